This design comes from an exercise in tuning for small area on the open sky130 flow, not from production work. The RTL was checked by simulation tests, not by an equivalence proof against the original design. Order is by start time. A run may have started before the one above it ended, and the first run may already hold edits. Some runs may be left out. An edit can pass the tests and still lose a function that they never use. No activity file was given, so power comes from the tool's default toggle rates.

--- design/flow/run.sh ---
#!/bin/bash
# synth_recipe.tcl (not shown) runs the flow's synth.tcl, then flattens the netlist and writes it again
# the make line also repeats each setting of config.mk as NAME=value (left out here)
make -C /OpenROAD-flow-scripts/flow DESIGN_CONFIG=/design/flow/config.mk WORK_HOME=/design/flow/orfs CLKGATE_MAP_FILE= SYNTH_SCRIPT=/design/flow/synth_recipe.tcl finish
--- design/flow/config.mk ---
export PLATFORM = sky130hd
export DESIGN_NAME = led_tracker_top
export DESIGN_NICKNAME = led_tracker_top
export VERILOG_FILES = /design/flow/design.v
export SDC_FILE = /design/flow/constraint.sdc
export NUM_CORES = 4
export LEC_CHECK = 0
export CAP_MARGIN = 20
export CORE_MARGIN = 2
export CORE_UTILIZATION = 45
export SLEW_MARGIN = 20
--- design/flow/constraint.sdc ---
create_clock -name core_clock -period 10.0 [get_ports {clk_65mhz}]
set_input_delay 2.0000 -clock core_clock [delete_from_list [all_inputs] [get_ports {clk_65mhz}]]
set_output_delay 2.0000 -clock core_clock [all_outputs]
set_load 0.01 [all_outputs]
--- design/flow/design.v ---
package tracker_pkg;
    typedef logic [9-1:0] coord_x_t;
    typedef logic [8-1:0] coord_y_t;
    typedef struct packed {
        logic        valid;
        logic [11:0] rgb;
        coord_x_t    x;
        coord_y_t    y;
    } pixel_t;
    typedef struct packed {
        logic [16-1:0] count;
        logic [24-1:0]   x_sum;
        logic [24-1:0]   y_sum;
    } blob_sums_t;
    typedef struct packed {
        blob_sums_t p1;
        blob_sums_t p2;
        logic       window_end;
    } frame_stats_t;
    typedef struct packed {
        logic     found;
        coord_x_t x;
        coord_y_t y;
    } centroid_t;
    typedef struct packed {
        logic                  neg;
        logic [13-1:0] mag;
    } axis_motion_t;
    typedef struct packed {
        axis_motion_t dx;
        axis_motion_t dy;
    } motion_t;
endpackage
`timescale 1ns/1ps
module blob_accumulator (
    input  logic         clk_65mhz,
    input  logic         rst_n,
    input  tracker_pkg::pixel_t       pixel,
    input  logic         frame_done,
    output tracker_pkg::frame_stats_t stats,
    output logic         stats_strobe
);
    localparam int FRAME_W = $clog2(16);
    logic [3:0] red;
    logic [3:0] green;
    logic [3:0] blue;
    logic is_p1;
    logic is_p2;
    tracker_pkg::blob_sums_t sums_p1;
    tracker_pkg::blob_sums_t sums_p2;
    logic [FRAME_W-1:0] frame_cnt;
    logic last_frame;
    assign red = pixel.rgb[11:8];
    assign green = pixel.rgb[7:4];
    assign blue = pixel.rgb[3:0];
    assign is_p1 = pixel.valid && (red > 4'(12))
        && (green < 4'(3)) && (blue < 4'(3));
    assign is_p2 = pixel.valid && (red > 4'(12))
        && (green > 4'(12)) && (blue > 4'(12));
    assign last_frame = (frame_cnt == FRAME_W'(16 - 1));
    always_ff @(posedge clk_65mhz or negedge rst_n) begin
        if (!rst_n) begin
            sums_p1 <= '0;
            sums_p2 <= '0;
            frame_cnt <= '0;
            stats_strobe <= 1'b0;
        end else begin
            stats_strobe <= frame_done;
            if (frame_done) begin
                sums_p1 <= '0;
                sums_p2 <= '0;
                frame_cnt <= last_frame ? '0 : frame_cnt + 1'b1;
            end else if (is_p1) begin
                sums_p1.count <= sums_p1.count + 1'b1;
                sums_p1.x_sum <= sums_p1.x_sum
                    + {{(24 - 9){1'b0}}, pixel.x};
                sums_p1.y_sum <= sums_p1.y_sum
                    + {{(24 - 8){1'b0}}, pixel.y};
            end else if (is_p2) begin
                sums_p2.count <= sums_p2.count + 1'b1;
                sums_p2.x_sum <= sums_p2.x_sum
                    + {{(24 - 9){1'b0}}, pixel.x};
                sums_p2.y_sum <= sums_p2.y_sum
                    + {{(24 - 8){1'b0}}, pixel.y};
            end
        end
    end
    always_ff @(posedge clk_65mhz) begin
        if (frame_done) begin
            stats.p1 <= sums_p1;
            stats.p2 <= sums_p2;
            stats.window_end <= last_frame;
        end
    end
endmodule
`timescale 1ns/1ps
module centroid_divider (
    input  logic       clk_65mhz,
    input  logic       rst_n,
    input  tracker_pkg::blob_sums_t sums,
    input  logic       window_end,
    input  logic       start,
    output tracker_pkg::centroid_t  centroid,
    output logic       window_end_out,
    output logic       centroid_strobe
);
    localparam int REM_W = 16 + 1;
    localparam int STEP_W = $clog2(24);
    localparam logic [STEP_W-1:0] LAST_STEP = STEP_W'(24 - 1);
    logic busy;
    logic [STEP_W-1:0] step_cnt;
    logic [16-1:0] divisor;
    logic window_end_hold;
    logic [REM_W-1:0] x_rem;
    logic [REM_W-1:0] y_rem;
    logic [24-1:0] x_quo;
    logic [24-1:0] y_quo;
    logic [REM_W-1:0] x_rem_next;
    logic [REM_W-1:0] y_rem_next;
    logic [24-1:0] x_quo_next;
    logic [24-1:0] y_quo_next;
    function automatic logic [REM_W+24-1:0] div_step(
        input logic [REM_W-1:0]        rem,
        input logic [24-1:0]   quo,
        input logic [16-1:0] den
    );
        logic [REM_W-1:0] trial;
        trial = {rem[REM_W-2:0], quo[24-1]};
        if (trial >= {1'b0, den}) begin
            div_step = {trial - {1'b0, den}, quo[24-2:0], 1'b1};
        end else begin
            div_step = {trial, quo[24-2:0], 1'b0};
        end
    endfunction
    assign {x_rem_next, x_quo_next} = div_step(x_rem, x_quo, divisor);
    assign {y_rem_next, y_quo_next} = div_step(y_rem, y_quo, divisor);
    always_ff @(posedge clk_65mhz) begin
        if (start) begin
            x_rem <= '0;
            y_rem <= '0;
            x_quo <= sums.x_sum;
            y_quo <= sums.y_sum;
            divisor <= sums.count;
            window_end_hold <= window_end;
        end else if (busy) begin
            x_rem <= x_rem_next;
            y_rem <= y_rem_next;
            x_quo <= x_quo_next;
            y_quo <= y_quo_next;
        end
    end
    always_ff @(posedge clk_65mhz or negedge rst_n) begin
        if (!rst_n) begin
            busy <= 1'b0;
            step_cnt <= '0;
            centroid <= '0;
            window_end_out <= 1'b0;
            centroid_strobe <= 1'b0;
        end else begin
            centroid_strobe <= 1'b0;
            if (start) begin
                busy <= 1'b1;
                step_cnt <= '0;
            end else if (busy) begin
                step_cnt <= step_cnt + 1'b1;
                if (step_cnt == LAST_STEP) begin
                    busy <= 1'b0;
                    centroid_strobe <= 1'b1;
                    window_end_out <= window_end_hold;
                    centroid.found <= (divisor != '0);
                    if (divisor != '0) begin
                        centroid.x <= x_quo_next[9-1:0];
                        centroid.y <= y_quo_next[8-1:0];
                    end
                end
            end
        end
    end
endmodule
`timescale 1ns/1ps
module motion_accumulator #(
    parameter int CW = 9
) (
    input  logic         clk_65mhz,
    input  logic         rst_n,
    input  logic [CW-1:0] coord,
    input  logic         found,
    input  logic         update,
    input  logic         window_end,
    output tracker_pkg::axis_motion_t motion,
    output logic         motion_strobe
);
    logic [CW-1:0] prev;
    logic have_prev;
    logic [CW-1:0] diff_mag;
    logic diff_neg;
    tracker_pkg::axis_motion_t step_delta;
    tracker_pkg::axis_motion_t total;
    tracker_pkg::axis_motion_t total_next;
    always_comb begin
        diff_neg = (coord < prev);
        diff_mag = diff_neg ? prev - coord : coord - prev;
        step_delta.neg = diff_neg;
        step_delta.mag = {{(13 - CW){1'b0}}, diff_mag};
    end
    always_comb begin
        total_next = total;
        if (found && have_prev) begin
            if (step_delta.neg == total.neg) begin
                total_next.mag = total.mag + step_delta.mag;
            end else if (total.mag >= step_delta.mag) begin
                total_next.mag = total.mag - step_delta.mag;
            end else begin
                total_next.neg = step_delta.neg;
                total_next.mag = step_delta.mag - total.mag;
            end
            if (total_next.mag == '0) begin
                total_next.neg = 1'b0;
            end
        end
    end
    always_ff @(posedge clk_65mhz or negedge rst_n) begin
        if (!rst_n) begin
            have_prev <= 1'b0;
            total <= '0;
            motion <= '0;
            motion_strobe <= 1'b0;
        end else begin
            motion_strobe <= 1'b0;
            if (update) begin
                if (found) begin
                    have_prev <= 1'b1;
                end
                if (window_end) begin
                    motion <= total_next;
                    motion_strobe <= 1'b1;
                    total <= '0;
                end else begin
                    total <= total_next;
                end
            end
        end
    end
    always_ff @(posedge clk_65mhz) begin
        if (update && found) begin
            prev <= coord;
        end
    end
endmodule
`timescale 1ns/1ps
module led_tracker_top (
    input  logic        clk_65mhz,
    input  logic        rst_n,
    input  logic [29:0] pixel,
    input  logic        frame_done,
    output logic [17:0] centroid_p1,
    output logic [17:0] centroid_p2,
    output logic        centroid_p1_strobe,
    output logic        centroid_p2_strobe,
    output logic [27:0] motion_p1,
    output logic [27:0] motion_p2,
    output logic        motion_p1_strobe,
    output logic        motion_p2_strobe
);
    tracker_pkg::pixel_t    pixel_s;
    tracker_pkg::centroid_t centroid_p1_s;
    tracker_pkg::centroid_t centroid_p2_s;
    tracker_pkg::motion_t   motion_p1_s;
    tracker_pkg::motion_t   motion_p2_s;
    assign pixel_s = pixel;
    assign centroid_p1 = centroid_p1_s;
    assign centroid_p2 = centroid_p2_s;
    assign motion_p1 = motion_p1_s;
    assign motion_p2 = motion_p2_s;
    tracker_pkg::frame_stats_t stats;
    logic stats_strobe;
    logic window_end_p1;
    logic window_end_p2;
    logic strobe_p1_x;
    logic strobe_p1_y;
    logic strobe_p2_x;
    logic strobe_p2_y;
    assign motion_p1_strobe = strobe_p1_x & strobe_p1_y;
    assign motion_p2_strobe = strobe_p2_x & strobe_p2_y;
    blob_accumulator blob_accumulator_inst (
        .clk_65mhz    (clk_65mhz),
        .rst_n        (rst_n),
        .pixel        (pixel_s),
        .frame_done   (frame_done),
        .stats        (stats),
        .stats_strobe (stats_strobe)
    );
    centroid_divider centroid_divider_p1_inst (
        .clk_65mhz       (clk_65mhz),
        .rst_n           (rst_n),
        .sums            (stats.p1),
        .window_end      (stats.window_end),
        .start           (stats_strobe),
        .centroid        (centroid_p1_s),
        .window_end_out  (window_end_p1),
        .centroid_strobe (centroid_p1_strobe)
    );
    centroid_divider centroid_divider_p2_inst (
        .clk_65mhz       (clk_65mhz),
        .rst_n           (rst_n),
        .sums            (stats.p2),
        .window_end      (stats.window_end),
        .start           (stats_strobe),
        .centroid        (centroid_p2_s),
        .window_end_out  (window_end_p2),
        .centroid_strobe (centroid_p2_strobe)
    );
    motion_accumulator #(.CW(9)) motion_p1_x_inst (
        .clk_65mhz     (clk_65mhz),
        .rst_n         (rst_n),
        .coord         (centroid_p1_s.x),
        .found         (centroid_p1_s.found),
        .update        (centroid_p1_strobe),
        .window_end    (window_end_p1),
        .motion        (motion_p1_s.dx),
        .motion_strobe (strobe_p1_x)
    );
    motion_accumulator #(.CW(8)) motion_p1_y_inst (
        .clk_65mhz     (clk_65mhz),
        .rst_n         (rst_n),
        .coord         (centroid_p1_s.y),
        .found         (centroid_p1_s.found),
        .update        (centroid_p1_strobe),
        .window_end    (window_end_p1),
        .motion        (motion_p1_s.dy),
        .motion_strobe (strobe_p1_y)
    );
    motion_accumulator #(.CW(9)) motion_p2_x_inst (
        .clk_65mhz     (clk_65mhz),
        .rst_n         (rst_n),
        .coord         (centroid_p2_s.x),
        .found         (centroid_p2_s.found),
        .update        (centroid_p2_strobe),
        .window_end    (window_end_p2),
        .motion        (motion_p2_s.dx),
        .motion_strobe (strobe_p2_x)
    );
    motion_accumulator #(.CW(8)) motion_p2_y_inst (
        .clk_65mhz     (clk_65mhz),
        .rst_n         (rst_n),
        .coord         (centroid_p2_s.y),
        .found         (centroid_p2_s.found),
        .update        (centroid_p2_strobe),
        .window_end    (window_end_p2),
        .motion        (motion_p2_s.dy),
        .motion_strobe (strobe_p2_y)
    );
endmodule
==> impl_results.md, run 1 <==
* GRT Util Overall at 20.4%
* Slew HR at 30.5%
* Ports at 129
* Initial antenna violation count at 6
* Fmax at 0.137 GHz
* Num CTS Buffers at 76
* Yosys Warn Count at 4
* Routability cong. at 0.924
* Largest net degree at the start of global routing at 141
* Worst min path class: reg -> reg
* Unique masters post-synth at 99
* Top cells by area, synth: edfxtp_1 23%, dfrtp_1 20%, ha_1 8.8%
* Routed wl met2 at 40300 um
* Grt total ovfl at 0
* Max FO, Critical Path at 16
* Ys async rst share at 45.8%
* Simple-gate share of the synthesized area at 12.8%
* Util after Layout at 51.0%
* Post-synth top area share at 22.9%
* Yosys top cell by area: edfxtp_1
* Total negative slack at 0 ns
* Layout Nets at 4184
* Commonest non-fill, non-tap cell in the layout: nor2_1
* Sequential-to-total area share from yosys stat at 45.9%
* Post-synthesis adder-cell area fraction at 10.3%
* Startpoint type of the worst setup path: flip-flop
* Placed Instances at 4918
* CTS root buffer: clkbuf_16
* Hold WS at 0.414 ns
* Clock transition at path regs at 0.06 ns
* Vias at 27600
* Vias in the first global route at 26600
* Syn-to-layout area delta at 12.8%
* Antenna Violating Nets Remaining at 0
* Critical Setup Path Class: reg -> reg
* Mapped Cells at 3770
* Complex-gate fraction of the synthesized area at 14.5%
* Xor/xnor share of the synthesized area at 5.14%
* CTS Hold Buffers Added at 0
* Tcrit/Tclk final at 73.0%
* Sink Count at 657
* Lkg Pwr at 18.5 nW
* HPWL Detailed at 63800 um
* Htree depth at 3
* Fin. Hold Viols at 0
* Core Region at 0.0847 mm2
* Port bufs at 128
* Max-slew violations at 0
* Post-Syn Area per Cell at 10.2 um2
* Die Wd at 296 um
* VDD IR-drop max at 0.158 mV
* Global-route wire length before repair at 144000 um
* DRC violation count after routing at 0
* CP Data Arrival Time at 7.78 ns
* Max-cap violations at 0
* Mux share of post-synthesis cell area at 6.93%
* CTS tree: built
* Post-CTS resize count at 0
* DIE HEIGHT at 296 um
* Primary FF master, synth: dfrtp_1
* Clock skew at 0.0370 ns
* Die footprint at 0.0876 mm2
* Final setup violation count at 0
* Post-Layout Cell Count at 5060
* DRT Pass-1 Iters at 5
* RSZ-0062 raised after global routing: no
* Site Rows at 107
* Largest family of logic cells by synthesized area: compound AO/OA/AOI/OAI gates
* CTS Buffer Depth at 3
* Crit-path leading delay family: compound AO/OA/AOI/OAI gates
* Req. time, crit path at 10.48 ns
* Most frequent cells in the layout: 310 x nor2_1, 298 x dfrtp_1, 292 x edfxtp_1, 284 x nand2_1, 283 x inv_1
* DRT met1 WL at 43200 um
* Status: complete, no violations
* Total power at 7.14 mW
* Metal3 WL at 3510 um
* Tmin final at 7.30 ns
* Share of layout cells above drive strength 1 at 8.76%
* Mapped Area at 0.0383 mm2
* Pwr dens at 165 mW/mm2
* CP max-delay cell: a31oi_2
* Actual slew at the worst max-slew pin at 1.04 ns
* Starting Density at 45.2%
* WP buf/inv at 3
* Setup repair bufs after CTS at 0
* Register bit count reported by yosys at 657
* Worst path max stage delay at 0.80 ns
* Critical Path Sink Type: flip-flop
* Routed wire length per instance at 17.6 um
* Routed wire length at 88900 um
* Clock Latency Late Sink at 0.63 ns
* Post-synth EDFFs at 292
* Detail-routed via count per cell at 5.46
* Uppermost routed layer: met5
* Number of DRC violations after detailed-routing iteration 0 at 1782
## worst reg2reg max path: stages (launching register included)
cell and delay (ns):
dfrtp_1 0.42, inv_1 0.08, ha_1 0.16, inv_1 0.06
fa_1 0.39, a211oi_1 0.21, o21ai_0 0.13, a31oi_2 0.80
mux2i_1 0.33, o21ai_0 0.11, nand2_1 0.08, nand2_1 0.08
nand2_1 0.08, nand2_1 0.05, a221o_1 0.33, xor2_1 0.17
ha_1 0.40, a21oi_1 0.34, o2111ai_1 0.19, a21oi_1 0.70
buf_4 0.33, mux2_2 0.35, o21ai_0 0.19, xor2_1 0.12
nor4_1 0.29, nand4_1 0.12, nor4_1 0.48, o21ai_0 0.15
## cell usage after synthesis, drive strengths merged (82+ instances only)
master and n:
nand2 285, ha 271, o21ai 199, xnor2 139
inv 286, dfrtp 301, nor2 312, edfxtp 292
mux2 142, mux2i 104, a211oi 82, clkbuf 122
a21oi 249, xor2 83
## metrics by stage
| step | instance area (um2) | setup slack [ns] |
|---|---|---|
| final | 43300 | 2.70 |
| after global routing | 43300 | 1.96 |
| after CTS | 43200 | 2.69 |
| after detailed placement | 40700 | 2.73 |
| after global placement | 40700 | 2.89 |
| after floorplan | 38300 | 4.03 |
## state kept, by name, summed over array words and instances, names as in the netlist, 16 cells and up
signal,cells
centroid_divider_p1_inst.centroid,18
centroid_divider_p2_inst.divisor,16
centroid_divider_p1_inst.y_rem,16
centroid_divider_p1_inst.x_rem,16
centroid_divider_p2_inst.y_quo,24
blob_accumulator_inst.sums_p1,64
centroid_divider_p1_inst.y_quo,24
centroid_divider_p2_inst.centroid,18
centroid_divider_p2_inst.x_rem,16
blob_accumulator_inst.stats,129
centroid_divider_p1_inst.divisor,16
blob_accumulator_inst.sums_p2,64
centroid_divider_p2_inst.x_quo,24
centroid_divider_p2_inst.y_rem,16
centroid_divider_p1_inst.x_quo,24
## metal layers
metal | global-route usage (%) | vias to the layer above
met1 | 29.3 | 13300
met2 | 32.4 | 534
li1 | - | 13600
met5 | 0 | -
met4 | 4.87 | 6
met3 | 3.16 | 120
## path summary, 6_finish.rpt
path / start / end / slack [ns] / depth (start not counted)
max in group asynchronous: rst_n / blob_accumulator_inst.sums_p1[17]$_DFFE_PN0P_ / 6.73 / 3
min in group asynchronous: rst_n / motion_p2_y_inst.total[1]$_DFFE_PN0P_ / 1.25 / 1
hold reg to reg: blob_accumulator_inst.stats[123]$_DFFE_PP_ / centroid_divider_p1_inst.divisor[10]$_DFFE_PP_ / 0.41 / 0
setup reg to reg: centroid_divider_p2_inst.centroid[0]$_DFFE_PN0P_ / motion_p2_y_inst.motion[13]$_DFFE_PN0P_ / 2.70 / 27
hold / removal: blob_accumulator_inst.stats[123]$_DFFE_PP_ / centroid_divider_p1_inst.divisor[10]$_DFFE_PP_ / 0.41 / 0
setup / recovery: centroid_divider_p2_inst.centroid[0]$_DFFE_PN0P_ / motion_p2_y_inst.motion[13]$_DFFE_PN0P_ / 2.70 / 27
## layout make-up
type                       instances  area, um2
sequential                       657      17600
clock buffer                     101       2070
multi-input combinational       2672      19100
timing repair buffer             158       1530
antenna                            1       2.50
tap                             1144       1430
inverter                         287       1080
clock inverter                    40        498
fill                            7695      41500
## report_power, final
group | leakage (nW) | switching [mW] | internal (mW) | total [mW]
clock | 1.23 | 1.18 | 1.64 | 2.82
sequential | 7.74 | 0.116 | 2.99 | 3.10
combinational | 9.55 | 0.663 | 0.550 | 1.21
## logic make-up after synthesis
kind of cell,count (synthesis)
muxes,246
AOI/OAI and AO/OA,870
and+or+nand+nor,1035
DFF,657
xor gates and xnor gates,222
adders and majority gates,299
buffers and inverters,441
==> run 2: changes to the inputs <==
==> design/flow/design.v (replaced) <==
`timescale 1ns/1ps
module led_tracker_top (
    input  logic        clk_65mhz,
    input  logic        rst_n,
    input  logic [29:0] pixel,
    input  logic        frame_done,
    output logic [17:0] centroid_p1,
    output logic [17:0] centroid_p2,
    output logic        centroid_p1_strobe,
    output logic        centroid_p2_strobe,
    output logic [27:0] motion_p1,
    output logic [27:0] motion_p2,
    output logic        motion_p1_strobe,
    output logic        motion_p2_strobe
);
    logic [3:0] red, green, blue;
    logic [8:0] px;
    logic [7:0] py;
    logic is_p1, is_p2;
    assign red   = pixel[28:25];
    assign green = pixel[24:21];
    assign blue  = pixel[20:17];
    assign px    = pixel[16:8];
    assign py    = pixel[7:0];
    assign is_p1 = pixel[29] && !frame_done && (red > 4'd12)
        && (green < 4'd3) && (blue < 4'd3);
    assign is_p2 = pixel[29] && !frame_done && (red > 4'd12)
        && (green > 4'd12) && (blue > 4'd12);
    logic        restart;
    logic [15:0] c1, c2;
    logic [23:0] sx1, sy1, sx2, sy2;
    always_ff @(posedge clk_65mhz or negedge rst_n) begin
        if (!rst_n) restart <= 1'b1;
        else        restart <= frame_done;
    end
    always_ff @(posedge clk_65mhz) begin
        c1  <= (restart ? 16'd0 : c1)  + {15'd0, is_p1};
        sx1 <= (restart ? 24'd0 : sx1) + {15'd0, is_p1 ? px : 9'd0};
        sy1 <= (restart ? 24'd0 : sy1) + {16'd0, is_p1 ? py : 8'd0};
        c2  <= (restart ? 16'd0 : c2)  + {15'd0, is_p2};
        sx2 <= (restart ? 24'd0 : sx2) + {15'd0, is_p2 ? px : 9'd0};
        sy2 <= (restart ? 24'd0 : sy2) + {16'd0, is_p2 ? py : 8'd0};
    end
    logic [6:0] step;
    logic [3:0] frame_cnt;
    logic       window_end;
    always_ff @(posedge clk_65mhz or negedge rst_n) begin
        if (!rst_n) begin
            step <= 7'd127;
            frame_cnt <= 4'd0;
        end else begin
            if (frame_done) begin
                step <= 7'd0;
                frame_cnt <= frame_cnt + 4'd1;
            end else if (step != 7'd127) begin
                step <= step + 7'd1;
            end
        end
    end
    assign window_end = (frame_cnt == 4'd0);
    logic [95:0] chain;
    logic [15:0] rem;
    logic [15:0] den;
    logic [15:0] den_p2;
    logic [16:0] trial;
    logic [16:0] diff;
    logic        q;
    logic        rem_clear;
    logic        found;
    assign trial = {rem, chain[95]};
    assign diff  = trial - {1'b0, den};
    assign q     = !diff[16] || rem[15];
    assign rem_clear = (step == 7'd0) || (step == 7'd24)
        || (step == 7'd48) || (step == 7'd72);
    always_ff @(posedge clk_65mhz) begin
        if (step == 7'd0) chain <= {sx1, sy1, sx2, sy2};
        else              chain <= {chain[94:0], q};
        if (rem_clear) rem <= 16'd0;
        else           rem <= q ? diff[15:0] : trial[15:0];
        if (step == 7'd0) begin
            den <= c1;
            den_p2 <= c2;
        end else if (step == 7'd48) begin
            den <= den_p2;
        end
        if (step == 7'd48 || step == 7'd96) found <= (den != 16'd0);
    end
    logic [16:0] last1, last2;
    logic [16:0] ref1, ref2;
    logic        have1, have2;
    logic [16:0] cur, start;
    logic        neg_x, neg_y;
    logic [8:0]  mag_x;
    logic [7:0]  mag_y;
    always_ff @(posedge clk_65mhz or negedge rst_n) begin
        if (!rst_n) begin
            last1 <= 17'd0;
            last2 <= 17'd0;
            have1 <= 1'b0;
            have2 <= 1'b0;
        end else begin
            if (step == 7'd49 && found) last1 <= {chain[32:24], chain[7:0]};
            if (step == 7'd97 && found) last2 <= {chain[32:24], chain[7:0]};
            if (step == 7'd50 && found) have1 <= 1'b1;
            if (step == 7'd98 && found) have2 <= 1'b1;
        end
    end
    always_ff @(posedge clk_65mhz) begin
        if (!have1 || (step == 7'd51 && window_end)) ref1 <= last1;
        if (!have2 || (step == 7'd99 && window_end)) ref2 <= last2;
    end
    assign cur   = step[6] ? last2 : last1;
    assign start = step[6] ? ref2 : ref1;
    assign neg_x = cur[16:8] < start[16:8];
    assign neg_y = cur[7:0] < start[7:0];
    assign mag_x = neg_x ? start[16:8] - cur[16:8] : cur[16:8] - start[16:8];
    assign mag_y = neg_y ? start[7:0] - cur[7:0] : cur[7:0] - start[7:0];
    assign centroid_p1 = {found, last1};
    assign centroid_p2 = {found, last2};
    assign centroid_p1_strobe = (step == 7'd50);
    assign centroid_p2_strobe = (step == 7'd98);
    assign motion_p1 = {neg_x, 4'd0, mag_x, neg_y, 5'd0, mag_y};
    assign motion_p2 = motion_p1;
    assign motion_p1_strobe = (step == 7'd51) && window_end;
    assign motion_p2_strobe = (step == 7'd99) && window_end;
endmodule
==> impl_results.md, run 2 <==
* RSZ-0062 raised after global routing: no
* Sequential-to-total area share from yosys stat at 46.0%
* Ys async rst share at 13.5%
* Post-synth EDFFs at 67
* Pwr dens at 174 mW/mm2
* DRC violation count after routing at 0
* Critical Setup Path Class: reg -> out
* Top cells by area, synth: dfxtp_1 28%, edfxtp_1 12%, nand2_1 8.4%
* Slew HR at 30.3%
* Lkg Pwr at 8.75 nW
* Tmin final at 6.97 ns
* Fmax at 0.144 GHz
* Top-count cell post-synth: nand2_1
* Crit-path leading delay family: buffers and inverters
* Simple-gate share of the synthesized area at 20.6%
* Sw Ratio at 25.3%
* Setup repair bufs after CTS at 0
* Max-cap violations at 0
* Logic pwr share at 12.4%
* CP Data Arrival Time at 4.97 ns
* Post-Syn Area per Cell at 9.32 um2
* Synth top cells by count: 388 x nand2_1, 240 x dfxtp_1, 116 x nor2_1
* Share of layout cells above drive strength 1 at 7.28%
* Final setup violation count at 0
* Startpoint type of the worst setup path: flip-flop
* Register bit count reported by yosys at 355
* Post-synthesis adder-cell area fraction at 7.64%
* CTS Buffer Depth at 3
* CTS tree: built
* Antenna Violating Nets Remaining at 0
* Clock skew at 0.0251 ns
* Starting Density at 45.3%
* Commonest non-fill, non-tap cell in the layout: nand2_1
* Routed wire length per instance at 14.2 um
* DRT Pass-1 Iters at 5
* Global-route wire length before repair at 59600 um
* CTS root buffer: clkbuf_16
* Largest net degree at the start of global routing at 105
* Worst path max stage delay at 0.68 ns
* Die footprint at 0.0403 mm2
* Tcrit/Tclk final at 69.7%
* Layout Nets at 2080
* Vias at 12500
* Routed wire length at 35400 um
* Ports at 129
* Number of DRC violations after detailed-routing iteration 0 at 545
* Status: complete, no violations
* Routability cong. at 0.843
* GRT Util Overall at 17.6%
* Actual slew at the worst max-slew pin at 1.05 ns
* Top reg by flops: chain
* Seq pwr share at 44.2%
* Num CTS Buffers at 40
* Vias in the first global route at 12100
* CTS Hold Buffers Added at 0
* Detail-routed via count per cell at 5.00
* Worst min path class: reg -> reg
* DIE HEIGHT at 201 um
* Mapped Cells at 1871
* Post-synth top area share at 27.6%
* Internal at 2.62 mW
* Sink Count at 355
* Most used cell, CP: mux2i_1
* Antenna cells at 0
* Total power at 3.50 mW
* Post-CTS resize count at 0
* Grt total ovfl at 0
* Initial antenna violation count at 0
* Max-slew violations at 0
* Primary FF master, synth: dfxtp_1
* WP buf/inv at 3
* Mux share of post-synthesis cell area at 5.32%
* Syn-to-layout area delta at 15.7%
* Unique masters post-synth at 81
* Complex-gate fraction of the synthesized area at 9.04%
* Yosys Warn Count at 1
* Clock Latency Late Sink at 0.55 ns
* Port bufs at 110
* Fin. Hold Viols at 0
* Worst path cell trace: buf_4 -> mux2i_1 -> inv_1 -> ha_1 -> nor2b_1 -> o2111ai_1 -> nand3b_1 -> a31oi_1 -> o21bai_1 -> mux2i_1 -> xor2_1 -> clkdlybuf4s50_1
* Die Wd at 201 um
* Most frequent cells in the layout: 388 x nand2_1, 240 x dfxtp_1, 116 x nor2_1, 109 x clkdlybuf4s50_1, 92 x ha_1
* CP max-delay cell: o21bai_1
* Req. time, crit path at 8.00 ns
* Total negative slack at 0 ns
* P_sw at 0.885 mW
* Max FO, Critical Path at 34
* Mapped Area at 0.0174 mm2
* Power share of the clock group at 43.4%
* Largest family of logic cells by synthesized area: simple AND/OR/NAND/NOR gates
* Max reg flops at 96
* Core Region at 0.0385 mm2
* HPWL Detailed at 24600 um
* Xor/xnor share of the synthesized area at 6.18%
* VDD IR-drop max at 0.131 mV
* Htree depth at 2
* Yosys top cell by area: dfxtp_1
* Clock transition at path regs at 0.06 ns
* Critical Path Sink Type: primary output
* Site Rows at 72
## run 2: final cells by class
type | instances | area, um2
flip-flops and latches | 355 | 8030
well taps | 518 | 648
clock buffers | 60 | 1190
fillers | 3536 | 18300
multi-input cells | 1343 | 8600
clock inverters | 13 | 196
inverters | 85 | 322
repair buffers | 121 | 1180
## run 2: final timing paths
path / from / to / slack (ns) / depth (start not counted)
hold / removal: chain[34]$_DFF_P_ / chain[35]$_DFF_P_ / 0.42 / 2
min in group asynchronous: rst_n / last1[6]$_DFFE_PN0P_ / 1.46 / 1
hold reg to reg: chain[34]$_DFF_P_ / chain[35]$_DFF_P_ / 0.42 / 2
setup / recovery: step[6]$_DFFE_PN1P_ / motion_p2[20] / 3.03 / 12
max in group asynchronous: rst_n / frame_cnt[2]$_DFFE_PN0P_ / 8.08 / 1
setup reg to reg: restart$_DFF_PN1_ / sx1[13]$_DFF_P_ / 5.56 / 10
## run 2: cell families (layout without fill, tap and decap cells)
family                   after synthesis  in the layout
AO/OA/AOI/OAI                        240            240
other                                  1             18
XOR/XNOR                             123            123
buffers and inverters                190            279
flip-flops                           355            355
adder cells (fa/ha/maj)              101            101
AND/OR/NAND/NOR                      773            773
multiplexers                          88             88
## run 2: power groups by stage
stage | sequential [mW] | combinational (mW) | clock, mW
finish | 1.55 | 0.433 | 1.52
global route | 1.55 | 0.492 | 1.63
CTS | 1.55 | 0.437 | 1.56
detailed placement | 1.58 | 0.435 | 0
global placement | 1.58 | 0.425 | 0
floorplan | 1.57 | 0.339 | 0
## run 2: per-layer routing
layer  track usage [%]  up-vias  wire [um]
met3              3.43       55       1290
met2              29.4      162      16400
met1              23.3     5831      16900
met5                 0        -          0
met4              5.11        0        823
li1                  -     6416          -
## run 2: stage by stage
step	area [um2]	util [%]	hold WS (ns)	worst slack (ns)	instances
after floorplan	17500	-	0.399	4.15	1888
after global placement	18800	48.8	0.402	3.67	2422
after detailed placement	18800	48.8	0.406	3.52	2422
after CTS	20200	52.4	0.422	3.00	2495
after global routing	20200	52.4	0.432	2.71	2495
final	20200	52.4	0.417	3.03	2495
## run 2: worst reg2reg max path, cell delays in order (launching register included)
cell and delay, ns:
dfstp_4 0.96, buf_4 0.78, nor2b_1 0.22, ha_1 0.33, a21o_1 0.15, a21oi_1 0.24, o21ai_0 0.24, a31o_2 0.30
a21oi_1 0.77, o21ai_0 0.23, a21oi_1 0.16
==> run 3: changes to the inputs <==
==> design/flow/design.v (replaced) <==
`timescale 1ns/1ps
module led_tracker_top (
    input  logic        clk_65mhz,
    input  logic        rst_n,
    input  logic [29:0] pixel,
    input  logic        frame_done,
    output logic [17:0] centroid_p1,
    output logic [17:0] centroid_p2,
    output logic        centroid_p1_strobe,
    output logic        centroid_p2_strobe,
    output logic [27:0] motion_p1,
    output logic [27:0] motion_p2,
    output logic        motion_p1_strobe,
    output logic        motion_p2_strobe
);
    logic [3:0] red, green, blue;
    logic [8:0] px;
    logic [7:0] py;
    logic is_p1, is_p2;
    assign red   = pixel[28:25];
    assign green = pixel[24:21];
    assign blue  = pixel[20:17];
    assign px    = pixel[16:8];
    assign py    = pixel[7:0];
    assign is_p1 = pixel[29] && !frame_done && (red > 4'd12)
        && (green < 4'd3) && (blue < 4'd3);
    assign is_p2 = pixel[29] && !frame_done && (red > 4'd12)
        && (green > 4'd12) && (blue > 4'd12);
    logic        restart;
    logic [15:0] c1, c2, c1_n, c2_n;
    logic [23:0] sx1, sy1, sx2, sy2;
    logic [23:0] sx1_n, sy1_n, sx2_n, sy2_n;
    always_ff @(posedge clk_65mhz or negedge rst_n) begin
        if (!rst_n) restart <= 1'b1;
        else        restart <= frame_done;
    end
    rca #(16) add_c1  (.a(restart ? 16'd0 : c1),  .b(16'd0), .ci(is_p1), .s(c1_n), .co());
    rca #(24) add_sx1 (.a(restart ? 24'd0 : sx1), .b({15'd0, is_p1 ? px : 9'd0}), .ci(1'b0), .s(sx1_n), .co());
    rca #(24) add_sy1 (.a(restart ? 24'd0 : sy1), .b({16'd0, is_p1 ? py : 8'd0}), .ci(1'b0), .s(sy1_n), .co());
    rca #(16) add_c2  (.a(restart ? 16'd0 : c2),  .b(16'd0), .ci(is_p2), .s(c2_n), .co());
    rca #(24) add_sx2 (.a(restart ? 24'd0 : sx2), .b({15'd0, is_p2 ? px : 9'd0}), .ci(1'b0), .s(sx2_n), .co());
    rca #(24) add_sy2 (.a(restart ? 24'd0 : sy2), .b({16'd0, is_p2 ? py : 8'd0}), .ci(1'b0), .s(sy2_n), .co());
    always_ff @(posedge clk_65mhz) begin
        c1  <= c1_n;
        sx1 <= sx1_n;
        sy1 <= sy1_n;
        c2  <= c2_n;
        sx2 <= sx2_n;
        sy2 <= sy2_n;
    end
    logic       ph;
    logic       load;
    logic [6:0] step;
    logic [6:0] step_n;
    logic [3:0] frame_cnt;
    logic [3:0] frame_cnt_n;
    logic       window_end;
    assign load = (frame_done || restart) && ph;
    rca #(7) add_step (.a(step), .b(7'd0), .ci(step != 7'd127), .s(step_n), .co());
    rca #(4) add_frame (.a(frame_cnt), .b(4'd0), .ci(1'b1), .s(frame_cnt_n), .co());
    always_ff @(posedge clk_65mhz or negedge rst_n) begin
        if (!rst_n) begin
            ph <= 1'b0;
            step <= 7'd127;
            frame_cnt <= 4'd0;
        end else begin
            ph <= !ph;
            step <= load ? 7'd1 : step_n;
            if (frame_done) frame_cnt <= frame_cnt_n;
        end
    end
    assign window_end = (frame_cnt == 4'd0);
    logic [96:0] chain;
    logic [15:0] rem;
    logic [15:0] den;
    logic [15:0] den_p2;
    logic [16:0] trial;
    logic [16:0] diff;
    logic        no_borrow;
    logic        q;
    logic        rem_clear;
    logic        found;
    assign trial = {rem, chain[96]};
    rca #(17) sub_den (.a(trial), .b(~{1'b0, den}), .ci(1'b1), .s(diff), .co(no_borrow));
    assign q = no_borrow;
    assign rem_clear = load || (step == 7'd24) || (step == 7'd48)
        || (step == 7'd73);
    always_ff @(posedge clk_65mhz) begin
        if (load) chain <= {sx1, sy1, 1'b0, sx2, sy2};
        else      chain <= {chain[95:0], q};
        if (rem_clear) rem <= 16'd0;
        else           rem <= q ? diff[15:0] : trial[15:0];
        if (load) begin
            den <= c1;
            den_p2 <= c2;
        end else if (step == 7'd49) begin
            den <= den_p2;
        end
        if (step == 7'd48 || step == 7'd97) found <= (den != 16'd0);
    end
    logic [16:0] last_a, last_b;
    logic [16:0] ref_a, ref_b;
    logic        have_a, have_b;
    logic        cap;
    logic        strobe_c;
    logic        strobe_m;
    logic [9:0]  dx;
    logic [8:0]  dy;
    logic [8:0]  mag_x;
    logic [7:0]  mag_y;
    logic [16:0] motion;
    assign cap = (step == 7'd49) || (step == 7'd98);
    assign strobe_c = (step == 7'd51) || (step == 7'd100);
    assign strobe_m = ((step == 7'd53) || (step == 7'd102)) && window_end;
    always_ff @(posedge clk_65mhz or negedge rst_n) begin
        if (!rst_n) begin
            last_a <= 17'd0;
            last_b <= 17'd0;
            have_a <= 1'b0;
            have_b <= 1'b0;
        end else begin
            last_a <= last_b;
            last_b <= (cap && found) ? {chain[32:24], chain[7:0]} : last_a;
            have_a <= have_b;
            have_b <= have_a || (strobe_c && found);
        end
    end
    always_ff @(posedge clk_65mhz) begin
        ref_a <= ref_b;
        ref_b <= (!have_a || strobe_m) ? last_a : ref_a;
    end
    rca #(10) sub_x (.a({1'b0, last_a[16:8]}), .b(~{1'b0, ref_a[16:8]}), .ci(1'b1), .s(dx), .co());
    rca #(9)  sub_y (.a({1'b0, last_a[7:0]}),  .b(~{1'b0, ref_a[7:0]}),  .ci(1'b1), .s(dy), .co());
    rca #(9)  abs_x (.a(dx[8:0] ^ {9{dx[9]}}), .b(9'd0), .ci(dx[9]), .s(mag_x), .co());
    rca #(8)  abs_y (.a(dy[7:0] ^ {8{dy[8]}}), .b(8'd0), .ci(dy[8]), .s(mag_y), .co());
    assign centroid_p1 = {found, last_a};
    assign centroid_p2 = {found, last_a};
    assign centroid_p1_strobe = strobe_c && !ph;
    assign centroid_p2_strobe = strobe_c && ph;
    assign motion_p1 = {dx[9], 4'd0, mag_x, dy[8], 5'd0, mag_y};
    assign motion_p2 = motion_p1;
    assign motion_p1_strobe = strobe_m && !ph;
    assign motion_p2_strobe = strobe_m && ph;
endmodule
module rca #(
    parameter int W = 8
) (
    input  logic [W-1:0] a,
    input  logic [W-1:0] b,
    input  logic         ci,
    output logic [W-1:0] s,
    output logic         co
);
    logic [W:0] c;
    assign c[0] = ci;
    for (genvar i = 0; i < W; i++) begin : g_bit
        assign s[i] = a[i] ^ b[i] ^ c[i];
        assign c[i+1] = (a[i] & b[i]) | (c[i] & (a[i] ^ b[i]));
    end
    assign co = c[W];
endmodule
--- a/design/flow/config.mk
+++ b/design/flow/config.mk
@@ -7,2 +7,3 @@
 export LEC_CHECK = 0
+export ABC_AREA = 1
 export CAP_MARGIN = 20
==> impl_results.md, run 3 <==
* Largest net degree at the start of global routing at 124
* CTS Buffer Depth at 3
* Top cells by area, synth: dfxtp_1 37%, ha_1 9.9%, fa_1 8.1%
* Top-count cell post-synth: dfxtp_1
* Worst path cell trace: inv_1 -> ha_1 -> inv_1 -> fa_1 -> fa_1 -> fa_1 -> fa_1 -> fa_1 -> fa_1 -> inv_1 -> fa_1 -> inv_1 -> fa_1 -> xnor2_1 -> ha_1 -> ha_1 -> ha_1 -> ha_1 -> ha_1 -> ha_1 -> ha_1 -> xnor2_1 -> xor2_1 -> clkdlybuf4s50_1
* Critical Setup Path Class: reg -> out
* Vias at 9040
* Placed cell areas at 0.0159 mm2
* Starting Density at 45.6%
* Register bit count reported by yosys at 357
* Tmin final at 8.85 ns
* Post-synthesis adder-cell area fraction at 18.0%
* Pwr dens at 184 mW/mm2
* Detail-routed via count per cell at 4.42
* Share of layout cells above drive strength 1 at 5.31%
* Routability cong. at 0.783
* Util after Layout at 52.9%
* Hold WS at 0.323 ns
* Die Wd at 186 um
* DIE HEIGHT at 186 um
* Logic pwr share at 6.2%
* Hold-critical path depth at 0
* Post-CTS resize count at 0
* # fillers at 2952
* Mapped Cells at 1512
* Setup repair bufs after CTS at 0
* Layout Nets at 1782
* Most frequent cells in the layout: 275 x dfxtp_1, 228 x nand2_1, 211 x inv_1, 207 x nor2_1, 117 x ha_1
* Synth top cells by count: 275 x dfxtp_1, 228 x nand2_1, 211 x inv_1
* Clock transition at path regs at 0.06 ns
* Worst min path class: reg -> reg
* Mapped Area at 0.0148 mm2
* Slew HR at 45.5%
* Worst r2r dst: sx1[23]$_DFF_P_
* Core Region at 0.0325 mm2
* Req. time, crit path at 8.00 ns
* Complex-gate fraction of the synthesized area at 4.28%
* R2r setup slk at 2.25 ns
* Worst hold path endpoint: ref_a[14]$_DFF_P_
* CTS Hold Buffers Added at 0
* Ys async rst share at 13.7%
* Post-Syn Area per Cell at 9.81 um2
* Total power at 3.17 mW
* Max FO, Critical Path at 10
* Routed wire length at 24300 um
* RSZ-0062 raised after global routing: no
* Simple-gate share of the synthesized area at 13.6%
* HPWL Detailed at 17000 um
* Total negative slack at 0 ns
* Internal at 2.48 mW
* Htree depth at 2
* VDD IR-drop max at 0.119 mV
* Crit-path leading delay family: adder cells
* Top reg by flops: chain
* Fmax at 0.113 GHz
* Num CTS Buffers at 39
* Sw Ratio at 21.9%
* WP buf/inv at 5
* Die footprint at 0.0344 mm2
* Initial antenna violation count at 0
* CTS root buffer: clkbuf_16
* Yosys top cell by area: dfxtp_1
* Antenna cells at 0
* Cells on worst reg2reg path at 28
* Launching point of the worst reg2reg path: restart$_DFF_PN1_
* Largest family of logic cells by synthesized area: adder cells
* Startpoint type of the worst setup path: flip-flop
* Lkg Pwr at 7.78 nW
* Status: complete, no violations
* GRT Util Overall at 14.9%
* Site Rows at 66
* Actual slew at the worst max-slew pin at 0.818 ns
* Unique masters post-synth at 36
* Clock skew at 0.0156 ns
* Primary FF master, synth: dfxtp_1
* Fin. Hold Viols at 0
* Post-route cell area at 0.0172 mm2
* Power share of the clock group at 46.2%
* Worst path max stage delay at 0.58 ns
* Critical Path Sink Type: primary output
* Worst hold start: ref_b[14]$_DFF_P_
* Routed wire length per instance at 11.9 um
* Post-synth top area share at 37.1%
* Mux share of post-synthesis cell area at 0.143%
* Syn-to-layout area delta at 16.1%
* Storage cell area at 0.00774 mm2
* Clock Latency Late Sink at 0.52 ns
* DRT Pass-1 Iters at 5
* Max-slew violations at 0
* Seq pwr share at 47.6%
* Grt total ovfl at 0
* CTS tree: built
* Port bufs at 110
* Max reg flops at 97
* CP Data Arrival Time at 6.85 ns
* Sequential-to-total area share from yosys stat at 52.1%
* Post-synth EDFFs at 33
* CP Depth at 24
* Vias in the first global route at 8681
* Yosys Warn Count at 1
* Tcrit/Tclk final at 88.5%
* CP max-delay cell: fa_1
* Number of DRC violations after detailed-routing iteration 0 at 405
* Final setup violation count at 0
* Global-route wire length before repair at 41700 um
* Max-cap violations at 0
* Antenna Violating Nets Remaining at 0
* P_sw at 0.693 mW
* Multi-input logic area at 0.00565 mm2
* Commonest non-fill, non-tap cell in the layout: dfxtp_1
* Ports at 129
* Sink Count at 357
* Xor/xnor share of the synthesized area at 1.54%
* DRC violation count after routing at 0
## run 3: how the worst max path moves through the flow
stage,from,end,slack (ns)
floorplan,pixel[26],sx2[23]$_DFF_P_,1.93
global placement,frame_done,sx2[23]$_DFF_P_,0.96
detailed placement,frame_done,sx2[23]$_DFF_P_,0.85
CTS,last_a[8]$_DFF_PN0_,motion_p2[22],1.05
global route,last_a[8]$_DFF_PN0_,motion_p2[22],0.76
finish,last_a[8]$_DFF_PN0_,motion_p2[22],1.15
## run 3: worst reg2reg max path, delay by kind of cell, from the launching register on
kind,cells,cell delay (ns)
buffers and inverters,3,0.82
flip-flops,1,0.91
adder cells (fa/ha/maj),23,5.59
XOR/XNOR,1,0.12
AND/OR/NAND/NOR,1,0.20
## run 3: metal layers
layer	vias to the layer above	global-route usage (%)	share of wire [%]
li1	4709	-	-
met1	4116	21.2	50
met2	178	23.3	43
met3	37	2.68	5.3
met4	0	4.06	2.0
met5	-	0	0
## run 3: power by group through the flow
stage	Sequential, mW	Combinational, mW	Clock, mW
after floorplan	1.53	0.153	0
after global placement	1.54	0.190	0
after detailed placement	1.54	0.196	0
after CTS	1.51	0.197	1.51
after global routing	1.51	0.234	1.57
final	1.51	0.195	1.47
## run 3: metrics by stage
step                      instances  setup slack, ns
after CTS                      2043             1.05
final                          2044             1.15
after global routing           2044            0.755
after global placement         1972            0.955
after detailed placement       1972            0.846
after floorplan                1529             1.93
## run 3: kinds of logic after synthesis
kind of cell | Yosys count
AOI/OAI and AO/OA | 126
and+or+nand+nor | 497
xor gates and xnor gates | 26
other | 1
adders and majority gates | 177
DFF | 357
buffers and inverters | 326
muxes | 2
## run 3: layout make-up
| cell class | instances | area share, % |
|---|---|---|
| Multi-Input combinational cell | 846 | 32.8 |
| Clock buffer | 59 | 6.64 |
| Inverter | 213 | 4.64 |
| Sequential cell | 357 | 44.9 |
| Timing Repair Buffer | 115 | 6.67 |
| Clock inverter | 12 | 1.10 |
| Tap cell | 442 | 3.21 |
==> run 4: changes to the inputs <==
==> design/flow/flow/run.sh (new file) <==
#!/bin/bash
# The standard layout, with two changes: the port buffers use the smallest
# buffer cell, and clock tree synthesis clusters more sinks per buffer and
# adds no dummy loads.
set -e
export BUFFER_PORTS_ARGS="-buffer_cell sky130_fd_sc_hd__buf_1"
export CTS_ARGS="-sink_clustering_enable -repair_clock_nets -sink_clustering_size 25 -sink_clustering_max_diameter 150 -dont_use_dummy_load"
bash standard.sh > standard.log 2>&1
==> design/flow/standard.sh (new file) <==
#!/bin/bash
# synth_recipe.tcl (not shown) runs the flow's synth.tcl, then flattens the netlist and writes it again
# the make line also repeats each setting of config.mk as NAME=value (left out here)
make -C /OpenROAD-flow-scripts/flow DESIGN_CONFIG=/design/flow/config.mk WORK_HOME=/design/flow/orfs CLKGATE_MAP_FILE= SYNTH_SCRIPT=/design/flow/synth_recipe.tcl "${@:-finish}"
removed: design/flow/run.sh
==> impl_results.md, run 4 <==
* Post-place setup slack at 1.17 ns
* DRT Pass-1 Iters at 4
* Vias at 8857
* Lkg Pwr at 7.09 nW
* Critical Setup Path Class: reg -> out
* Hold WS at 0.333 ns
* Top-count cell post-synth: dfxtp_1
* Unique masters post-synth at 36
* Max-slew violations at 0
* Tmin final at 8.49 ns
* Core Region at 0.0325 mm2
* Crit-path leading delay family: adder cells
* # fillers at 3064
* CTS Hold Buffers Added at 0
* Worst path max stage delay at 0.58 ns
* CP max-delay cell: fa_1
* Ys async rst share at 13.7%
* Status: complete, no violations
* Fin. Hold Viols at 0
* Syn-to-layout area delta at 5.42%
* Actual slew at the worst max-slew pin at 0.958 ns
* Most frequent cells in the layout: 275 x dfxtp_1, 228 x nand2_1, 211 x inv_1, 207 x nor2_1, 117 x ha_1
* Worst path cell trace: inv_1 -> ha_1 -> inv_1 -> fa_1 -> fa_1 -> fa_1 -> fa_1 -> fa_1 -> fa_1 -> inv_1 -> fa_1 -> inv_1 -> fa_1 -> xnor2_1 -> ha_1 -> ha_1 -> ha_1 -> ha_1 -> ha_1 -> ha_1 -> ha_1 -> xnor2_1 -> xor2_1 -> buf_1
* Commonest non-fill, non-tap cell in the layout: dfxtp_1
* Post-CTS resize count at 0
* Setup repair bufs after CTS at 0
* Starting Density at 45.6%
* Fmax at 0.118 GHz
* Global-route wire length before repair at 40100 um
* HPWL Detailed at 16700 um
* Startpoint type of the worst setup path: flip-flop
* CTS Buffer Depth at 3
* Placed cell areas at 0.0152 mm2
* Routed wire length per instance at 11.7 um
* Site Rows at 66
* Final setup margin at 1.51 ns
* Post-Syn Area per Cell at 9.81 um2
* Critical Path Sink Type: primary output
* Mapped Cells at 1512
* Sink Count at 357
* Placed Instances at 1973
* DRC violation count after routing at 0
* Yosys Warn Count at 1
* VDD IR-drop max at 0.117 mV
* Synth top cells by count: 275 x dfxtp_1, 228 x nand2_1, 211 x inv_1
* Top reg by flops: chain
* Clock skew at 0.0857 ns
* Req. time, crit path at 8.00 ns
* GRT Util Overall at 14.2%
* Primary FF master, synth: dfxtp_1
* Yosys top cell by area: dfxtp_1
* Top cells by area, synth: dfxtp_1 37%, ha_1 9.9%, fa_1 8.1%
* Routed wire length at 23400 um
* Die Wd at 186 um
* Initial antenna violation count at 2
* Clock transition at path regs at 0.10 ns
* Routability cong. at 0.781
* Pwr dens at 156 mW/mm2
* CP Data Arrival Time at 6.49 ns
* Sequential-to-total area share from yosys stat at 52.1%
* Number of DRC violations after detailed-routing iteration 0 at 479
* Post-synth EDFFs at 33
* DIE HEIGHT at 186 um
* Largest net degree at the start of global routing at 116
* RSZ-0062 raised after global routing: no
* Max-cap violations at 0
* CTS root buffer: clkbuf_16
* Mapped Area at 0.0148 mm2
* Max FO, Critical Path at 10
* Slew HR at 36.1%
* Post-Layout Cell Count at 1992
* Post-synth top area share at 37.1%
* Vias in the first global route at 8339
* Worst min path class: reg -> reg
* Share of layout cells above drive strength 1 at 3.03%
* Ports at 129
* CTS tree: built
* Grt total ovfl at 0
* Register bit count reported by yosys at 357
* Port bufs at 110
* Detail-routed via count per cell at 4.45
* Clock Latency Late Sink at 0.52 ns
* Antenna Violating Nets Remaining at 0
* Num CTS Buffers at 18
* Final setup violation count at 0
* Die footprint at 0.0344 mm2
* Max reg flops at 97
* Post-route cell area at 0.0156 mm2
* Tcrit/Tclk final at 84.9%
* Total negative slack at 0 ns
* Layout Nets at 1761
* Htree depth at 1
* WP buf/inv at 5
## run 4: final cells by class
class                      instances  area, um2  share of cell area, %
sequential                       357       7740                   49.5
multi-input combinational        846       5650                   36.1
inverter                         213        800                   5.11
antenna                            1       2.50                 0.0160
timing repair buffer             115        452                   2.89
clock buffer                      18        450                   2.88
tap                              442        553                   3.54
## run 4: logic make-up (layout without fill, tap and decap cells)
| family | count (synthesis) | after routing | share of synthesized area, % |
|---|---|---|---|
| flops | 357 | 357 | 52.1 |
| simple gates | 497 | 497 | 13.6 |
| other cells | 1 | 19 | 0.0253 |
| compound gates | 126 | 126 | 4.28 |
| fa+ha+maj | 177 | 177 | 18.0 |
| mux | 2 | 2 | 0.143 |
| buf+inv | 326 | 346 | 10.4 |
| xor+xnor | 26 | 26 | 1.54 |
## run 4: stage by stage
stage / util [%] / power (mW)
floorplan: - / 1.68
global placement: 46.7 / 1.71
detailed placement: 46.7 / 1.72
CTS: 48.0 / 2.47
global route: 48.1 / 2.56
finish: 48.1 / 2.43
## run 4: path summary, 6_finish.rpt
check,cells after the start,slack (ns),start,endpoint
setup reg to reg,28,2.21,restart$_DFF_PN1_,sx1[23]$_DFF_P_
hold reg to reg,0,0.33,ref_b[0]$_DFF_P_,ref_a[0]$_DFF_P_
hold / removal,0,0.33,ref_b[0]$_DFF_P_,ref_a[0]$_DFF_P_
setup / recovery,24,1.51,last_a[8]$_DFF_PN0_,motion_p1[22]
max in group asynchronous,2,8.03,rst_n,last_b[12]$_DFF_PN0_
min in group asynchronous,2,1.55,rst_n,have_a$_DFF_PN0_
## run 4: metal layers
metal / global-route usage [%] / wire length (um)
met4: 2.83 / 382
met5: 0 / 11
met3: 2.21 / 1090
met1: 20.5 / 11900
met2: 22.7 / 9960
## run 4: report_power, final
group | switching [mW] | internal, mW | total (mW)
clock network | 0.421 | 0.323 | 0.744
registers | 0.0254 | 1.48 | 1.51
logic | 0.121 | 0.0608 | 0.182
## run 4: worst reg2reg max path: cells and delay by family (launching register included)
family | cells | cell delay, ns
buf+inv | 3 | 0.84
flops | 1 | 0.95
xor+xnor | 1 | 0.13
fa+ha+maj | 23 | 5.63
simple gates | 1 | 0.13
==> run 5: changes to the inputs <==
--- a/design/flow/design.v
+++ b/design/flow/design.v
@@ -58,3 +58,3 @@
     assign load = (frame_done || restart) && ph;
-    rca #(7) add_step (.a(step), .b(7'd0), .ci(step != 7'd127), .s(step_n), .co());
+    rca #(7) add_step (.a(step), .b(7'd0), .ci(step != 7'd0), .s(step_n), .co());
     rca #(4) add_frame (.a(frame_cnt), .b(4'd0), .ci(1'b1), .s(frame_cnt_n), .co());
@@ -63,3 +63,3 @@
             ph <= 1'b0;
-            step <= 7'd127;
+            step <= 7'd0;
             frame_cnt <= 4'd0;
@@ -116,4 +116,2 @@
         if (!rst_n) begin
-            last_a <= 17'd0;
-            last_b <= 17'd0;
             have_a <= 1'b0;
@@ -121,4 +119,2 @@
         end else begin
-            last_a <= last_b;
-            last_b <= (cap && found) ? {chain[32:24], chain[7:0]} : last_a;
             have_a <= have_b;
@@ -126,2 +122,8 @@
         end
+    end
+    always_ff @(posedge clk_65mhz) begin
+        last_a <= last_b;
+        if (cap && found)        last_b <= {chain[32:24], chain[7:0]};
+        else if (cap && !have_a) last_b <= 17'd0;
+        else                     last_b <= last_a;
     end
==> impl_results.md, run 5 <==
* Sink Count at 357
* Fin. Hold Viols at 0
* Grt total ovfl at 0
* Top reg by flops: chain
* Post-CTS resize count at 0
* GRT Util Overall at 14.4%
* Max FO, Critical Path at 16
* Die footprint at 0.0340 mm2
* Most used cell, CP: ha_1
* CTS root buffer: clkbuf_16
* Worst min path class: reg -> reg
* Detail-routed via count per cell at 4.41
* Worst hold path endpoint: ref_a[9]$_DFF_P_
* Critical Path Sink Type: flip-flop
* Lkg Pwr at 6.89 nW
* CP max-delay cell: fa_1
* Global-route wire length before repair at 40100 um
* Max-slew violations at 0
* Setup repair bufs after CTS at 0
* VDD IR-drop max at 0.0860 mV
* Number of DRC violations after detailed-routing iteration 0 at 459
* CTS Buffer Depth at 3
* Slew HR at 40.8%
* Yosys top cell by area: dfxtp_1
* Antenna cells at 0
* Routability cong. at 0.791
* Tcrit/Tclk final at 84.1%
* Post-synthesis adder-cell area fraction at 18.4%
* Req. time, crit path at 10.40 ns
* Final setup violation count at 0
* Post-synth top area share at 42.2%
* Yosys Warn Count at 1
* Routed wire length at 23600 um
* Largest family of logic cells by synthesized area: adder cells
* Status: complete, no violations
* Port bufs at 110
* Hold WS at 0.334 ns
* Htree depth at 1
* Antenna Violating Nets Remaining at 0
* Register bit count reported by yosys at 357
* Routed wire length per instance at 11.8 um
* CP Data Arrival Time at 8.81 ns
* Commonest non-fill, non-tap cell in the layout: dfxtp_1
* Top-count cell post-synth: dfxtp_1
* HPWL Detailed at 16500 um
* Top cells by area, synth: dfxtp_1 42%, ha_1 10%, fa_1 8.2%
* Max reg flops at 97
* Mapped Area at 0.0147 mm2
* Critical Setup Path Class: in -> reg
* DRT Pass-1 Iters at 4
* DIE HEIGHT at 185 um
* Num CTS Buffers at 18
* Starting Density at 45.4%
* Unique masters post-synth at 36
* R2r setup slk at 2.29 ns
* Worst hold start: ref_b[9]$_DFF_P_
* Synth top cells by count: 309 x dfxtp_1, 234 x nand2_1, 215 x inv_1
* Cells on worst reg2reg path at 28
* Startpoint type of the worst setup path: primary input
* Actual slew at the worst max-slew pin at 0.888 ns
* Hold-critical path depth at 0
* Ports at 129
* Pwr dens at 155 mW/mm2
* Largest net degree at the start of global routing at 133
* Complex-gate fraction of the synthesized area at 4.46%
* Clock skew at 0.0450 ns
* Site Rows at 66
* Primary FF master, synth: dfxtp_1
* Most frequent cells in the layout: 309 x dfxtp_1, 234 x nand2_1, 215 x inv_1, 201 x nor2_1, 120 x ha_1
* Ys async rst share at 4.20%
* Post-Syn Area per Cell at 9.65 um2
* Layout Nets at 1773
* Syn-to-layout area delta at 5.61%
* Worst path max stage delay at 0.40 ns
* Clock transition at path regs at 0.09 ns
* Vias at 8817
* Clock Latency Late Sink at 0.50 ns
* Die Wd at 185 um
* Launching point of the worst reg2reg path: restart$_DFF_PN1_
* Core Region at 0.0323 mm2
* Sequential-to-total area share from yosys stat at 51.5%
* Fmax at 0.119 GHz
* Total negative slack at 0 ns
* Worst r2r dst: sx2[23]$_DFF_P_
* Simple-gate share of the synthesized area at 13.3%
* Mux share of post-synthesis cell area at 0.0683%
* Xor/xnor share of the synthesized area at 1.55%
* Max-cap violations at 0
* CTS Hold Buffers Added at 0
* Mapped Cells at 1519
* RSZ-0062 raised after global routing: no
* Tmin final at 8.41 ns
* Initial antenna violation count at 0
* Vias in the first global route at 8378
* CTS tree: built
* Share of layout cells above drive strength 1 at 2.44%
* DRC violation count after routing at 0
* Post-synth EDFFs at 33
-- run 5: cell types whose count changed after synthesis, moves of 4 or more --
cell	before	now
dfstp_2	8	1
dfrtp_1	41	14
o21ai_0	106	62
buf_4	69	59
inv_1	211	215
o21ai_1	1	46
nor2_1	208	202
buf_2	15	24
nand2_1	228	234
nand2_4	5	1
dfxtp_1	275	309
-- run 5: worst max-delay path: cells and delay by family --
| kind | cells | cell delay, ns |
|---|---|---|
| xor gates and xnor gates | 1 | 0.12 |
| adders and majority gates | 23 | 5.55 |
| buffers and inverters | 6 | 0.76 |
| and+or+nand+nor | 3 | 0.33 |
-- run 5: logic make-up (layout without fill, tap and decap cells) --
kind of cell / count (synthesis) / in the layout
AO/OA/AOI/OAI: 129 / 129
XOR/XNOR: 26 / 26
adder cells (fa/ha/maj): 180 / 180
buffers and inverters: 331 / 353
flip-flops: 357 / 357
multiplexers: 1 / 1
other: 1 / 18
AND/OR/NAND/NOR: 494 / 494
-- run 5: worst max-delay path by stage --
stage                      end  slack [ns]         startpoint  cells after the start
2_1_floorplan  sx2[23]$_DFF_P_        1.67          pixel[26]                     33
3_3_place_gp   sx2[23]$_DFF_P_        1.17         frame_done                     33
3_5_place_dp   sx2[23]$_DFF_P_        1.05         frame_done                     33
4_1_cts          motion_p2[22]        1.52  last_a[8]$_DFF_P_                     24
5_1_grt        sx2[23]$_DFF_P_        1.21         frame_done                     33
6_report       sx2[23]$_DFF_P_        1.59         frame_done                     33
-- run 5: layout make-up --
type,count,area [um2]
clock buffer,18,450
fill,3037,16800
inverter,218,828
multi-input combinational,848,5630
sequential,357,7560
tap,442,553
timing repair buffer,117,465
-- run 5: layer usage --
metal  routed length (um)  track usage (%)
met1                11700             19.6
met2                10700             24.6
met3                  836             1.76
met4                  317             2.91
met5                    0                0
-- run 5: metrics by stage --
step                      util (%)  area (um2)  power, mW  cells  setup slack [ns]
final                         48.0       15500       2.40   2000              1.59
after global routing          48.0       15500       2.51   2000              1.21
after CTS                     47.9       15500       2.43   2000              1.52
after detailed placement      46.5       15000       1.68   1982              1.05
after global placement        46.5       15000       1.68   1982              1.17
after floorplan                  -       14700       1.65   1536              1.67
-- run 5: report_power, final --
part	internal, mW	leakage, nW	total, mW	switching (mW)
Clock	0.324	0.222	0.749	0.425
Combinational	0.0491	3.72	0.148	0.0987
Sequential	1.47	2.94	1.50	0.0265
Total	1.85	6.89	2.40	0.551
==> run 6: changes to the inputs <==
--- a/design/flow/design.v
+++ b/design/flow/design.v
@@ -29,26 +29,70 @@
     logic        restart;
+    logic        rst_first;
+    logic        clr_lo;
+    logic        div_on;
+    logic [15:0] rem_n;
+    logic        clr_hi;
     logic [15:0] c1, c2, c1_n, c2_n;
     logic [23:0] sx1, sy1, sx2, sy2;
-    logic [23:0] sx1_n, sy1_n, sx2_n, sy2_n;
+    logic [15:0] sx1_n, sy1_n, sx2_n, sy2_n;
+    logic [7:0]  sx1_h, sy1_h, sx2_h, sy2_h;
+    logic        sx1_c, sy1_c, sx2_c, sy2_c;
+    logic        load;
+    logic [6:0]  step;
     always_ff @(posedge clk_65mhz or negedge rst_n) begin
-        if (!rst_n) restart <= 1'b1;
-        else        restart <= frame_done;
-    end
-    rca #(16) add_c1  (.a(restart ? 16'd0 : c1),  .b(16'd0), .ci(is_p1), .s(c1_n), .co());
-    rca #(24) add_sx1 (.a(restart ? 24'd0 : sx1), .b({15'd0, is_p1 ? px : 9'd0}), .ci(1'b0), .s(sx1_n), .co());
-    rca #(24) add_sy1 (.a(restart ? 24'd0 : sy1), .b({16'd0, is_p1 ? py : 8'd0}), .ci(1'b0), .s(sy1_n), .co());
-    rca #(16) add_c2  (.a(restart ? 16'd0 : c2),  .b(16'd0), .ci(is_p2), .s(c2_n), .co());
-    rca #(24) add_sx2 (.a(restart ? 24'd0 : sx2), .b({15'd0, is_p2 ? px : 9'd0}), .ci(1'b0), .s(sx2_n), .co());
-    rca #(24) add_sy2 (.a(restart ? 24'd0 : sy2), .b({16'd0, is_p2 ? py : 8'd0}), .ci(1'b0), .s(sy2_n), .co());
-    always_ff @(posedge clk_65mhz) begin
-        c1  <= c1_n;
-        sx1 <= sx1_n;
-        sy1 <= sy1_n;
-        c2  <= c2_n;
-        sx2 <= sx2_n;
-        sy2 <= sy2_n;
+        if (!rst_n) begin
+            restart <= 1'b0;
+            rst_first <= 1'b1;
+        end else begin
+            restart <= frame_done;
+            rst_first <= 1'b0;
+        end
+    end
+    assign clr_lo = restart || rst_first;
+    assign clr_hi = rst_first || (step == 7'd127);
+    assign div_on = load || (step != 7'd0);
+    rca #(16) add_c1  (.a(clr_lo ? 16'd0 : c1),  .b(16'd0), .ci(is_p1), .s(c1_n), .co());   
+    rca #(16) add_sx1 (.a(clr_lo ? 16'd0 : sx1[15:0]), .b({7'd0, is_p1 ? px : 9'd0}), .ci(1'b0), .s(sx1_n), .co(sx1_c));
+    rca #(16) add_sy1 (.a(clr_lo ? 16'd0 : sy1[15:0]), .b({8'd0, is_p1 ? py : 8'd0}), .ci(1'b0), .s(sy1_n), .co(sy1_c));
+    rca #(16) add_c2  (.a(clr_lo ? 16'd0 : c2),  .b(16'd0), .ci(is_p2), .s(c2_n), .co());
+    rca #(16) add_sx2 (.a(clr_lo ? 16'd0 : sx2[15:0]), .b({7'd0, is_p2 ? px : 9'd0}), .ci(1'b0), .s(sx2_n), .co(sx2_c));
+    rca #(16) add_sy2 (.a(clr_lo ? 16'd0 : sy2[15:0]), .b({8'd0, is_p2 ? py : 8'd0}), .ci(1'b0), .s(sy2_n), .co(sy2_c));
+    rca #(8) inc_sx1 (.a(sx1[23:16]), .b(8'd0), .ci(sx1_c), .s(sx1_h), .co());
+    rca #(8) inc_sy1 (.a(sy1[23:16]), .b(8'd0), .ci(sy1_c), .s(sy1_h), .co());
+    rca #(8) inc_sx2 (.a(sx2[23:16]), .b(8'd0), .ci(sx2_c), .s(sx2_h), .co());
+    rca #(8) inc_sy2 (.a(sy2[23:16]), .b(8'd0), .ci(sy2_c), .s(sy2_h), .co());
+    always_ff @(posedge clk_65mhz) begin
+        c1[7:0] <= c1_n[7:0];
+        c2[7:0] <= c2_n[7:0];
+        if (clr_hi) begin
+            c1[15:8] <= 8'd0;
+            c2[15:8] <= 8'd0;
+        end else if (div_on) begin
+            {c1[15:8], c2[15:8]} <= rem_n;
+        end else begin
+            c1[15:8] <= c1_n[15:8];
+            c2[15:8] <= c2_n[15:8];
+        end
+        sx1[15:0] <= sx1_n;
+        sy1[15:0] <= sy1_n;
+        sx2[15:0] <= sx2_n;
+        sy2[15:0] <= sy2_n;
+        if (load) begin
+            sx1[23:16] <= c1[15:8];
+            sy1[23:16] <= c1[7:0];
+            sx2[23:16] <= c2[15:8];
+            sy2[23:16] <= c2[7:0];
+        end else if (clr_hi) begin
+            sx1[23:16] <= 8'd0;
+            sy1[23:16] <= 8'd0;
+            sx2[23:16] <= 8'd0;
+            sy2[23:16] <= 8'd0;
+        end else begin
+            sx1[23:16] <= sx1_h;
+            sy1[23:16] <= sy1_h;
+            sx2[23:16] <= sx2_h;
+            sy2[23:16] <= sy2_h;
+        end
     end
     logic       ph;
-    logic       load;
-    logic [6:0] step;
     logic [6:0] step_n;
@@ -74,4 +118,4 @@
     logic [15:0] rem;
+    assign rem = {c1[15:8], c2[15:8]};
     logic [15:0] den;
-    logic [15:0] den_p2;
     logic [16:0] trial;
@@ -82,2 +126,3 @@
     logic        found;
+    assign den = (step > 7'd48) ? {sx2[23:16], sy2[23:16]} : {sx1[23:16], sy1[23:16]};
     assign trial = {rem, chain[96]};
@@ -85,15 +130,9 @@
     assign q = no_borrow;
-    assign rem_clear = load || (step == 7'd24) || (step == 7'd48)
+    assign rem_n = rem_clear ? 16'd0 : (q ? diff[15:0] : trial[15:0]);
+    assign rem_clear = load || (step == 7'd24) || (step == 7'd49)
         || (step == 7'd73);
     always_ff @(posedge clk_65mhz) begin
-        if (load) chain <= {sx1, sy1, 1'b0, sx2, sy2};
-        else      chain <= {chain[95:0], q};
-        if (rem_clear) rem <= 16'd0;
-        else           rem <= q ? diff[15:0] : trial[15:0];
-        if (load) begin
-            den <= c1;
-            den_p2 <= c2;
-        end else if (step == 7'd49) begin
-            den <= den_p2;
-        end
+        chain[48] <= chain[47];
+        if (load) {chain[96:49], chain[47:0]} <= {sx1, sy1, sx2, sy2};
+        else      {chain[96:49], chain[47:0]} <= {chain[95:48], chain[46:0], q};
         if (step == 7'd48 || step == 7'd97) found <= (den != 16'd0);
==> impl_results.md, run 6 <==
* Status: complete, no violations
* Internal at 1.67 mW
* Clock Latency Late Sink at 0.50 ns
* Top-count cell post-synth: dfxtp_1
* Largest net degree at the start of global routing at 217
* Mapped Cells at 1536
* Critical Path Sink Type: flip-flop
* Top cells by area, synth: dfxtp_1 43%, ha_1 11%, fa_1 8.7%
* Mapped Area at 0.0138 mm2
* CTS tree: built
* Post-synthesis adder-cell area fraction at 19.5%
* Num CTS Buffers at 16
* Post-CTS resize count at 0
* CP Data Arrival Time at 9.31 ns
* Critical Setup Path Class: reg -> reg
* Max-slew violations at 0
* Syn-to-layout area delta at 4.98%
* CP max-delay cell: nand2_1
* CTS Hold Buffers Added at 0
* Post-synth top area share at 42.6%
* Max-cap violations at 0
* Tcrit/Tclk final at 88.9%
* Htree depth at 1
* CTS root buffer: clkbuf_16
* CTS Buffer Depth at 3
* Slew HR at 37.3%
* Power share of the clock group at 29.3%
* Total negative slack at 0 ns
* DRT Pass-1 Iters at 5
* Antenna Violating Nets Remaining at 0
* Worst r2r dst: c1[14]$_SDFF_PN0_
* Simple-gate share of the synthesized area at 16.0%
* R2r setup slk at 1.11 ns
* Detail-routed via count per cell at 4.71
* Worst min path class: reg -> reg
* Xor/xnor share of the synthesized area at 1.65%
* Startpoint type of the worst setup path: flip-flop
* Most frequent cells in the layout: 293 x dfxtp_1, 279 x nand2_1, 191 x inv_1, 148 x nor2_1, 134 x o21ai_0
* Register bit count reported by yosys at 310
* Fin. Hold Viols at 0
* Actual slew at the worst max-slew pin at 0.940 ns
* Lkg Pwr at 6.58 nW
* Setup repair bufs after CTS at 0
* Worst path max stage delay at 0.64 ns
* Share of layout cells above drive strength 1 at 2.31%
* Grt total ovfl at 0
* Core Region at 0.0303 mm2
* Logic pwr share at 12.7%
* Vias at 9217
* Mux share of post-synthesis cell area at 0.291%
* Starting Density at 45.4%
* Initial antenna violation count at 0
* DRC violation count after routing at 0
* Sink Count at 310
* Total power at 2.26 mW
* Vias in the first global route at 8619
* Max reg flops at 97
* Number of DRC violations after detailed-routing iteration 0 at 609
* RSZ-0062 raised after global routing: no
* # fillers at 2922
* Top reg by flops: chain
* Storage cell area at 0.00630 mm2
* Max FO, Critical Path at 19
* Multi-input logic area at 0.00608 mm2
* Site Rows at 64
* Worst hold start: last_b[7]$_DFF_P_
* Sw Ratio at 26.2%
* Final setup violation count at 0
* P_sw at 0.591 mW
* Commonest non-fill, non-tap cell in the layout: dfxtp_1
* Seq pwr share at 58.0%
* Primary FF master, synth: dfxtp_1
* Most used cell, CP: fa_1
* Complex-gate fraction of the synthesized area at 6.13%
* Largest family of logic cells by synthesized area: adder cells
* Antenna cells at 0
* Synth top cells by count: 293 x dfxtp_1, 279 x nand2_1, 191 x inv_1
* Post-synth EDFFs at 1
* Global-route wire length before repair at 42300 um
* Layout Nets at 1775
* Fmax at 0.112 GHz
* Ys async rst share at 5.16%
* Clock transition at path regs at 0.10 ns
* Tmin final at 8.89 ns
* GRT Util Overall at 16.2%
* Worst hold path endpoint: last_a[7]$_DFF_P_
* Sequential-to-total area share from yosys stat at 45.7%
* Clock skew at 0.0409 ns
* DIE HEIGHT at 179 um
* Routed wire length at 25300 um
* Port bufs at 110
* HPWL Detailed at 18300 um
* Yosys Warn Count at 1
* Yosys top cell by area: dfxtp_1
* Pwr dens at 156 mW/mm2
* Cells on worst reg2reg path at 29
* Routability cong. at 0.859
* VDD IR-drop max at 0.0914 mV
* Unique masters post-synth at 39
* Hold-critical path depth at 0
* Die footprint at 0.0320 mm2
* Req. time, crit path at 10.41 ns
* Worst Setup SP: step[0]$_DFF_PN0_
* Post-Syn Area per Cell at 8.96 um2
* Die Wd at 179 um
* Ports at 129
* Launching point of the worst reg2reg path: step[0]$_DFF_PN0_
* Routed wire length per instance at 12.9 um
==> run 6: worst max path at each step <==
| stage | to | slack, ns | cells past startpoint |
|---|---|---|---|
| 2_1_floorplan | sy2[23]$_DFF_P_ | 1.52 | 35 |
| 3_3_place_gp | sx1[23]$_DFF_P_ | 0.82 | 34 |
| 3_5_place_dp | sx2[23]$_DFF_P_ | 0.66 | 33 |
| 4_1_cts | c1[14]$_SDFF_PN0_ | 1.13 | 29 |
| 5_1_grt | c1[15]$_SDFF_PN0_ | 0.54 | 30 |
| 6_report | c1[14]$_SDFF_PN0_ | 1.11 | 29 |
==> run 6: power by group through the flow <==
stage	clock network, mW	registers (mW)	logic [mW]
after floorplan	0	1.33	0.226
after global placement	0	1.34	0.283
after detailed placement	0	1.34	0.287
after CTS	0.689	1.31	0.289
after global routing	0.730	1.32	0.335
final	0.663	1.31	0.287
==> run 6: kinds of logic (layout without fill, tap and decap cells) <==
logic type               after synthesis  in the layout
adder cells (fa/ha/maj)              179            179
AO/OA/AOI/OAI                        163            163
AND/OR/NAND/NOR                      536            536
flip-flops                           310            310
other                                  1             19
buffers and inverters                317            324
XOR/XNOR                              26             26
multiplexers                           4              4
==> run 6: per-layer routing <==
metal	share of wire [%]	GRT usage, %
met1	49	22.7
met2	45	26.9
met3	4.3	2.44
met4	1.5	2.81
met5	0	0
==> run 6: worst max-delay path, delay by kind of cell (launching register included) <==
kind | cells | cell delay (ns)
multiplexers | 1 | 0.26
flip-flops | 1 | 0.43
buffers and inverters | 3 | 0.24
adder cells (fa/ha/maj) | 17 | 6.30
AND/OR/NAND/NOR | 7 | 1.38
AO/OA/AOI/OAI | 1 | 0.18
==> run 6: area by class of cell <==
type | instances | area share, %
repair buffers | 114 | 3.15
well taps | 396 | 3.43
clock buffers | 16 | 2.77
inverters | 194 | 5.04
multi-input cells | 927 | 42.0
flip-flops and latches | 310 | 43.6
==> run 6: metrics by stage <==
step | cells | utilization (%) | instance area [um2] | hold WS, ns | setup WS, ns
after floorplan | 1554 | - | 13800 | 0.310 | 1.52
after global placement | 1941 | 46.3 | 14100 | 0.310 | 0.817
after detailed placement | 1941 | 46.3 | 14100 | 0.312 | 0.660
after CTS | 1957 | 47.6 | 14500 | 0.330 | 1.13
after global routing | 1957 | 47.6 | 14500 | 0.338 | 0.540
final | 1957 | 47.6 | 14500 | 0.329 | 1.11
==> run 7: changes to the inputs <==
--- a/design/flow/design.v
+++ b/design/flow/design.v
@@ -29,3 +29,2 @@
     logic        restart;
-    logic        rst_first;
     logic        clr_lo;
@@ -42,12 +41,7 @@
     always_ff @(posedge clk_65mhz or negedge rst_n) begin
-        if (!rst_n) begin
-            restart <= 1'b0;
-            rst_first <= 1'b1;
-        end else begin
-            restart <= frame_done;
-            rst_first <= 1'b0;
-        end
+        if (!rst_n) restart <= 1'b1;
+        else        restart <= frame_done;
     end
-    assign clr_lo = restart || rst_first;
-    assign clr_hi = rst_first || (step == 7'd127);
+    assign clr_lo = restart;
+    assign clr_hi = (step == 7'd127);
     assign div_on = load || (step != 7'd0);
@@ -107,3 +101,3 @@
             ph <= 1'b0;
-            step <= 7'd0;
+            step <= 7'd127;
             frame_cnt <= 4'd0;
==> impl_results.md, run 7 <==
* Status: complete, no violations
* Tmin final at 8.86 ns
* Pwr dens at 173 mW/mm2
* Global-route wire length before repair at 41900 um
* Logic pwr share at 17.6%
* Top reg by flops: chain
* Placed cell areas at 0.0140 mm2
* DIE HEIGHT at 179 um
* DRT Pass-1 Iters at 4
* Top-count cell post-synth: dfxtp_1
* Sink Count at 309
* Layout Nets at 1769
* CP max-delay cell: nand2_1
* Htree depth at 1
* Starting Density at 46.0%
* Post-synth EDFFs at 1
* Syn-to-layout area delta at 4.99%
* Worst min path class: reg -> reg
* CTS tree: built
* Unique masters post-synth at 40
* Startpoint type of the worst setup path: primary input
* CTS root buffer: clkbuf_16
* Internal at 1.79 mW
* Most frequent cells in the layout: 293 x dfxtp_1, 276 x nand2_1, 189 x inv_1, 152 x nor2_1, 120 x ha_1
* CTS Buffer Depth at 3
* Clock skew at 0.0568 ns
* Clock transition at path regs at 0.10 ns
* Number of DRC violations after detailed-routing iteration 0 at 628
* Lkg Pwr at 6.61 nW
* Worst Setup SP: frame_done
* Register bit count reported by yosys at 309
* Fmax at 0.113 GHz
* Worst r2r dst: c2[14]$_SDFF_PN0_
* Port bufs at 110
* Actual slew at the worst max-slew pin at 1.02 ns
* P_sw at 0.705 mW
* Most used cell, CP: ha_1
* Post-CTS resize count at 0
* Core Region at 0.0299 mm2
* Critical Path Sink Type: flip-flop
* Max FO, Critical Path at 14
* R2r setup slk at 1.18 ns
* Post-synth top area share at 42.7%
* Tcrit/Tclk final at 88.6%
* Initial antenna violation count at 0
* Sw Ratio at 28.3%
* Site Rows at 63
* Cells on worst reg2reg path at 29
* VDD IR-drop max at 0.121 mV
* Die Wd at 179 um
* Worst path max stage delay at 0.39 ns
* Share of layout cells above drive strength 1 at 2.77%
* Seq pwr share at 55.7%
* Fin. Hold Viols at 0
* Ys async rst share at 4.85%
* Ports at 129
* Primary FF master, synth: dfxtp_1
* HPWL Detailed at 18400 um
* Largest net degree at the start of global routing at 217
* Routability cong. at 0.830
* RSZ-0062 raised after global routing: no
* Sequential-to-total area share from yosys stat at 45.7%
* GRT Util Overall at 16.2%
* Critical Setup Path Class: in -> reg
* DRC violation count after routing at 0
* Top cells by area, synth: dfxtp_1 43%, ha_1 11%, fa_1 8.7%
* Mapped Cells at 1528
* CP Data Arrival Time at 9.23 ns
* Yosys top cell by area: dfxtp_1
* Yosys Warn Count at 1
* Worst setup path endpoint: sx1[23]$_DFF_P_
* Clock Latency Late Sink at 0.50 ns
* Launching point of the worst reg2reg path: step[0]$_DFF_PN1_
* Die footprint at 0.0320 mm2
* Mapped Area at 0.0137 mm2
* Vias at 9102
* Max reg flops at 97
* Max-slew violations at 0
* CTS Hold Buffers Added at 0
* Post-Syn Area per Cell at 9.00 um2
* Antenna Violating Nets Remaining at 0
* Power share of the clock group at 26.7%
* Max-cap violations at 0
* Post-route cell area at 0.0144 mm2
* Routed wire length at 25400 um
* Setup repair bufs after CTS at 0
* Vias in the first global route at 8550
* Synth top cells by count: 293 x dfxtp_1, 276 x nand2_1, 189 x inv_1
* Req. time, crit path at 10.37 ns
* Final setup violation count at 0
* Commonest non-fill, non-tap cell in the layout: dfxtp_1
* Slew HR at 31.8%
* Num CTS Buffers at 16
* Routed wire length per instance at 13.1 um
* Antenna cells at 0
* Detail-routed via count per cell at 4.68
* Total negative slack at 0 ns
* Grt total ovfl at 0
[run 7: changes by cell type after synthesis, moves of 2 or more]
cell and change:
a21oi_1 +9, dfrtp_1 -8, dfstp_2 +7, inv_1 -2, nand2_1 -3, nand3_1 -11
nand3b_1 +2, nor2_1 +4, nor2_4 +2, nor3b_1 +2, o21ai_0 -24, o21ai_1 +15
[run 7: power groups by stage]
stage | combinational (mW) | sequential, mW | clock (mW)
after CTS | 0.445 | 1.39 | 0.690
after floorplan | 0.350 | 1.40 | 0
after detailed placement | 0.444 | 1.42 | 0
after global routing | 0.512 | 1.40 | 0.732
final | 0.438 | 1.39 | 0.666
after global placement | 0.436 | 1.42 | 0
[run 7: layer usage]
layer | up-vias | GRT usage [%] | part of all wire [%]
met4 | 0 | 3.15 | 1.7
met2 | 151 | 25.6 | 43
li1 | 4716 | - | -
met3 | 25 | 1.65 | 3.3
met1 | 4210 | 24.0 | 52
met5 | - | 0 | 0
[run 7: cells by family after synthesis]
logic type                 share of synthesized area (%)
and+or+nand+nor                                     16.0
buffers and inverters                               10.5
DFF                                                 45.7
adders and majority gates                           19.7
AOI/OAI and AO/OA                                   6.25
xor gates and xnor gates                            1.66
muxes                                              0.218
other                                             0.0273
[run 7: final cells by class]
type                       count  area (um2)
clock buffer                  16         400
multi-input combinational    922        6080
fill                        2839       15400
timing repair buffer         114         455
inverter                     193         724
sequential                   309        6280
tap                          390         488
[run 7: through the flow]
step	setup slack [ns]	utilization [%]	std cells	power [mW]	hold slack, ns
after global placement	0.672	47.0	1928	1.85	0.310
after detailed placement	0.583	47.0	1928	1.86	0.312
after floorplan	1.50	-	1545	1.75	0.310
after CTS	1.13	48.3	1944	2.53	0.322
after global routing	0.732	48.3	1944	2.65	0.339
final	1.14	48.3	1944	2.49	0.329
[run 7: worst max-delay path: cells and delay by family]
family                   cells  cell delay (ns)
buffers and inverters        4             0.53
XOR/XNOR                     1             0.14
AO/OA/AOI/OAI                1             0.08
adder cells (fa/ha/maj)     23             5.70
AND/OR/NAND/NOR              5             0.78
[run 7: worst min path at each step]
| stage | from | to | cells past startpoint |
|---|---|---|---|
| after floorplan | chain[47]$_DFF_P_ | chain[48]$_DFF_P_ | 0 |
| after global placement | last_b[2]$_DFF_P_ | last_a[2]$_DFF_P_ | 0 |
| after detailed placement | last_b[11]$_DFF_P_ | last_a[11]$_DFF_P_ | 0 |
| after CTS | chain[47]$_DFF_P_ | chain[48]$_DFF_P_ | 0 |
| after global routing | chain[47]$_DFF_P_ | chain[48]$_DFF_P_ | 0 |
| final | chain[47]$_DFF_P_ | chain[48]$_DFF_P_ | 0 |
==> run 8: changes to the inputs <==
==> design/flow/flow/run.sh (replaced) <==
#!/bin/bash
# The standard layout, with two changes: the port buffers use the smallest
# buffer cell, and clock tree synthesis uses clkbuf_8 sink clusters of up to
# 14 flip-flops and adds no dummy loads.
set -e
export BUFFER_PORTS_ARGS="-buffer_cell sky130_fd_sc_hd__buf_1"
export CTS_ARGS="-sink_clustering_enable -repair_clock_nets -sink_clustering_size 14 -sink_clustering_max_diameter 100 -buf_list sky130_fd_sc_hd__clkbuf_8 -dont_use_dummy_load"
bash standard.sh > standard.log 2>&1
==> impl_results.md, run 8 <==
* Clock Latency Late Sink at 0.58 ns
* Syn-to-layout area delta at 4.68%
* Critical Setup Path Class: in -> reg
* # fillers at 2852
* Lkg Pwr at 6.60 nW
* Mapped Area at 0.0137 mm2
* Post-synth top area share at 42.7%
* Number of DRC violations after detailed-routing iteration 0 at 615
* Worst Setup SP: frame_done
* Post-synth EDFFs at 1
* Status: complete, no violations
* Fin. Hold Viols at 0
* Max-slew violations at 0
* Total negative slack at 0 ns
* DRT Pass-1 Iters at 4
* Worst hold start: ref_b[15]$_DFF_P_
* VDD IR-drop max at 0.112 mV
* Startpoint type of the worst setup path: primary input
* Worst min path class: reg -> reg
* Die Wd at 179 um
* DIE HEIGHT at 179 um
* Die footprint at 0.0320 mm2
* Port bufs at 110
* Top reg by flops: chain
* Critical Path Sink Type: flip-flop
* Post-CTS resize count at 0
* Worst r2r dst: c1[8]$_SDFF_PN0_
* WP buf/inv at 4
* Sequential-to-total area share from yosys stat at 45.7%
* Routed wire length at 25500 um
* Share of layout cells above drive strength 1 at 3.39%
* Worst setup path endpoint: sx1[23]$_DFF_P_
* Ys async rst share at 4.85%
* CP Depth at 34
* Largest net degree at the start of global routing at 217
* Synth top cells by count: 293 x dfxtp_1, 276 x nand2_1, 189 x inv_1
* RSZ-0062 raised after global routing: no
* Routed wire length per instance at 13.1 um
* Launching point of the worst reg2reg path: step[0]$_DFF_PN1_
* Mapped Cells at 1528
* Yosys Warn Count at 1
* CTS Buffer Depth at 3
* Commonest non-fill, non-tap cell in the layout: dfxtp_1
* Primary FF master, synth: dfxtp_1
* Unique masters post-synth at 40
* Setup repair bufs after CTS at 0
* Post-Syn Area per Cell at 9.00 um2
* Register bit count reported by yosys at 309
* Cells on worst reg2reg path at 30
* Most used cell, CP: ha_1
* CTS tree: built
* Site Rows at 63
* GRT Util Overall at 16.3%
* HPWL Detailed at 18400 um
* Slew HR at 33.4%
* Vias in the first global route at 8627
* Vias at 9148
* Tmin final at 8.85 ns
* Fmax at 0.113 GHz
* Final setup violation count at 0
* Req. time, crit path at 10.42 ns
* Num CTS Buffers at 26
* Max reg flops at 97
* CTS Hold Buffers Added at 0
* Antenna Violating Nets Remaining at 0
* Hold WS at 0.321 ns
* DRC violation count after routing at 0
* Layout Nets at 1779
* Clock transition at path regs at 0.09 ns
* Ports at 129
* Top cells by area, synth: dfxtp_1 43%, ha_1 11%, fa_1 8.7%
* Tcrit/Tclk final at 88.5%
* Yosys top cell by area: dfxtp_1
* Top-count cell post-synth: dfxtp_1
* Sink Count at 309
* Max-cap violations at 0
* Crit-path leading delay family: adder cells
* Htree depth at 1
* CP Data Arrival Time at 9.27 ns
* Pwr dens at 170 mW/mm2
* Global-route wire length before repair at 42200 um
* Initial antenna violation count at 0
* R2r setup slk at 1.22 ns
* Actual slew at the worst max-slew pin at 0.997 ns
* Most frequent cells in the layout: 293 x dfxtp_1, 276 x nand2_1, 189 x inv_1, 152 x nor2_1, 120 x ha_1
* CP max-delay cell: fa_1
* Worst path max stage delay at 0.40 ns
* Detail-routed via count per cell at 4.68
* Starting Density at 46.0%
* Clock skew at 0.0589 ns
* Routability cong. at 0.830
* Max FO, Critical Path at 14
* Antenna cells at 0
* CTS root buffer: clkbuf_8
* Core Region at 0.0299 mm2
* Total power at 2.44 mW
* Grt total ovfl at 0
run 8: cell counts after synthesis:
Identical to the previous run, type by type.
run 8: worst min-delay path by stage:
stage	depth (start not counted)	to	slack [ns]
final	0	ref_a[15]$_DFF_P_	0.32
after global routing	0	ref_a[15]$_DFF_P_	0.33
after CTS	0	ref_a[15]$_DFF_P_	0.32
after detailed placement	0	last_a[11]$_DFF_P_	0.31
after global placement	0	last_a[2]$_DFF_P_	0.31
after floorplan	0	chain[48]$_DFF_P_	0.31
run 8: final cells by class:
class / instances / area, um2 / share of cell area (%)
inverters: 193 / 724 / 5.03
clock buffers: 26 / 358 / 2.49
multi-input cells: 922 / 6080 / 42.3
well taps: 390 / 488 / 3.39
repair buffers: 114 / 455 / 3.16
flip-flops and latches: 309 / 6280 / 43.6
run 8: kinds of logic after synthesis:
logic type / Yosys count / synth area share [%]
other: 1 / 0.0273
buffers and inverters: 314 / 10.5
adder cells (fa/ha/maj): 180 / 19.7
AND/OR/NAND/NOR: 531 / 16.0
flip-flops: 309 / 45.7
XOR/XNOR: 26 / 1.66
multiplexers: 3 / 0.218
AO/OA/AOI/OAI: 164 / 6.25
run 8: through the flow:
stage	cells	area, um2	utilization (%)	setup slack, ns
5_1_grt	1954	14400	48.2	0.725
3_3_place_gp	1928	14000	47.0	0.672
2_1_floorplan	1545	13800	-	1.50
6_report	1954	14400	48.2	1.15
3_5_place_dp	1928	14000	47.0	0.583
4_1_cts	1954	14400	48.2	1.20
run 8: routing by layer:
| metal | GRT usage, % | up-vias | wire [um] |
|---|---|---|---|
| met5 | 0 | - | 0 |
| met4 | 3.83 | 0 | 533 |
| met3 | 2.08 | 36 | 1060 |
| met2 | 25.5 | 175 | 10800 |
| met1 | 24.1 | 4206 | 13100 |
| li1 | - | 4731 | - |
run 8: power breakdown:
part           switching [mW]  leakage [nW]  total [mW]  internal [mW]
Combinational           0.269          3.87       0.436          0.167
Sequential             0.0572          2.55        1.39           1.33
Clock                   0.384         0.187       0.616          0.232
==> run 9: changes to the inputs <==
--- a/design/flow/design.v
+++ b/design/flow/design.v
@@ -123,3 +123,3 @@
     rca #(17) sub_den (.a(trial), .b(~{1'b0, den}), .ci(1'b1), .s(diff), .co(no_borrow));
-    assign q = no_borrow;
+    assign q = no_borrow && (den != 16'd0);
     assign rem_n = rem_clear ? 16'd0 : (q ? diff[15:0] : trial[15:0]);
@@ -158,5 +158,4 @@
         last_a <= last_b;
-        if (cap && found)        last_b <= {chain[32:24], chain[7:0]};
-        else if (cap && !have_a) last_b <= 17'd0;
-        else                     last_b <= last_a;
+        if (cap && (found || !have_a)) last_b <= {chain[32:24], chain[7:0]};
+        else                           last_b <= last_a;
     end
==> impl_results.md, run 9 <==
* Status: complete, no violations
* Clock skew at 0.0573 ns
* Mapped Area at 0.0137 mm2
* Most frequent cells in the layout: 293 x dfxtp_1, 290 x nand2_1, 190 x inv_1, 147 x nor2_1, 128 x o21ai_0
* Ys async rst share at 4.85%
* Most used cell, CP: fa_1
* Sink Count at 309
* Initial antenna violation count at 0
* Die Wd at 178 um
* Setup repair bufs after CTS at 0
* Post-CTS resize count at 0
* Yosys Warn Count at 1
* Antenna cells at 0
* Total power at 2.50 mW
* Vias at 9020
* Worst hold path endpoint: last_a[9]$_DFF_P_
* Share of layout cells above drive strength 1 at 3.95%
* R2r setup slk at 1.23 ns
* Port bufs at 110
* CP max-delay cell: dfstp_2
* Worst Setup SP: step[0]$_DFF_PN1_
* # fillers at 2875
* Crit-path leading delay family: adder cells
* WP buf/inv at 3
* Top cells by area, synth: dfxtp_1 43%, ha_1 11%, fa_1 8.8%
* Multi-input logic area at 0.00604 mm2
* Tmin final at 8.77 ns
* Req. time, crit path at 10.51 ns
* Launching point of the worst reg2reg path: step[0]$_DFF_PN1_
* CTS tree: built
* Worst r2r dst: c2[10]$_SDFF_PN0_
* Antenna Violating Nets Remaining at 0
* Num CTS Buffers at 26
* Hold WS at 0.324 ns
* Site Rows at 63
* Util after Layout at 48.4%
* Max-cap violations at 0
* Post-Syn Area per Cell at 8.97 um2
* CP Depth at 29
* Slew HR at 36.9%
* Register bit count reported by yosys at 309
* Primary FF master, synth: dfxtp_1
* DRT Pass-1 Iters at 5
* DRC violation count after routing at 0
* Worst min path class: reg -> reg
* Routed wire length per instance at 12.5 um
* Fmax at 0.114 GHz
* Ports at 129
* Die footprint at 0.0318 mm2
* Starting Density at 45.9%
* Pwr dens at 173 mW/mm2
* Core Region at 0.0298 mm2
* Grt total ovfl at 0
* Actual slew at the worst max-slew pin at 0.944 ns
* Number of DRC violations after detailed-routing iteration 0 at 366
* Htree depth at 1
* Post-synth EDFFs at 1
* Clock Latency Late Sink at 0.57 ns
* Worst hold start: last_b[9]$_DFF_P_
* Startpoint type of the worst setup path: flip-flop
* Tcrit/Tclk final at 87.7%
* Max-slew violations at 0
* Largest net degree at the start of global routing at 172
* Cells on worst reg2reg path at 29
* Synth top cells by count: 293 x dfxtp_1, 290 x nand2_1, 191 x inv_1
* Max FO, Critical Path at 18
* Post-synth top area share at 42.9%
* Routability cong. at 0.856
* Critical Setup Path Class: reg -> reg
* Commonest non-fill, non-tap cell in the layout: dfxtp_1
* Top reg by flops: chain
* CTS root buffer: clkbuf_8
* Syn-to-layout area delta at 5.50%
* Fin. Hold Viols at 0
* Max reg flops at 97
* Critical Path Sink Type: flip-flop
* Lkg Pwr at 6.65 nW
* DIE HEIGHT at 178 um
* Sequential-to-total area share from yosys stat at 46.0%
* Mapped Cells at 1523
* Vias in the first global route at 8373
* Hold-critical path depth at 0
* GRT Util Overall at 15.7%
* Final setup violation count at 0
* Placed cell areas at 0.0140 mm2
* Post-route cell area at 0.0144 mm2
* Detail-routed via count per cell at 4.60
* Yosys top cell by area: dfxtp_1
* Worst path max stage delay at 0.58 ns
* Unique masters post-synth at 39
* Global-route wire length before repair at 40500 um
* Top-count cell post-synth: dfxtp_1
* RSZ-0062 raised after global routing: no
* HPWL Detailed at 17800 um
* Routed wire length at 24500 um
* CTS Hold Buffers Added at 0
* VDD IR-drop max at 0.101 mV
* Layout Nets at 1784
* CP Data Arrival Time at 9.28 ns
* CTS Buffer Depth at 3
* Total negative slack at 0 ns
* Storage cell area at 0.00628 mm2
* Clock transition at path regs at 0.10 ns
run 9: cell count changes in the layout (fill, tap and decap cells not counted), sizes merged, moves of 5 or more:
cell and delta:
nand3 -5, buf +7, nor2 -5, nand2 +17
run 9: report_power, final:
part | switching [mW] | internal, mW | leakage [nW]
logic | 0.315 | 0.175 | 3.91
registers | 0.0589 | 1.34 | 2.55
clock network | 0.384 | 0.232 | 0.187
run 9: area by class of cell:
type	count	area share (%)
Inverter	193	5.04
Sequential cell	309	43.6
Clock buffer	26	2.48
Multi-Input combinational cell	920	41.9
Timing Repair Buffer	121	3.66
Tap cell	390	3.38
run 9: metrics by stage:
step                      worst slack [ns]  cells
final                                 1.23   1959
after global routing                 0.770   1959
after CTS                             1.31   1958
after detailed placement             0.761   1932
after global placement               0.897   1932
after floorplan                       1.74   1540
run 9: cells by family after synthesis:
kind of cell	Yosys count	synth area share (%)
other	1	0.0274
XOR/XNOR	26	1.67
buffers and inverters	311	10.4
AO/OA/AOI/OAI	156	5.82
adder cells (fa/ha/maj)	180	19.8
flip-flops	309	46.0
AND/OR/NAND/NOR	540	16.4
run 9: worst max path at each step:
stage                                   end  slack [ns]
after detailed placement    sx1[23]$_DFF_P_        0.76
after global routing      c2[15]$_SDFF_PN0_        0.77
final                     c2[10]$_SDFF_PN0_        1.23
after floorplan             sy2[23]$_DFF_P_        1.74
after CTS                 c2[10]$_SDFF_PN0_        1.31
after global placement      sx1[23]$_DFF_P_        0.90
run 9: routing by layer:
layer | global-route usage (%) | share of wire, %
met1 | 22.1 | 50
met2 | 25.2 | 43
met5 | 0 | 0
met4 | 4.84 | 2.7
met3 | 1.81 | 3.7

[re-timing with driven ports]
How much do the figures lean on ideal ports? The routed layouts below were timed once more, with nothing changed but the port constraints.
Step 1 (the two cells are an assumption about what drives the block):
set clk [get_ports {clk_65mhz}]
set_driving_cell -lib_cell sky130_fd_sc_hd__clkbuf_16 $clk
set_driving_cell -lib_cell sky130_fd_sc_hd__buf_2 [delete_from_list [all_inputs] $clk]
Step 2, shift: input delay + t, output delay - t, t = (earliest + latest rising clock arrival at the registers) / 2. This alone moves slack from input paths to output paths.
Slacks: no drivers / after step 1 / after step 2; pairs: no drivers / after step 1.
run	t, ns	setup WS [ns]	hold WS [ns]	cell pins on the clock port's net
run 1	0.686	2.701 / 2.701 / 2.701	0.414 / 0.414 / 0.414	1
run 2	0.593	3.034 / 2.982 / 3.537	0.417 / 0.417 / 0.417	1
run 3	0.556	1.149 / 1.100 / 0.840	0.323 / 0.323 / 0.323	1
run 4	0.531	1.513 / 1.464 / 1.159	0.333 / 0.333 / 0.333	1
run 5	0.533	1.593 / 1.562 / 1.088	0.334 / 0.334 / 0.334	1
run 6	0.528	1.108 / 1.108 / 0.651	0.329 / 0.329 / 0.329	1
run 7	0.524	1.138 / 1.162 / 0.638	0.329 / 0.329 / 0.329	1
run 8	0.592	1.154 / 1.170 / 0.579	0.321 / 0.321 / 0.321	1
run 9	0.587	1.228 / 1.228 / 0.841	0.324 / 0.324 / 0.324	1
After both steps setup and hold are still met in every run listed. The setup slack of run 8, which loses most, moves by +0.016 ns with the drivers and by -0.575 ns with both steps.
